From an optimization exercise on the open Yosys and OpenROAD flow, aimed at small area; shortcuts taken in it are not production practice. In this exercise RTL edits were held to simulation tests only and were not proved equivalent to the original. Order is by start time. A run may have started before the one above it ended, and the first run may already hold edits. Not every run is shown, and edits may drop behaviour that the tests do not exercise. No activity file was given, so power comes from the tool's default toggle rates.

`flow/design.v`:
```
module regfile_sb #(
    parameter int unsigned  XLEN     = 32,
    parameter int unsigned  DEPTH    = 32,
    parameter bit           ZERO_REG = 1'b1,
    parameter bit           BYPASS   = 1'b1,
    localparam int unsigned AW       = $clog2(DEPTH)
) (
    input  logic            Clk,
    input  logic            Rst_n,
    input  logic [AW-1:0]   raddr1,
    input  logic [AW-1:0]   raddr2,
    output logic [XLEN-1:0] rdata1,
    output logic [XLEN-1:0] rdata2,
    output logic            rbusy1,
    output logic            rbusy2,
    output logic            stall,
    input  logic            issue_valid,
    input  logic [AW-1:0]   issue_addr,
    input  logic            RegWrite,
    input  logic [AW-1:0]   waddr,
    input  logic [XLEN-1:0] wdata,
    input  logic            flush,
    output logic [AW:0]     pending_cnt
);
    logic [XLEN-1:0] regs_q [DEPTH];
    logic [DEPTH-1:0] pending_q, pending_d;
    logic [AW:0]      cnt_q, cnt_d;
    logic we, iss, byp1, byp2, inc, dec;
    assign we  = RegWrite && !(ZERO_REG && (waddr == '0));
    assign iss = issue_valid && !(ZERO_REG && (issue_addr == '0));
    always_comb begin
        byp1 = BYPASS && we && (waddr == raddr1);
        byp2 = BYPASS && we && (waddr == raddr2);
        if (ZERO_REG && (raddr1 == '0)) begin
            rdata1 = '0;
        end else if (byp1) begin
            rdata1 = wdata;
        end else begin
            rdata1 = regs_q[raddr1];
        end
        if (ZERO_REG && (raddr2 == '0)) begin
            rdata2 = '0;
        end else if (byp2) begin
            rdata2 = wdata;
        end else begin
            rdata2 = regs_q[raddr2];
        end
        rbusy1      = pending_q[raddr1] && !byp1;
        rbusy2      = pending_q[raddr2] && !byp2;
        stall       = rbusy1 || rbusy2;
        pending_cnt = cnt_q;
    end
    for (genvar g = 0; g < int'(DEPTH); g++) begin : g_reg
        always_ff @(posedge Clk or negedge Rst_n) begin
            if (!Rst_n) begin
                regs_q[g] <= '0;
            end else if (we && (waddr == AW'(g))) begin
                regs_q[g] <= wdata;
            end
        end
    end
    always_comb begin
        pending_d = flush ? '0 : pending_q;
        if (!flush && we) begin
            pending_d[waddr] = 1'b0;
        end
        if (iss) begin
            pending_d[issue_addr] = 1'b1;
        end
        if (ZERO_REG) begin
            pending_d[0] = 1'b0;
        end
    end
    always_comb begin
        inc = iss && !pending_q[issue_addr];
        dec = !flush && we && pending_q[waddr] && !(iss && (issue_addr == waddr));
        if (flush) begin
            cnt_d = {{AW{1'b0}}, iss};
        end else begin
            cnt_d = cnt_q + {{AW{1'b0}}, inc} - {{AW{1'b0}}, dec};
        end
    end
    always_ff @(posedge Clk or negedge Rst_n) begin
        if (!Rst_n) begin
            pending_q <= '0;
            cnt_q     <= '0;
        end else begin
            pending_q <= pending_d;
            cnt_q     <= cnt_d;
        end
    end
endmodule
```
`flow/constraint.sdc`:
```
create_clock -name core_clock -period 9.0 [get_ports {Clk}]
set_input_delay 1.8000 -clock core_clock [delete_from_list [all_inputs] [get_ports {Clk}]]
set_output_delay 1.8000 -clock core_clock [all_outputs]
set_load 0.01 [all_outputs]
```
`flow/run.sh`:
```
#!/bin/bash
# synth_recipe.tcl (not shown) runs the flow's synth.tcl, then flattens the netlist and writes it again
# the make line also repeats each setting of config.mk as NAME=value (left out here)
make -C /OpenROAD-flow-scripts/flow DESIGN_CONFIG=/design/flow/config.mk WORK_HOME=/design/flow/orfs CLKGATE_MAP_FILE= SYNTH_SCRIPT=/design/flow/synth_recipe.tcl finish
```
`flow/config.mk`:
```
export PLATFORM = sky130hd
export DESIGN_NAME = regfile_sb
export DESIGN_NICKNAME = regfile_sb
export VERILOG_FILES = /design/flow/design.v
export SDC_FILE = /design/flow/constraint.sdc
export NUM_CORES = 4
export LEC_CHECK = 0
export CAP_MARGIN = 20
export CELL_PAD_IN_SITES_DETAIL_PLACEMENT = 1
export CELL_PAD_IN_SITES_GLOBAL_PLACEMENT = 2
export CORE_MARGIN = 2
export CORE_UTILIZATION = 30
export PLACE_DENSITY = 0.45
export SLEW_MARGIN = 20
```
==> results of run 1 <==
path summary, 6_finish.rpt:
check / from / endpoint / slack [ps] / cells past startpoint
min in group asynchronous: Rst_n / regs_q[24][24]$_DFFE_PN0P_ / 980 / 1
max reg2reg: pending_q[3]$_DFF_PN0_ / cnt_q[5]$_DFF_PN0_ / 5080 / 14
min: regs_q[5][30]$_DFFE_PN0P_ / regs_q[5][30]$_DFFE_PN0P_ / 490 / 2
max in group asynchronous: Rst_n / regs_q[24][8]$_DFFE_PN0P_ / 5940 / 3
max: raddr2[4] / rdata2[0] / 700 / 10
min reg2reg: regs_q[5][30]$_DFFE_PN0P_ / regs_q[5][30]$_DFFE_PN0P_ / 490 / 2
registers in the layout, indices dropped and copies added, names as in the netlist:
name,cells
regs_q,992
cnt_q,6
pending_q,31
critical path: stages:
cell and delay [ps]:
buf_2 640, buf_4 480, nor2_4 270, buf_4 330
and3_1 230, a2111oi_0 830, o2111ai_1 220, nor4_1 880
o21ai_1 170, clkdlybuf4s50_1 520
report_power, final:
| group | internal (mW) | total (mW) | switching (mW) |
|---|---|---|---|
| Combinational | 1.06 | 2.38 | 1.32 |
| Sequential | 5.51 | 6.49 | 0.972 |
| Clock | 3.27 | 5.56 | 2.30 |
| Total | 9.84 | 14.4 | 4.58 |
metal layers:
layer	part of all wire [%]	vias to the layer above	GRT usage, %
met5	0.032	-	0
met4	6.1	20	20.9
met3	7.8	923	7.98
met2	43	3010	61.2
met1	43	28067	56.1
li1	-	19252	-
through the flow:
stage | power (mW) | setup WS [ps] | instance area, um2 | hold slack, ps | util, %
global placement | 8.80 | 902 | 60400 | 470 | 33.0
detailed placement | 8.84 | 864 | 60500 | 482 | 33.1
CTS | 14.4 | 863 | 64800 | 494 | 35.4
finish | 14.4 | 700 | 64900 | 493 | 35.5
floorplan | 7.39 | 2620 | 55200 | 450 | -
global route | 14.8 | 776 | 64800 | 527 | 35.5
final cells by class:
| type | instances | area (um2) | share of cell area, % |
|---|---|---|---|
| diodes | 23 | 57.6 | 0.0887 |
| clock buffers | 198 | 3890 | 6.00 |
| clock inverters | 35 | 442 | 0.681 |
| inverters | 27 | 101 | 0.156 |
| multi-input cells | 3449 | 28000 | 43.1 |
| flip-flops and latches | 1029 | 25700 | 39.7 |
| well taps | 2464 | 3080 | 4.75 |
| repair buffers | 414 | 3590 | 5.53 |
cell families (layout without fill, tap and decap cells):
group / after synthesis / count (layout) / share of synthesized area, %
AND/OR/NAND/NOR: 1259 / 1259 / 12.6
AO/OA/AOI/OAI: 1155 / 1155 / 14.9
flip-flops: 1029 / 1029 / 46.6
multiplexers: 994 / 994 / 20.9
buffers and inverters: 509 / 674 / 4.12
XOR/XNOR: 24 / 24 / 0.381
adder cells (fa/ha/maj): 17 / 17 / 0.399
other: 0 / 23 / 0
layout by cell type (no fill, tap or decap), drive strengths merged, types with 9 or more instances in the layout:
cell type      count
clkinv            22
diode             23
a2111oi          117
a22oi            571
nor3b             14
or3b               9
a22o              12
nor4              64
a31oi             13
and3             357
clkbuf           198
o21ai            230
a32oi             27
nor3              37
nand4            112
xnor2             18
mux2i             20
or2               11
nand3b            13
bufinv            10
inv               28
mux2             942
and3b              9
nand2b            18
ha                16
o31ai             22
or3               10
a211oi            12
mux4              32
a21oi             69
nand2            295
buf              300
dfrtp           1029
nor2             117
nor2b             52
a221oi            17
nand3            115
clkdlybuf4s50    114
==> impl_metrics.csv, run 1 <==
group,metric,value,unit
synthesis,synth-edff-count,0,
clock_network,numCtsBuffers,136,
power_and_ir_drop,vdd_drop_max,165,uV
floorplan,io_pins,130,
synthesis,yosysMostFrequentCell,"dfrtp_1",
sta,slew-limit-headroom,14.6,%
grt,gr-usage-all-layers,41.0,%
synthesis,yosys_warnings,2,
synthesis,synthArstFlopShare,100,%
drt,routed_wl,390000,um
hold_path,hold_class,"reg2reg",
cells_and_area,area_delta_synth_final,17.6,%
clock_network,clock_sinks,1029,
floorplan,start_util,30.2,%
drt,detail_route.wl_per_cell,51.1,um
run,maxCapViolCount,0,
sta,rsz0062_at_grt,"false",
clock_network,clockBufferDepth,3,
synthesis,ys.flop_type,"dfrtp_1",
setup_path,critPathMaxFanout,24,
synthesis,synth.top_cells.by_area,"dfrtp_1, mux2_2, a22oi_1",
synthesis,netlist_area,55200,um2
clock_network,cts_setup_buffers,0,
sta,skew,11.0,ps
clock_network,clk_latency,800,ps
grt,overflow,0,
floorplan,core_area,183000,um2
grt,grt_max_degree,145,
placement,gp_congestion,0.913,
cells_and_area,stdcell_count,7639,
placement,placed_cells,7382,
floorplan,dieArea,187000,um2
placement,place.detailed.hpwl,250000,um
sta,finalCriticalPeriod,8300,ps
drt,first_pass_iters,7,
sta,fin_crit_sh,92.2,%
sta,fmax,120,MHz
sta,final_max_slew_viol_count,0,
clock_network,cts_tree,"built",
power_and_ir_drop,leakage,29.1,nW
clock_network,clkTransAtPathRegs,50,ps
setup_path,worstPathArrival,6500,ps
drt,first_iter_violations,6934,
cells_and_area,fillers,19667,
grt,grt_pass1_wl,509000,um
grt,antenna_found_initial,52,
grt,first_global_vias,50141,
setup_path,start_kind,"input port",
drt,vias,51272,
synthesis,synth_area_per_cell,11.1,um2
setup_path,crit_type,"in2out",
synthesis,synth-seq-cells,1029,
outcome,outcome,"no timing/DRC/antenna violations",
cells_and_area,drive_gt1_share,31.7,%
sta,fin_setup_tns,0,ps
clock_network,cts_hold_buf,0,
sta,hold_viol,0,
drt,remaining_drc_errors,0,
drt,avgViaCountPerCell,6.71,
clock_network,post_cts_resized,0,
synthesis,synth_cells,4987,
sta,tightest_slew,1280,ps
synthesis,yosysSeqAreaShare,46.6,%
sta,setup_viol,0,
power_and_ir_drop,cellPowerDensity,222,nW/um2
synthesis,synth_area_leader_cell,"dfrtp_1",
clock_network,cts-root-buf,"clkbuf_16",
floorplan,num_rows,157,
floorplan,die-width,433,um
cells_and_area,nets,5131,
floorplan,die_h,433,um
synthesis,synth_common_cells,"dfrtp_1, mux2_2, a22oi_1",
setup_path,required,7200,ps
drt,ant_nets,0,
synthesis,syn_nets,5061,
placement,port-buffer-count,129,
synthesis,netlist.area_leader.share,46.6,%
clock_network,h-tree-depth,4,
synthesis,ys_types,89,
setup_path,cp-end-kind,"output port",
==> inputs of run 2 (changes only) <==
==> flow/design.v (replaced) <==
module regfile_sb_ao22 (
    input  logic a1, a2, b1, b2,
    output logic y
);
    assign y = (a1 & a2) | (b1 & b2);
endmodule
module regfile_sb_aoi222 (
    input  logic a1, a2, b1, b2, c1, c2,
    output logic y
);
    assign y = ~((a1 & a2) | (b1 & b2) | (c1 & c2));
endmodule
module regfile_sb_aoi22 (
    input  logic a1, a2, b1, b2,
    output logic y
);
    assign y = ~((a1 & a2) | (b1 & b2));
endmodule
module regfile_sb #(
    parameter int unsigned  XLEN     = 32,
    parameter int unsigned  DEPTH    = 32,
    parameter bit           ZERO_REG = 1'b1,
    parameter bit           BYPASS   = 1'b1,
    localparam int unsigned AW       = $clog2(DEPTH)
) (
    input  logic            Clk,
    input  logic            Rst_n,
    input  logic [AW-1:0]   raddr1,
    input  logic [AW-1:0]   raddr2,
    output logic [XLEN-1:0] rdata1,
    output logic [XLEN-1:0] rdata2,
    output logic            rbusy1,
    output logic            rbusy2,
    output logic            stall,
    input  logic            issue_valid,
    input  logic [AW-1:0]   issue_addr,
    input  logic            RegWrite,
    input  logic [AW-1:0]   waddr,
    input  logic [XLEN-1:0] wdata,
    input  logic            flush,
    output logic [AW:0]     pending_cnt
);
    localparam int NGRP = (DEPTH + 2) / 3;   
    logic [XLEN-1:0]  regs_q [DEPTH];        
    logic [XLEN-1:0]  regs_d [1:DEPTH-1];
    logic [DEPTH-1:1] valid_q;
    logic [DEPTH-1:1] pending_q, pending_d;
    logic [AW:0]      cnt_q, cnt_d;
    logic [DEPTH-1:1] wsel, wsel_n, isel;
    logic [DEPTH-1:0] rsel1, rsel2;          
    logic             we, iss, byp1, byp2, inc, dec;
    assign we  = RegWrite && (waddr != '0);
    assign iss = issue_valid && (issue_addr != '0);
    assign byp1 = we && (waddr == raddr1);
    assign byp2 = we && (waddr == raddr2);
    always_comb begin
        rsel1[0] = byp1;
        rsel2[0] = byp2;
        for (int i = 1; i < DEPTH; i++) begin
            wsel[i]   = RegWrite && (waddr == AW'(i));
            wsel_n[i] = !wsel[i];
            isel[i]   = issue_valid && (issue_addr == AW'(i));
            rsel1[i]  = (raddr1 == AW'(i)) && valid_q[i] && !byp1;
            rsel2[i]  = (raddr2 == AW'(i)) && valid_q[i] && !byp2;
        end
    end
    assign regs_q[0] = wdata;
    for (genvar b = 0; b < int'(XLEN); b++) begin : g_bit
        logic [NGRP-1:0] grp1, grp2;
        for (genvar k = 0; k < NGRP; k++) begin : g_grp
            if (3 * k + 2 < int'(DEPTH)) begin : g_3
                regfile_sb_aoi222 u_r1 (
                    .a1(regs_q[3*k][b]),   .a2(rsel1[3*k]),
                    .b1(regs_q[3*k+1][b]), .b2(rsel1[3*k+1]),
                    .c1(regs_q[3*k+2][b]), .c2(rsel1[3*k+2]),
                    .y(grp1[k])
                );
                regfile_sb_aoi222 u_r2 (
                    .a1(regs_q[3*k][b]),   .a2(rsel2[3*k]),
                    .b1(regs_q[3*k+1][b]), .b2(rsel2[3*k+1]),
                    .c1(regs_q[3*k+2][b]), .c2(rsel2[3*k+2]),
                    .y(grp2[k])
                );
            end else begin : g_2
                regfile_sb_aoi22 u_r1 (
                    .a1(regs_q[3*k][b]),   .a2(rsel1[3*k]),
                    .b1(regs_q[3*k+1][b]), .b2(rsel1[3*k+1]),
                    .y(grp1[k])
                );
                regfile_sb_aoi22 u_r2 (
                    .a1(regs_q[3*k][b]),   .a2(rsel2[3*k]),
                    .b1(regs_q[3*k+1][b]), .b2(rsel2[3*k+1]),
                    .y(grp2[k])
                );
            end
        end
        assign rdata1[b] = ~&grp1;
        assign rdata2[b] = ~&grp2;
    end
    assign rbusy1      = pending_q[raddr1 == '0 ? 1 : raddr1] && (raddr1 != '0) && !byp1;
    assign rbusy2      = pending_q[raddr2 == '0 ? 1 : raddr2] && (raddr2 != '0) && !byp2;
    assign stall       = rbusy1 || rbusy2;
    assign pending_cnt = cnt_q;
    for (genvar g = 1; g < int'(DEPTH); g++) begin : g_reg
        for (genvar b = 0; b < int'(XLEN); b++) begin : g_bit
            regfile_sb_ao22 u_hold (
                .a1(regs_q[g][b]), .a2(wsel_n[g]),
                .b1(wdata[b]),     .b2(wsel[g]),
                .y(regs_d[g][b])
            );
        end
        always_ff @(posedge Clk) begin
            regs_q[g] <= regs_d[g];
        end
    end
    always_ff @(posedge Clk or negedge Rst_n) begin
        if (!Rst_n) begin
            valid_q <= '0;
        end else begin
            valid_q <= valid_q | wsel;
        end
    end
    always_comb begin
        for (int i = 1; i < DEPTH; i++) begin
            pending_d[i] = isel[i] || (!flush && !wsel[i] && pending_q[i]);
        end
    end
    always_comb begin
        inc = |(isel & ~pending_q);
        dec = !flush && |(wsel & pending_q & ~isel);
        if (flush) begin
            cnt_d = {{AW{1'b0}}, iss};
        end else begin
            cnt_d = cnt_q + {{AW{1'b0}}, inc} - {{AW{1'b0}}, dec};
        end
    end
    always_ff @(posedge Clk or negedge Rst_n) begin
        if (!Rst_n) begin
            pending_q <= '0;
            cnt_q     <= '0;
        end else begin
            pending_q <= pending_d;
            cnt_q     <= cnt_d;
        end
    end
endmodule
--- a/flow/config.mk
+++ b/flow/config.mk
@@ -14 +14,2 @@
 export SLEW_MARGIN = 20
+export SYNTH_HIERARCHICAL = 1
==> run 2 against run 1 <==
Still clean. Setup slack got worse by 270 ps. Critical path depth up 3. Die area down 23%. Global-route usage down 5.3 points. Design area is 19% lower. Count of clock-buffer cells in the layout grew 8. Fmax down 3.1%. Flip-flop and latch count rose by 31. Via count shrank 14%. Final cell count decreased by 21%. Area after synthesis down 23%. Sequential power fell by 1%. Largest cell class is now registers. Highest routed layer unchanged.
==> impl_metrics.csv, run 2 <==
group,metric,value,unit
hold_path,hold_class,"reg2reg",
placement,pre_cts_slack,593,ps
setup_path,cp-end-kind,"output port",
grt,grt_pass1_wl,367000,um
clock_network,post_cts_resized,0,
sta,hold_viol,0,
setup_path,crit_path_start,"raddr1[3]",
floorplan,num_rows,138,
clock_network,clk_latency,750,ps
cells_and_area,nets,4103,
sta,hold_slack,477,ps
hold_path,hp-start,"valid_q[2]$_DFF_PN0_",
setup_path,critPathTopFamily,"simple AND/OR/NAND/NOR gates",
power_and_ir_drop,leakage,19.5,nW
drt,remaining_drc_errors,0,
floorplan,start_util,30.1,%
sta,rsz0062_at_grt,"false",
clock_network,cts_setup_buffers,0,
grt,gr-usage-all-layers,35.7,%
placement,gp_congestion,0.873,
clock_network,cts-root-buf,"clkbuf_16",
synthesis,netlist_area,42500,um2
grt,overflow,0,
setup_path,required,7200,ps
setup_path,crit_buf_inv,3,
sta,setup_viol,0,
placement,placed_cells,5790,
setup_path,cpPeakStageDelay,800,ps
sta,skew,10.3,ps
setup_path,critPathMaxFanout,16,
synthesis,yosys_warnings,10,
synthesis,synth.top_cells.by_area,"dfxtp_1, a22o_1, a222oi_1",
synthesis,synth-edff-count,0,
synthesis,synth_common_cells,"a22o_1, dfxtp_1, a222oi_1",
grt,antenna_found_initial,14,
floorplan,die_h,380,um
synthesis,ys_types,71,
drt,first_iter_violations,7904,
setup_path,reg2reg_slack,5880,ps
synthesis,netlist.area_leader.share,46.7,%
placement,place.detailed.hpwl,162000,um
setup_path,r2r_start,"pending_q[11]$_DFF_PN0_",
grt,grt_max_degree,69,
floorplan,io_pins,130,
power_and_ir_drop,cellPowerDensity,264,nW/um2
clock_network,clock_sinks,1060,
cells_and_area,largest_register_ffs,992,
synthesis,synth-seq-cells,1060,
synthesis,synth_cells,3581,
synthesis,yosysSeqAreaShare,50.8,%
clock_network,h-tree-depth,4,
setup_path,slowest_stage,"clkdlybuf4s50_1",
sta,fin_setup_tns,0,ps
setup_path,crit_type,"in2out",
clock_network,clockBufferDepth,3,
grt,first_global_vias,44536,
sta,slew-limit-headroom,19.1,%
floorplan,die-width,380,um
drt,ant_nets,0,
drt,avgViaCountPerCell,7.32,
sta,final_max_slew_viol_count,0,
synthesis,synth_area_per_cell,11.9,um2
sta,tightest_slew,1210,ps
clock_network,cts_hold_buf,0,
cells_and_area,top_register,"regs_q",
drt,vias,44191,
cells_and_area,stdcell_count,6037,
run,maxCapViolCount,0,
synthesis,synthArstFlopShare,6.42,%
cells_and_area,area_delta_synth_final,23.9,%
floorplan,core_area,141000,um2
sta,fin_ws,435,ps
setup_path,worstPathArrival,6770,ps
synthesis,ys.flop_type,"dfxtp_1",
setup_path,crit_chain,"clkdlybuf4s50_1, xnor2_1, nand3_1, nor4_4, nand2b_1, nor3_1, and3_2, buf_4, a222oi_1, nand4_1, nor2_1, nand4_1, clkdlybuf4s50_1",
sta,finalCriticalPeriod,8570,ps
sta,fmax,117,MHz
setup_path,start_kind,"input port",
drt,first_pass_iters,12,
placement,port-buffer-count,129,
clock_network,clkTransAtPathRegs,50,ps
floorplan,dieArea,145000,um2
drt,detail_route.wl_per_cell,44.6,um
drt,routed_wl,269000,um
power_and_ir_drop,vdd_drop_max,147,uV
synthesis,syn_nets,3647,
sta,fin_crit_sh,95.2,%
clock_network,numCtsBuffers,135,
cells_and_area,reg_top3,"regs_q: 992 flops, pending_q: 31 flops, valid_q: 31 flops",
cells_and_area,layout_common_cells,"a22o_1, dfxtp_1, a222oi_1, buf_4, nand4_1",
outcome,outcome,"no timing/DRC/antenna violations",
cells_and_area,drive_gt1_share,15.4,%
synthesis,synth_area_leader_cell,"dfxtp_1",
clock_network,cts_tree,"built",
run 2: per-module statistics from Yosys, one instance, submodules excluded:
module | area, um2 | flops+latches
regfile_sb_aoi222 | 10.0 | 0
regfile_sb_ao22 | 8.76 | 0
regfile_sb | 26600 | 1060
regfile_sb_aoi22 | 12.5 | 0
run 2: per-stage QoR:
stage | util [%] | power (mW) | instance area, um2
finish | 37.3 | 13.9 | 52600
global route | 37.3 | 14.4 | 52600
CTS | 37.3 | 13.9 | 52600
detailed placement | 34.1 | 8.32 | 48100
global placement | 34.1 | 8.19 | 48100
floorplan | - | 7.40 | 42500
run 2: layout make-up:
cell class              count  area (um2)
inverters                  52         195
clock inverters            33         484
multi-input cells        2431       20800
clock buffers             206        4070
flip-flops and latches   1060       21600
well taps                1890        2360
fillers                 15062       88400
diodes                      8        20.0
repair buffers            357        3120
run 2: layer usage:
metal  track usage, %  up-vias  wire length [um]
met1             45.8    23113            109000
met3             10.0      684             27800
li1                 -    17317                 -
met2             53.6     3073            116000
met5           0.0331        -                32
met4             20.2        4             16200
run 2: power by group:
group | total, mW | switching (mW) | internal, mW
sequential | 6.41 | 0.785 | 5.63
clock | 5.62 | 2.22 | 3.40
combinational | 1.88 | 0.864 | 1.02
total | 13.9 | 3.87 | 10.0
run 2: kinds of logic after synthesis:
kind of cell | count (synthesis) | synth area share [%]
AND/OR/NAND/NOR | 561 | 7.53
AO/OA/AOI/OAI | 1828 | 39.7
XOR/XNOR | 23 | 0.474
flip-flops | 1060 | 50.8
buffers and inverters | 90 | 0.851
adder cells (fa/ha/maj) | 9 | 0.283
multiplexers | 10 | 0.430
run 2: worst reg2reg max path, stage by stage, from the launching register on:
cell,delay (ps)
dfrtp_1,520
o211ai_1,190
nand4_1,130
nor4_1,370
a41oi_1,260
ha_1,350
inv_1,40
ha_1,190
fa_1,410
a21oi_1,150
nor2_1,50
nor2_1,110
xor2_1,160
nor2_1,60
run 2: worst paths after layout:
kind | to | cells past startpoint
worst max-delay path | rdata1[31] | 13
worst min-delay path | valid_q[2]$_DFF_PN0_ | 1
worst max register to register | cnt_q[4]$_DFF_PN0_ | 13
worst min register to register | valid_q[2]$_DFF_PN0_ | 1
max in group asynchronous | valid_q[30]$_DFF_PN0_ | 2
min in group asynchronous | cnt_q[3]$_DFF_PN0_ | 2
==> inputs of run 3 (changes only) <==
--- a/flow/config.mk
+++ b/flow/config.mk
@@ -12,2 +12,5 @@
 export CORE_UTILIZATION = 30
+export CTS_BUF_LIST = sky130_fd_sc_hd__clkbuf_8
+export CTS_CLUSTER_DIAMETER = 60
+export CTS_CLUSTER_SIZE = 30
 export PLACE_DENSITY = 0.45
==> run 3 against run 2 <==
Still clean. Fmax is 1.3% lower. Clock skew is 8.5 ps higher. Routed wire length hardly changed. Critical path type unchanged. Largest cell class unchanged.
==> impl_metrics.csv, run 3 <==
group,metric,value,unit
synthesis,synth_area_leader_cell,"dfxtp_1",
placement,place.detailed.hpwl,162000,um
synthesis,yosys_warnings,10,
drt,first_pass_iters,12,
sta,fin_setup_tns,0,ps
run,maxCapViolCount,0,
cells_and_area,top_register,"regs_q",
drt,ant_nets,0,
grt,first_global_vias,44545,
hold_path,holdPathStages,1,
grt,grt_pass1_wl,367000,um
setup_path,critPathTopFamily,"simple AND/OR/NAND/NOR gates",
grt,gr-usage-all-layers,35.8,%
sta,fmax,115,MHz
synthesis,synth-seq-cells,1060,
clock_network,cts_hold_buf,0,
synthesis,syn_nets,3647,
floorplan,die-width,380,um
setup_path,crit_type,"in2out",
drt,avgViaCountPerCell,7.32,
drt,routed_wl,269000,um
floorplan,core_area,141000,um2
setup_path,rr_endpoint,"cnt_q[4]$_DFF_PN0_",
synthesis,ys.flop_type,"dfxtp_1",
setup_path,crit_path_start,"raddr1[3]",
drt,first_iter_violations,7867,
cells_and_area,nets,4103,
grt,grt_max_degree,69,
power_and_ir_drop,finalPower,12.5,mW
clock_network,clk_latency,880,ps
floorplan,io_pins,130,
cells_and_area,fillers,15209,
clock_network,post_cts_resized,0,
setup_path,cp-end-kind,"output port",
cells_and_area,layout_common_cells,"a22o_1, dfxtp_1, a222oi_1, buf_4, nand4_1",
synthesis,synth-edff-count,0,
clock_network,cts_tree,"built",
setup_path,cpPeakStageDelay,810,ps
cells_and_area,area_delta_synth_final,20.6,%
cells_and_area,largest_register_ffs,992,
sta,slew-limit-headroom,15.6,%
setup_path,required,7200,ps
drt,detail_route.wl_per_cell,44.6,um
hold_path,holdPathEnd,"valid_q[2]$_DFF_PN0_",
setup_path,r2r_start,"pending_q[11]$_DFF_PN0_",
outcome,outcome,"no timing/DRC/antenna violations",
synthesis,synthArstFlopShare,6.42,%
setup_path,crit_chain,"clkdlybuf4s50_1, xnor2_1, nand3_1, nor4_4, nand2b_1, nor3b_2, and3_2, a222oi_1, nand4_1, nor2_1, nand4_1, clkdlybuf4s50_1",
clock_network,cts-root-buf,"clkbuf_8",
floorplan,num_rows,138,
sta,setup_viol,0,
power_and_ir_drop,vdd_drop_max,120,uV
clock_network,clockBufferDepth,3,
clock_network,clkTransAtPathRegs,80,ps
setup_path,reg2reg_slack,5910,ps
sta,hold_viol,0,
synthesis,netlist_area,42500,um2
clock_network,h-tree-depth,4,
cells_and_area,reg_top3,"regs_q: 992 flops, pending_q: 31 flops, valid_q: 31 flops",
setup_path,start_kind,"input port",
floorplan,start_util,30.1,%
sta,rsz0062_at_grt,"false",
hold_path,hp-start,"valid_q[2]$_DFF_PN0_",
synthesis,synth_cells,3581,
sta,hold_slack,490,ps
drt,remaining_drc_errors,0,
sta,final_max_slew_viol_count,0,
setup_path,crit_buf_inv,2,
setup_path,slowest_stage,"clkdlybuf4s50_1",
cells_and_area,fin_util,36.3,%
setup_path,critPathMaxFanout,24,
sta,fin_crit_sh,96.4,%
setup_path,worstPathArrival,6880,ps
cells_and_area,multiInputGateArea,20800,um2
synthesis,ys_types,71,
synthesis,netlist.area_leader.share,46.7,%
placement,placed_cells,5790,
grt,antenna_found_initial,12,
synthesis,synth_common_cells,"a22o_1, dfxtp_1, a222oi_1",
grt,overflow,0,
placement,gp_congestion,0.873,
placement,port-buffer-count,129,
sta,finalCriticalPeriod,8680,ps
sta,skew,18.8,ps
sta,tightest_slew,1270,ps
synthesis,synth.top_cells.by_area,"dfxtp_1, a22o_1, a222oi_1",
power_and_ir_drop,cellPowerDensity,245,nW/um2
hold_path,hold_class,"reg2reg",
setup_path,r2r_cells,13,
drt,vias,44217,
cells_and_area,drive_gt1_share,16.0,%
synthesis,yosysSeqAreaShare,50.8,%
synthesis,synth_area_per_cell,11.9,um2
cells_and_area,stdcell_count,6038,
clock_network,clock_sinks,1060,
floorplan,dieArea,145000,um2
power_and_ir_drop,leakage,18.9,nW
clock_network,cts_setup_buffers,0,
cells_and_area,regArea,21600,um2
clock_network,numCtsBuffers,135,
floorplan,die_h,380,um
[run 3: per-stage QoR]
stage | cell area [um2] | setup slack (ps)
finish | 51200 | 325
floorplan | 42500 | 1710
global placement | 48100 | 569
CTS | 51200 | 578
global route | 51200 | 295
detailed placement | 48100 | 593
[run 3: worst reg2reg max path, delay by kind of cell, from the launching register on]
| family | cells | cell delay [ps] |
|---|---|---|
| AO/OA/AOI/OAI | 3 | 580 |
| XOR/XNOR | 1 | 160 |
| adder cells (fa/ha/maj) | 3 | 960 |
| buffers and inverters | 1 | 40 |
| flip-flops | 1 | 530 |
| AND/OR/NAND/NOR | 5 | 700 |
[run 3: logic make-up after synthesis]
group / after synthesis / share of synthesized area, %
adder cells (fa/ha/maj): 9 / 0.283
flip-flops: 1060 / 50.8
XOR/XNOR: 23 / 0.474
multiplexers: 10 / 0.430
buffers and inverters: 90 / 0.851
AND/OR/NAND/NOR: 561 / 7.53
AO/OA/AOI/OAI: 1828 / 39.7
[run 3: how the worst max path moves through the flow]
stage                 endpoint  slack [ps]  cells past startpoint
global route        rdata1[21]         290                     13
CTS                 rdata1[17]         580                     13
detailed placement  rdata1[29]         590                     13
floorplan            rdata2[0]        1710                     11
finish              rdata1[21]         320                     12
global placement    rdata1[17]         570                     13
[run 3: modules after synthesis (local to each module, per instance)]
module | copies in the design | cells inside | area, um2
regfile_sb | 1 | 1885 | 26600
regfile_sb_ao22 | 992 | 1 | 8.76
regfile_sb_aoi22 | 64 | 1 | 12.5
regfile_sb_aoi222 | 640 | 1 | 10.0
[run 3: layout make-up]
cell class	instances	area share [%]
antenna	2	0.00977
clock buffer	160	4.30
clock inverter	86	1.85
inverter	52	0.381
multi-input combinational	2431	40.6
sequential	1060	42.1
tap	1890	4.62
timing repair buffer	357	6.10
[run 3: power by group]
group,internal (mW),switching [mW]
sequential,5.62,0.784
combinational,1.02,0.862
clock,2.13,2.13
total,8.77,3.78
[run 3: per-layer routing]
layer | up-vias | GRT usage (%) | part of all wire (%) | wire length, um
met4 | 4 | 20.7 | 6.2 | 16600
met2 | 3037 | 53.7 | 43 | 116000
met5 | - | 0.529 | 0.045 | 122
li1 | 17292 | - | - | -
met3 | 656 | 9.28 | 10 | 26900
met1 | 23228 | 46.2 | 41 | 110000
==> inputs of run 4 (changes only) <==
--- a/flow/design.v
+++ b/flow/design.v
@@ -17,2 +17,8 @@
     assign y = ~((a1 & a2) | (b1 & b2));
+endmodule
+module regfile_sb_nand11 (
+    input  logic [10:0] a,
+    output logic        y
+);
+    assign y = ~&a;
 endmodule
@@ -45,8 +51,11 @@
     logic [XLEN-1:0]  regs_d [1:DEPTH-1];
-    logic [DEPTH-1:1] valid_q;
+    logic [DEPTH-1:1] valid_q, valid_d;
     logic [DEPTH-1:1] pending_q, pending_d;
     logic [AW:0]      cnt_q, cnt_d;
-    logic [DEPTH-1:1] wsel, wsel_n, isel;
-    logic [DEPTH-1:0] rsel1, rsel2;          
-    logic             we, iss, byp1, byp2, inc, dec;
+    logic [3:0]       r1_lo, r2_lo, w_lo, i_lo;    
+    logic [7:0]       r1_hi, r2_hi, w_hi, i_hi;    
+    logic [DEPTH-1:1] wsel, wsel_n, isel, dec1, dec2;
+    logic [DEPTH-1:1] vw, pw;                    
+    logic [DEPTH-1:0] rsel1, rsel2;              
+    logic             we, iss, byp1, byp2, inc, dec, iw_same;
     assign we  = RegWrite && (waddr != '0);
@@ -56,2 +65,10 @@
     always_comb begin
+        r1_lo = 4'b1 << raddr1[1:0];
+        r2_lo = 4'b1 << raddr2[1:0];
+        w_lo  = 4'b1 << waddr[1:0];
+        i_lo  = 4'b1 << issue_addr[1:0];
+        r1_hi = 8'b1 << raddr1[4:2];
+        r2_hi = 8'b1 << raddr2[4:2];
+        w_hi  = RegWrite    ? (8'b1 << waddr[4:2])      : 8'b0;
+        i_hi  = issue_valid ? (8'b1 << issue_addr[4:2]) : 8'b0;
         rsel1[0] = byp1;
@@ -59,7 +76,11 @@
         for (int i = 1; i < DEPTH; i++) begin
-            wsel[i]   = RegWrite && (waddr == AW'(i));
+            wsel[i]   = w_lo[i % 4] && w_hi[i / 4];
             wsel_n[i] = !wsel[i];
-            isel[i]   = issue_valid && (issue_addr == AW'(i));
-            rsel1[i]  = (raddr1 == AW'(i)) && valid_q[i] && !byp1;
-            rsel2[i]  = (raddr2 == AW'(i)) && valid_q[i] && !byp2;
+            isel[i]   = i_lo[i % 4] && i_hi[i / 4];
+            dec1[i]   = r1_lo[i % 4] && r1_hi[i / 4];
+            dec2[i]   = r2_lo[i % 4] && r2_hi[i / 4];
+            vw[i]     = valid_q[i] && wsel_n[i];
+            pw[i]     = pending_q[i] && wsel_n[i];
+            rsel1[i]  = dec1[i] && vw[i];
+            rsel2[i]  = dec2[i] && vw[i];
         end
@@ -96,7 +117,7 @@
         end
-        assign rdata1[b] = ~&grp1;
-        assign rdata2[b] = ~&grp2;
+        regfile_sb_nand11 u_o1 (.a(grp1), .y(rdata1[b]));
+        regfile_sb_nand11 u_o2 (.a(grp2), .y(rdata2[b]));
     end
-    assign rbusy1      = pending_q[raddr1 == '0 ? 1 : raddr1] && (raddr1 != '0) && !byp1;
-    assign rbusy2      = pending_q[raddr2 == '0 ? 1 : raddr2] && (raddr2 != '0) && !byp2;
+    assign rbusy1      = |(dec1 & pw);
+    assign rbusy2      = |(dec2 & pw);
     assign stall       = rbusy1 || rbusy2;
@@ -115,7 +136,6 @@
     end
-    always_ff @(posedge Clk or negedge Rst_n) begin
-        if (!Rst_n) begin
-            valid_q <= '0;
-        end else begin
-            valid_q <= valid_q | wsel;
+    always_comb begin
+        for (int i = 1; i < DEPTH; i++) begin
+            valid_d[i]   = valid_q[i] || wsel[i];
+            pending_d[i] = isel[i] || (pw[i] && !flush);
         end
@@ -123,9 +143,5 @@
     always_comb begin
-        for (int i = 1; i < DEPTH; i++) begin
-            pending_d[i] = isel[i] || (!flush && !wsel[i] && pending_q[i]);
-        end
-    end
-    always_comb begin
-        inc = |(isel & ~pending_q);
-        dec = !flush && |(wsel & pending_q & ~isel);
+        iw_same = (issue_addr == waddr);
+        inc     = iss && !(|(isel & pending_q));
+        dec     = !flush && (|(wsel & pending_q)) && !(issue_valid && iw_same);
         if (flush) begin
@@ -138,2 +154,3 @@
         if (!Rst_n) begin
+            valid_q   <= '0;
             pending_q <= '0;
@@ -141,2 +158,3 @@
         end else begin
+            valid_q   <= valid_d;
             pending_q <= pending_d;
==> flow/flow/run.sh (new file) <==
#!/bin/bash
# Standard layout, with two changes to how it is built:
#  * the port buffers are the smallest buffer (buf_1) instead of the default choice;
#  * clock tree synthesis uses clkbuf_8 with small sink clusters and adds no dummy loads.
# Each tool's full output goes to the ORFS logs under orfs/logs; make's own output to flow.log.
set -euo pipefail
bash standard.sh \
  "BUFFER_PORTS_ARGS=-buffer_cell sky130_fd_sc_hd__buf_1" \
  "CTS_ARGS=-sink_clustering_enable -repair_clock_nets -dont_use_dummy_load -sink_clustering_size 18 -sink_clustering_max_diameter 45 -buf_list sky130_fd_sc_hd__clkbuf_8" \
  finish > flow.log 2>&1
==> flow/standard.sh (new file) <==
#!/bin/bash
# synth_recipe.tcl (not shown) runs the flow's synth.tcl, then flattens the netlist and writes it again
# the make line also repeats each setting of config.mk as NAME=value (left out here)
make -C /OpenROAD-flow-scripts/flow DESIGN_CONFIG=/design/flow/config.mk WORK_HOME=/design/flow/orfs CLKGATE_MAP_FILE= SYNTH_SCRIPT=/design/flow/synth_recipe.tcl "${@:-finish}"
==> flow/config.mk (replaced) <==
export PLATFORM = sky130hd
export DESIGN_NAME = regfile_sb
export DESIGN_NICKNAME = regfile_sb
export VERILOG_FILES = /design/flow/design.v
export SDC_FILE = /design/flow/constraint.sdc
export NUM_CORES = 4
export LEC_CHECK = 0
export CAP_MARGIN = 10
export CELL_PAD_IN_SITES_DETAIL_PLACEMENT = 0
export CELL_PAD_IN_SITES_GLOBAL_PLACEMENT = 1
export CORE_MARGIN = 2
export CORE_UTILIZATION = 45
export CTS_BUF_LIST = sky130_fd_sc_hd__clkbuf_8
export CTS_CLUSTER_DIAMETER = 45
export CTS_CLUSTER_SIZE = 18
export PLACE_DENSITY = 0.6
export SLEW_MARGIN = 10
export SYNTH_HIERARCHICAL = 1
removed: flow/run.sh
==> run 4 against run 3 <==
Core utilization increased by 15 points. Power is 11% lower. Critical path type unchanged. Final cell count shrank 14%. Fmax increased by 10%. Critical path depth is the same. Worst hold slack got worse by 21 ps. Area after synthesis shrank 0.70%. Register-to-register slack lost 170 ps. Critical endpoint is now rdata2[23]. Via count down 0.56%. Clock skew rose by 37 ps. Design area down 7.1%. Setup slack improved by 790 ps.
==> impl_metrics.csv, run 4 <==
group,metric,value,unit
outcome,outcome,"no timing/DRC/antenna violations",
cells_and_area,area_delta_synth_final,12.8,%
cells_and_area,mostFrequentLayoutCell,"a22o_1",
setup_path,start_kind,"input port",
clock_network,h-tree-depth,4,
clock_network,clock_sinks,1060,
synthesis,ys.flop_type,"dfxtp_1",
floorplan,dieArea,96200,um2
drt,detail_route.wl_per_cell,43.0,um
floorplan,core_area,93000,um2
cells_and_area,multiInputGateArea,20700,um2
power_and_ir_drop,clkPwrFrac,27.6,%
drt,top_layer,"met5",
cells_and_area,top_register,"regs_q",
synthesis,yosysMostFrequentCell,"a22o_1",
setup_path,crit_buf_inv,5,
cells_and_area,nets,4012,
drt,routed_wl,224000,um
drt,route.met3.wl,34600,um
cells_and_area,layout_common_cells,"a22o_1, dfxtp_1, a222oi_1, buf_4, clkbuf_8",
power_and_ir_drop,vdd_drop_max,140,uV
floorplan,die-width,310,um
synthesis,synth_area_leader_cell,"dfxtp_1",
synthesis,netlist_area,42200,um2
clock_network,cts_tree,"built",
drt,remaining_drc_errors,0,
placement,place_area,45700,um2
setup_path,cp-end-kind,"output port",
sta,tightest_slew,1090,ps
clock_network,cts_setup_buffers,0,
placement,port-buffer-count,129,
synthesis,yosys_warnings,10,
setup_path,crit_type,"in2out",
drt,vias,43970,
grt,grt_max_degree,69,
power_and_ir_drop,power_frac_comb,15.4,%
placement,gp_congestion,0.933,
sta,fin_crit_sh,87.6,%
run,maxCapViolCount,0,
floorplan,die_h,310,um
synthesis,synth-seq-cells,1060,
drt,wl_met2,92100,um
sta,hold_viol,0,
grt,first_global_vias,42944,
sta,final_max_slew_viol_count,0,
clock_network,cts_hold_buf,0,
sta,fmax,127,MHz
cells_and_area,regArea,21600,um2
clock_network,post_cts_resized,0,
drt,ant_nets,0,
setup_path,required,7200,ps
floorplan,start_util,45.3,%
power_and_ir_drop,switchingPower,3.34,mW
clock_network,cts-root-buf,"clkbuf_8",
drt,first_iter_violations,10233,
setup_path,cpPeakStageDelay,700,ps
synthesis,ys_types,64,
setup_path,critPathMaxFanout,33,
sta,slew-limit-headroom,26.6,%
drt,first_pass_iters,12,
cells_and_area,drive_gt1_share,12.5,%
synthesis,syn_nets,3633,
sta,hold_slack,469,ps
floorplan,io_pins,130,
clock_network,numCtsBuffers,137,
synthesis,synth.top_cells.by_area,"dfxtp_1, a22o_1, a222oi_1",
setup_path,worstPathArrival,6090,ps
power_and_ir_drop,cellPowerDensity,235,nW/um2
hold_path,hold_class,"reg2reg",
cells_and_area,reg_top3,"regs_q: 992 flops, pending_q: 31 flops, valid_q: 31 flops",
synthesis,synth_common_cells,"a22o_1, dfxtp_1, a222oi_1",
clock_network,clk_latency,860,ps
clock_network,clkTransAtPathRegs,40,ps
floorplan,num_rows,112,
clock_network,clockBufferDepth,3,
drt,avgViaCountPerCell,8.43,
grt,gr-usage-all-layers,44.8,%
sta,rsz0062_at_grt,"false",
synthesis,synth_cells,3569,
power_and_ir_drop,leakage,17.8,nW
power_and_ir_drop,p_seq_share,57.0,%
setup_path,slowest_stage,"nand4b_1",
synthesis,synthArstFlopShare,6.42,%
sta,setup_viol,0,
sta,skew,56.3,ps
synthesis,yosysSeqAreaShare,51.1,%
sta,fin_setup_tns,0,ps
cells_and_area,final_cell_area,47600,um2
placement,place.detailed.hpwl,126000,um
cells_and_area,fillers,8333,
grt,overflow,0,
cells_and_area,largest_register_ffs,992,
grt,grt_pass1_wl,310000,um
drt,wl_met1,81700,um
sta,finalCriticalPeriod,7890,ps
setup_path,crit_chain,"buf_1, nand4b_1, nor2_4, inv_1, buf_4, nand2_1, nor3_2, buf_4, a222oi_1, nand4_1, or3_1, buf_1",
power_and_ir_drop,intPower,7.86,mW
synthesis,synth_area_per_cell,11.8,um2
synthesis,synth-edff-count,0,
power_and_ir_drop,netSwitchingFraction,29.8,%
grt,antenna_found_initial,26,
setup_path,critPathTopFamily,"simple AND/OR/NAND/NOR gates",
synthesis,netlist.area_leader.share,47.1,%
## run 4: cell types whose count changed after synthesis, moves of 8 or more
cell and change:
o22ai_1 +24, nand4_1 -64, nor3_1 +52, nand2_1 +27
a22oi_1 +15, a32o_1 -22, or2_2 -9, and3_1 -57
nor2_1 -82, o211ai_1 -8, or3_1 +65, nand3_1 +63
## run 4: final cells by class
cell class                 count  share of cell area [%]
sequential                  1060                    45.3
multi-input combinational   2420                    43.5
clock buffer                 137                    3.96
tap                         1254                    3.30
antenna                       13                  0.0683
inverter                      48                   0.378
timing repair buffer         281                    3.49
## run 4: path summary, 6_finish.rpt
kind | start | end | slack [ps] | cells after the start
setup / recovery | waddr[4] | rdata2[23] | 1110 | 12
hold / removal | valid_q[5]$_DFF_PN0_ | valid_q[5]$_DFF_PN0_ | 470 | 1
setup reg to reg | pending_q[6]$_DFF_PN0_ | cnt_q[4]$_DFF_PN0_ | 5740 | 13
hold reg to reg | valid_q[5]$_DFF_PN0_ | valid_q[5]$_DFF_PN0_ | 470 | 1
max in group asynchronous | Rst_n | valid_q[22]$_DFF_PN0_ | 7120 | 2
min in group asynchronous | Rst_n | pending_q[15]$_DFF_PN0_ | 1180 | 2
## run 4: modules after synthesis (local to each module, per instance)
module,area (um2),times used
regfile_sb,24800,1
regfile_sb_nand11,23.8,64
regfile_sb_ao22,8.76,992
regfile_sb_aoi222,10.0,640
regfile_sb_aoi22,12.5,64
## run 4: metal layers
layer  vias up  track usage, %
met5         -               0
met4        14            28.4
met3       965            17.3
met2      4210            63.6
met1     21789            56.7
li1      16992               -
## run 4: kinds of logic (layout without fill, tap and decap cells)
| group | after synthesis | after routing | share of synthesized area, % |
|---|---|---|---|
| buf+inv | 89 | 466 | 0.822 |
| compound gates | 1843 | 1843 | 40.1 |
| mux | 2 | 2 | 0.0475 |
| simple gates | 548 | 548 | 7.29 |
| fa+ha+maj | 7 | 7 | 0.225 |
| flops | 1060 | 1060 | 51.1 |
| xor+xnor | 20 | 20 | 0.415 |
| other cells | 0 | 13 | 0 |
## run 4: metrics by stage
stage / power [mW] / setup WS, ps / cells / util [%]
4_1_cts: 11.1 / 1370 / 5200 / 51.1
5_1_grt: 11.6 / 1110 / 5207 / 51.1
6_report: 11.2 / 1110 / 5213 / 51.2
3_3_place_gp: 7.96 / 1420 / 5063 / 49.1
3_5_place_dp: 8.10 / 1390 / 5063 / 49.1
2_1_floorplan: 7.37 / 463 / 3569 / -
## run 4: power by group through the flow
stage	clock [mW]	combinational [mW]	sequential, mW
final	3.09	1.72	6.38
after global routing	3.28	1.81	6.47
after CTS	3.09	1.67	6.34
after detailed placement	0	1.67	6.43
after global placement	0	1.61	6.35
after floorplan	0	1.14	6.24
==> inputs of run 5 (changes only) <==
--- a/flow/flow/run.sh
+++ b/flow/flow/run.sh
@@ -8,3 +8,3 @@
   "BUFFER_PORTS_ARGS=-buffer_cell sky130_fd_sc_hd__buf_1" \
-  "CTS_ARGS=-sink_clustering_enable -repair_clock_nets -dont_use_dummy_load -sink_clustering_size 18 -sink_clustering_max_diameter 45 -buf_list sky130_fd_sc_hd__clkbuf_8" \
+  "CTS_ARGS=-sink_clustering_enable -repair_clock_nets -dont_use_dummy_load -sink_clustering_size 16 -sink_clustering_max_diameter 50 -buf_list sky130_fd_sc_hd__clkbuf_8" \
   finish > flow.log 2>&1
==> flow/config.mk (replaced) <==
export PLATFORM = sky130hd
export DESIGN_NAME = regfile_sb
export DESIGN_NICKNAME = regfile_sb
export VERILOG_FILES = /design/flow/design.v
export SDC_FILE = /design/flow/constraint.sdc
export NUM_CORES = 4
export LEC_CHECK = 0
export CAP_MARGIN = 10
export CELL_PAD_IN_SITES_DETAIL_PLACEMENT = 1
export CELL_PAD_IN_SITES_GLOBAL_PLACEMENT = 2
export CORE_MARGIN = 2
export CORE_UTILIZATION = 40
export CTS_BUF_LIST = sky130_fd_sc_hd__clkbuf_8
export CTS_CLUSTER_DIAMETER = 50
export CTS_CLUSTER_SIZE = 16
export PLACE_DENSITY = 0.5
export SLEW_MARGIN = 10
export SYNTH_HIERARCHICAL = 1
==> run 5 against run 4 <==
Clock power about the same. Final cell count increased by 2.9%. Count of clock-buffer cells in the layout unchanged. Power increased by 1.0%. Combinational power increased by 2%. Core utilization decreased by 5.5 points. Register-to-register slack improved by 40 ps. Flip-flop and latch count unchanged. Via count increased by 0.90%. Area after synthesis unchanged. Largest cell class unchanged.
==> impl_metrics.csv, run 5 <==
group,metric,value,unit
synthesis,yosysSeqAreaShare,51.1,%
cells_and_area,drive_gt1_share,13.1,%
setup_path,required,7200,ps
synthesis,synth-seq-cells,1060,
synthesis,synth.top_cells.by_area,"dfxtp_1, a22o_1, a222oi_1",
placement,place.detailed.hpwl,142000,um
floorplan,core_area,105000,um2
clock_network,cts-root-buf,"clkbuf_8",
power_and_ir_drop,finalPower,11.3,mW
synthesis,synth_common_cells,"a22o_1, dfxtp_1, a222oi_1",
floorplan,io_pins,130,
floorplan,die_h,329,um
floorplan,start_util,40.2,%
clock_network,h-tree-depth,4,
grt,grt_pass1_wl,341000,um
placement,place_area,46000,um2
sta,fmax,126,MHz
grt,grt_max_degree,69,
synthesis,netlist_area,42200,um2
drt,avgViaCountPerCell,8.27,
grt,overflow,0,
drt,first_pass_iters,13,
grt,antenna_found_initial,22,
synthesis,yosysMostFrequentCell,"a22o_1",
setup_path,crit_buf_inv,5,
sta,rsz0062_at_grt,"false",
setup_path,critPathTopFamily,"simple AND/OR/NAND/NOR gates",
drt,routed_wl,248000,um
power_and_ir_drop,cellPowerDensity,236,nW/um2
drt,remaining_drc_errors,0,
power_and_ir_drop,vdd_drop_max,124,uV
floorplan,dieArea,108000,um2
synthesis,syn_nets,3633,
placement,pre_cts_slack,1320,ps
setup_path,start_kind,"input port",
cells_and_area,nets,4028,
outcome,outcome,"no timing/DRC/antenna violations",
setup_path,cp-end-kind,"output port",
grt,gr-usage-all-layers,44.1,%
clock_network,cts_hold_buf,0,
cells_and_area,final_cell_area,47900,um2
floorplan,num_rows,119,
sta,skew,44.3,ps
clock_network,cts_setup_buffers,0,
setup_path,crit_chain,"buf_1, nand4b_1, nor2_4, inv_1, buf_4, nand2_1, nor3_2, buf_4, a222oi_1, nand4_1, or3_1, buf_1",
clock_network,cts_tree,"built",
cells_and_area,layout_common_cells,"a22o_1, dfxtp_1, a222oi_1, buf_4, clkbuf_8",
synthesis,ys.flop_type,"dfxtp_1",
cells_and_area,mostFrequentLayoutCell,"a22o_1",
sta,fin_setup_tns,0,ps
sta,slew-limit-headroom,9.77,%
placement,gp_congestion,0.945,
clock_network,clockBufferDepth,3,
setup_path,crit_type,"in2out",
drt,vias,44367,
floorplan,die-width,329,um
cells_and_area,area_delta_synth_final,13.6,%
cells_and_area,fillers,11151,
sta,tightest_slew,1350,ps
sta,final_max_slew_viol_count,0,
cells_and_area,reg_top3,"regs_q: 992 flops, pending_q: 31 flops, valid_q: 31 flops",
clock_network,clk_latency,820,ps
sta,setup_viol,0,
setup_path,cpPeakStageDelay,690,ps
setup_path,slowest_stage,"nand4b_1",
drt,detail_route.wl_per_cell,46.2,um
synthesis,synth-edff-count,0,
synthesis,ys_types,64,
clock_network,post_cts_resized,0,
sta,hold_viol,0,
sta,finalCriticalPeriod,7940,ps
synthesis,synth_cells,3569,
cells_and_area,top_register,"regs_q",
setup_path,critPathMaxFanout,33,
cells_and_area,fin_util,45.6,%
run,maxCapViolCount,0,
synthesis,yosys_warnings,10,
clock_network,numCtsBuffers,137,
sta,fin_ws,1060,ps
setup_path,worstPathArrival,6140,ps
sta,fin_crit_sh,88.2,%
cells_and_area,largest_register_ffs,992,
placement,port-buffer-count,129,
clock_network,clock_sinks,1060,
synthesis,netlist.area_leader.share,47.1,%
synthesis,synth_area_leader_cell,"dfxtp_1",
drt,ant_nets,0,
synthesis,synthArstFlopShare,6.42,%
power_and_ir_drop,leakage,17.8,nW
clock_network,clkTransAtPathRegs,50,ps
synthesis,synth_area_per_cell,11.8,um2
drt,first_iter_violations,8972,
hold_path,hold_class,"reg2reg",
grt,first_global_vias,44162,
[run 5: modules after synthesis, one instance, submodules excluded]
module | copies in the design | cells inside | area, um2
regfile_sb | 1 | 1617 | 24800
regfile_sb_ao22 | 992 | 1 | 8.76
regfile_sb_aoi22 | 64 | 1 | 12.5
regfile_sb_aoi222 | 640 | 1 | 10.0
regfile_sb_nand11 | 64 | 4 | 23.8
[run 5: per-stage QoR]
stage	instances	hold WS, ps
after floorplan	3569	435
after global placement	5215	449
after detailed placement	5216	452
after CTS	5353	468
after global routing	5358	484
final	5363	467
[run 5: layout make-up]
class / instances / area (um2) / share of cell area (%)
inverters: 48 / 180 / 0.376
diodes: 10 / 25.0 / 0.0522
repair buffers: 297 / 1790 / 3.73
clock buffers: 137 / 1890 / 3.94
multi-input cells: 2420 / 20700 / 43.3
well taps: 1391 / 1740 / 3.63
flip-flops and latches: 1060 / 21600 / 45.0
[run 5: cells by family (layout without fill, tap and decap cells)]
group / Yosys count / count (layout) / synth area share (%)
other cells: 0 / 10 / 0
fa+ha+maj: 7 / 7 / 0.225
compound gates: 1843 / 1843 / 40.1
buf+inv: 89 / 482 / 0.822
flops: 1060 / 1060 / 51.1
xor+xnor: 20 / 20 / 0.415
mux: 2 / 2 / 0.0475
simple gates: 548 / 548 / 7.29
[run 5: per-layer routing]
metal / GRT usage [%] / up-vias / routed length, um
met5: 0.887 / - / 207
met4: 26.4 / 18 / 16000
met3: 18.0 / 999 / 34000
met2: 65.2 / 3618 / 106000
met1: 53.6 / 22696 / 91300
li1: - / 17036 / -
[run 5: where the power goes]
group | switching [mW] | leakage [nW] | internal, mW | total (mW)
logic | 0.869 | 7.71 | 0.895 | 1.76
registers | 0.801 | 9.12 | 5.62 | 6.42
clock network | 1.77 | 0.985 | 1.35 | 3.12
total | 3.44 | 17.8 | 7.86 | 11.3
[run 5: path summary, 6_finish.rpt]
kind	startpoint	slack, ps	to	cells past startpoint
max in group asynchronous	Rst_n	7060	valid_q[16]$_DFF_PN0_	1
max reg2reg	pending_q[6]$_DFF_PN0_	5780	cnt_q[4]$_DFF_PN0_	13
min reg2reg	valid_q[16]$_DFF_PN0_	470	valid_q[16]$_DFF_PN0_	1
max	waddr[3]	1060	rdata1[23]	12
min in group asynchronous	Rst_n	1190	valid_q[14]$_DFF_PN0_	1
min	valid_q[16]$_DFF_PN0_	470	valid_q[16]$_DFF_PN0_	1
==> inputs of run 6 (changes only) <==
--- a/flow/design.v
+++ b/flow/design.v
@@ -12,7 +12,7 @@
 endmodule
-module regfile_sb_aoi22 (
-    input  logic a1, a2, b1, b2,
+module regfile_sb_nand2 (
+    input  logic a, b,
     output logic y
 );
-    assign y = ~((a1 & a2) | (b1 & b2));
+    assign y = ~(a & b);
 endmodule
@@ -48,4 +48,4 @@
 );
-    localparam int NGRP = (DEPTH + 2) / 3;   
-    logic [XLEN-1:0]  regs_q [DEPTH];        
+    localparam int NGRP = (DEPTH - 1) / 3;   
+    logic [XLEN-1:0]  regs_q [1:DEPTH-1];
     logic [XLEN-1:0]  regs_d [1:DEPTH-1];
@@ -57,9 +57,6 @@
     logic [DEPTH-1:1] wsel, wsel_n, isel, dec1, dec2;
-    logic [DEPTH-1:1] vw, pw;                    
-    logic [DEPTH-1:0] rsel1, rsel2;              
-    logic             we, iss, byp1, byp2, inc, dec, iw_same;
-    assign we  = RegWrite && (waddr != '0);
+    logic [DEPTH-1:1] pw;                        
+    logic [DEPTH-1:1] rsel1, rsel2;
+    logic             iss, inc, dec, iw_same;
     assign iss = issue_valid && (issue_addr != '0);
-    assign byp1 = we && (waddr == raddr1);
-    assign byp2 = we && (waddr == raddr2);
     always_comb begin
@@ -73,46 +70,32 @@
         i_hi  = issue_valid ? (8'b1 << issue_addr[4:2]) : 8'b0;
-        rsel1[0] = byp1;
-        rsel2[0] = byp2;
         for (int i = 1; i < DEPTH; i++) begin
-            wsel[i]   = w_lo[i % 4] && w_hi[i / 4];
-            wsel_n[i] = !wsel[i];
-            isel[i]   = i_lo[i % 4] && i_hi[i / 4];
-            dec1[i]   = r1_lo[i % 4] && r1_hi[i / 4];
-            dec2[i]   = r2_lo[i % 4] && r2_hi[i / 4];
-            vw[i]     = valid_q[i] && wsel_n[i];
-            pw[i]     = pending_q[i] && wsel_n[i];
-            rsel1[i]  = dec1[i] && vw[i];
-            rsel2[i]  = dec2[i] && vw[i];
+            wsel[i]    = w_lo[i % 4] && w_hi[i / 4];
+            wsel_n[i]  = !wsel[i];
+            isel[i]    = i_lo[i % 4] && i_hi[i / 4];
+            dec1[i]    = r1_lo[i % 4] && r1_hi[i / 4];
+            dec2[i]    = r2_lo[i % 4] && r2_hi[i / 4];
+            valid_d[i] = valid_q[i] || wsel[i];
+            pw[i]      = pending_q[i] && wsel_n[i];
+            rsel1[i]   = dec1[i] && valid_d[i];
+            rsel2[i]   = dec2[i] && valid_d[i];
         end
     end
-    assign regs_q[0] = wdata;
     for (genvar b = 0; b < int'(XLEN); b++) begin : g_bit
-        logic [NGRP-1:0] grp1, grp2;
+        logic [NGRP:0] grp1, grp2;
         for (genvar k = 0; k < NGRP; k++) begin : g_grp
-            if (3 * k + 2 < int'(DEPTH)) begin : g_3
-                regfile_sb_aoi222 u_r1 (
-                    .a1(regs_q[3*k][b]),   .a2(rsel1[3*k]),
-                    .b1(regs_q[3*k+1][b]), .b2(rsel1[3*k+1]),
-                    .c1(regs_q[3*k+2][b]), .c2(rsel1[3*k+2]),
-                    .y(grp1[k])
-                );
-                regfile_sb_aoi222 u_r2 (
-                    .a1(regs_q[3*k][b]),   .a2(rsel2[3*k]),
-                    .b1(regs_q[3*k+1][b]), .b2(rsel2[3*k+1]),
-                    .c1(regs_q[3*k+2][b]), .c2(rsel2[3*k+2]),
-                    .y(grp2[k])
-                );
-            end else begin : g_2
-                regfile_sb_aoi22 u_r1 (
-                    .a1(regs_q[3*k][b]),   .a2(rsel1[3*k]),
-                    .b1(regs_q[3*k+1][b]), .b2(rsel1[3*k+1]),
-                    .y(grp1[k])
-                );
-                regfile_sb_aoi22 u_r2 (
-                    .a1(regs_q[3*k][b]),   .a2(rsel2[3*k]),
-                    .b1(regs_q[3*k+1][b]), .b2(rsel2[3*k+1]),
-                    .y(grp2[k])
-                );
-            end
+            regfile_sb_aoi222 u_r1 (
+                .a1(regs_d[3*k+1][b]), .a2(rsel1[3*k+1]),
+                .b1(regs_d[3*k+2][b]), .b2(rsel1[3*k+2]),
+                .c1(regs_d[3*k+3][b]), .c2(rsel1[3*k+3]),
+                .y(grp1[k])
+            );
+            regfile_sb_aoi222 u_r2 (
+                .a1(regs_d[3*k+1][b]), .a2(rsel2[3*k+1]),
+                .b1(regs_d[3*k+2][b]), .b2(rsel2[3*k+2]),
+                .c1(regs_d[3*k+3][b]), .c2(rsel2[3*k+3]),
+                .y(grp2[k])
+            );
         end
+        regfile_sb_nand2 u_l1 (.a(regs_d[DEPTH-1][b]), .b(rsel1[DEPTH-1]), .y(grp1[NGRP]));
+        regfile_sb_nand2 u_l2 (.a(regs_d[DEPTH-1][b]), .b(rsel2[DEPTH-1]), .y(grp2[NGRP]));
         regfile_sb_nand11 u_o1 (.a(grp1), .y(rdata1[b]));
@@ -138,3 +121,2 @@
         for (int i = 1; i < DEPTH; i++) begin
-            valid_d[i]   = valid_q[i] || wsel[i];
             pending_d[i] = isel[i] || (pw[i] && !flush);
==> run 6 against run 5 <==
Power is 1.0% lower. Design area decreased by 0.77%. Worst hold slack better by 24 ps. Final cell count grew 0.34%. Count of clock-buffer cells in the layout is 1 lower. Routed wire length fell by 1.1%. Sequential power decreased by 8.6%.
==> impl_metrics.csv, run 6 <==
group,metric,value,unit
outcome,outcome,"no timing/DRC/antenna violations",
sta,slew-limit-headroom,8.37,%
clock_network,cts_hold_buf,0,
clock_network,clockBufferDepth,3,
clock_network,h-tree-depth,4,
setup_path,critPathMaxFanout,20,
power_and_ir_drop,leakage,17.9,nW
clock_network,cts_setup_buffers,0,
floorplan,start_util,40.2,%
floorplan,core_area,103000,um2
placement,port-buffer-count,129,
grt,grt_pass1_wl,340000,um
cells_and_area,drive_gt1_share,12.2,%
cells_and_area,final_cell_area,47500,um2
synthesis,synth_area_leader_cell,"dfxtp_1",
floorplan,dieArea,106000,um2
power_and_ir_drop,finalPower,11.2,mW
sta,hold_viol,0,
clock_network,cts-root-buf,"clkbuf_8",
sta,tightest_slew,1370,ps
cells_and_area,fillers,10944,
synthesis,synth_cells,3551,
cells_and_area,mostFrequentLayoutCell,"a22o_1",
drt,top_layer,"met5",
synthesis,ys_types,67,
sta,finalCriticalPeriod,7910,ps
floorplan,die_h,326,um
drt,routed_wl,245000,um
synthesis,synth-seq-cells,1060,
clock_network,numCtsBuffers,136,
placement,gp_congestion,0.954,
cells_and_area,largest_register_ffs,992,
run,maxCapViolCount,0,
cells_and_area,reg_top3,"regs_q: 992 flops, pending_q: 31 flops, valid_q: 31 flops",
drt,first_pass_iters,14,
sta,final_max_slew_viol_count,0,
drt,remaining_drc_errors,0,
drt,avgViaCountPerCell,8.23,
hold_path,hold_class,"reg2reg",
grt,gr-usage-all-layers,44.4,%
placement,pre_cts_slack,1470,ps
synthesis,netlist.area_leader.share,47.9,%
synthesis,ys.flop_type,"dfxtp_1",
cells_and_area,fin_util,46.1,%
clock_network,post_cts_resized,0,
placement,placed_cells,5237,
clock_network,clkTransAtPathRegs,50,ps
cells_and_area,top_register,"regs_q",
cells_and_area,area_delta_synth_final,14.7,%
floorplan,die-width,326,um
sta,fin_crit_sh,87.8,%
setup_path,start_kind,"input port",
clock_network,cts_tree,"built",
cells_and_area,layout_common_cells,"a22o_1, dfxtp_1, a222oi_1, buf_4, clkbuf_8",
drt,first_iter_violations,8731,
setup_path,crit_chain,"buf_1, nand4_2, buf_4, or2_2, inv_2, nor2_1, nor3_2, buf_4, a222oi_1, nand4_1, or3_1, buf_1",
floorplan,num_rows,118,
power_and_ir_drop,cellPowerDensity,235,nW/um2
setup_path,worstPathArrival,6110,ps
sta,fmax,126,MHz
synthesis,syn_nets,3615,
grt,antenna_found_initial,15,
synthesis,synthArstFlopShare,6.42,%
drt,detail_route.wl_per_cell,45.5,um
floorplan,io_pins,130,
drt,ant_nets,0,
sta,fin_ws,1090,ps
setup_path,required,7200,ps
synthesis,synth-edff-count,0,
power_and_ir_drop,vdd_drop_max,150,uV
setup_path,slowest_stage,"a222oi_1",
grt,first_global_vias,44959,
sta,hold_slack,490,ps
synthesis,synth_area_per_cell,11.7,um2
drt,vias,44307,
synthesis,yosysMostFrequentCell,"a22o_1",
synthesis,netlist_area,41400,um2
setup_path,crit_type,"in2out",
cells_and_area,nets,4059,
sta,rsz0062_at_grt,"false",
drt,route.met3.wl,31100,um
placement,place_area,45600,um2
sta,setup_viol,0,
cells_and_area,stdcell_count,5381,
sta,skew,47.0,ps
synthesis,yosysSeqAreaShare,52.0,%
clock_network,clock_sinks,1060,
grt,grt_max_degree,69,
synthesis,synth.top_cells.by_area,"dfxtp_1, a22o_1, a222oi_1",
grt,overflow,0,
sta,fin_setup_tns,0,ps
drt,wl_met2,105000,um
placement,place.detailed.hpwl,150000,um
clock_network,clk_latency,860,ps
synthesis,yosys_warnings,10,
synthesis,synth_common_cells,"a22o_1, dfxtp_1, a222oi_1",
drt,wl_met1,90300,um
setup_path,cpPeakStageDelay,970,ps
setup_path,cp-end-kind,"output port",
==> run 6: cell count changes after synthesis, sizes merged, moves of 4 or more <==
cell / change
nand2b: -19
o32ai: -4
nor2: +51
xnor2: -6
o22ai: +8
nor3: -7
a22oi: -69
o221ai: -5
o2111ai: -4
inv: +25
nand2: +29
==> run 6: final timing paths <==
path | from | cells after the start | end | slack (ps)
worst max register to register | pending_q[25]$_DFF_PN0_ | 13 | cnt_q[4]$_DFF_PN0_ | 5720
max in group asynchronous | Rst_n | 2 | valid_q[1]$_DFF_PN0_ | 6980
worst max-delay path | waddr[4] | 12 | rdata2[6] | 1090
worst min-delay path | valid_q[20]$_DFF_PN0_ | 2 | valid_q[20]$_DFF_PN0_ | 490
min in group asynchronous | Rst_n | 2 | valid_q[19]$_DFF_PN0_ | 1240
worst min register to register | valid_q[20]$_DFF_PN0_ | 2 | valid_q[20]$_DFF_PN0_ | 490
==> run 6: logic make-up (layout without fill, tap and decap cells) <==
group / count (synthesis) / after routing / share of synthesized area [%]
mux: 7 / 7 / 0.202
fa+ha+maj: 7 / 7 / 0.229
other cells: 0 / 8 / 0
flops: 1060 / 1060 / 52.0
buf+inv: 114 / 556 / 1.08
simple gates: 582 / 582 / 7.50
compound gates: 1770 / 1770 / 38.7
xor+xnor: 11 / 11 / 0.232
==> run 6: area by class of cell <==
class | count | area (um2) | area share, %
tap | 1380 | 1730 | 3.63
inverter | 73 | 274 | 0.576
antenna | 8 | 20.0 | 0.0421
multi-input combinational | 2377 | 19900 | 41.9
clock buffer | 136 | 1870 | 3.94
sequential | 1060 | 21600 | 45.4
timing repair buffer | 347 | 2150 | 4.53
==> run 6: metal layers <==
metal	GRT usage, %	vias up
li1	-	16875
met1	54.1	22492
met2	66.4	3810
met3	14.5	1114
met4	30.9	16
met5	0	-
==> run 6: report_power, final <==
part / switching (mW) / internal (mW)
Clock: 1.77 / 1.34
Sequential: 0.272 / 5.60
Combinational: 1.30 / 0.912
Total: 3.34 / 7.85
==> run 6: critical path, delay by kind of cell <==
| family | cells | cell delay [ps] |
|---|---|---|
| AOI/OAI and AO/OA | 1 | 970 |
| buffers and inverters | 5 | 1030 |
| and+or+nand+nor | 6 | 2270 |
==> run 6: modules after synthesis (local to each module, per instance) <==
module | cell area [um2] | cells inside | times used
regfile_sb_nand11 | 23.8 | 4 | 64
regfile_sb_ao22 | 8.76 | 1 | 992
regfile_sb_aoi222 | 10.0 | 1 | 640
regfile_sb | 24600 | 1599 | 1
regfile_sb_nand2 | 3.75 | 1 | 64
==> inputs of run 7 (changes only) <==
==> flow/flow/run.sh (replaced) <==
#!/bin/bash
# Standard layout, with two changes to how it is built:
#  * the port buffers are the smallest buffer (buf_1) instead of the default choice;
#  * clock tree synthesis uses small sink clusters driven by clkbuf_4, clkbuf_8 above
#    them, and adds no dummy loads.
# Each tool's full output goes to the ORFS logs under orfs/logs; make's own output to flow.log.
set -euo pipefail
bash standard.sh \
  "BUFFER_PORTS_ARGS=-buffer_cell sky130_fd_sc_hd__buf_1" \
  "CTS_ARGS=-sink_clustering_enable -repair_clock_nets -dont_use_dummy_load -sink_clustering_size 10 -sink_clustering_max_diameter 35 -buf_list sky130_fd_sc_hd__clkbuf_4 sky130_fd_sc_hd__clkbuf_8 -sink_clustering_buffer sky130_fd_sc_hd__clkbuf_4 -root_buf sky130_fd_sc_hd__clkbuf_8" \
  finish > flow.log 2>&1
==> run 7 against run 6 <==
The run now fails in clock tree synthesis. Synthesized cell count is the same. Area after synthesis is the same.
==> impl_metrics.csv, run 7 <==
group,metric,value,unit
outcome,outcome,"did not finish",
outcome,haltStage,"clock tree synthesis",
outcome,stop_error,"[ERROR STA-0564] clock_tree_synthesis positional arguments not supported.",
floorplan,die_h,326,um
floorplan,start_util,40.2,%
synthesis,netlist.area_leader.share,47.9,%
synthesis,synthArstFlopShare,6.42,%
placement,place.detailed.hpwl,150000,um
placement,port-buffer-count,129,
placement,place_area,45600,um2
synthesis,yosysMostFrequentCell,"a22o_1",
synthesis,synth-edff-count,0,
synthesis,synth_area_per_cell,11.7,um2
synthesis,synth_area_leader_cell,"dfxtp_1",
synthesis,synth_cells,3551,
floorplan,num_rows,118,
synthesis,netlist_area,41400,um2
floorplan,io_pins,130,
synthesis,yosys_warnings,10,
floorplan,die-width,326,um
synthesis,ys.flop_type,"dfxtp_1",
synthesis,yosysSeqAreaShare,52.0,%
synthesis,synth_common_cells,"a22o_1, dfxtp_1, a222oi_1",
synthesis,ys_types,67,
placement,gp_congestion,0.954,
synthesis,synth.top_cells.by_area,"dfxtp_1, a22o_1, a222oi_1",
synthesis,synth-seq-cells,1060,
synthesis,syn_nets,3615,
==> run 7: cell counts after synthesis <==
Identical to the previous run, type by type.
==> run 7: how the worst min path moves through the flow <==
| stage | to | slack (ps) |
|---|---|---|
| 2_1_floorplan | valid_q[10]$_DFF_PN0_ | 430 |
| 3_3_place_gp | valid_q[14]$_DFF_PN0_ | 460 |
| 3_5_place_dp | valid_q[14]$_DFF_PN0_ | 470 |
==> run 7: power by group through the flow <==
stage | Combinational (mW) | Sequential (mW) | Clock [mW]
2_1_floorplan | 1.46 | 5.88 | 0
3_3_place_gp | 2.01 | 5.92 | 0
3_5_place_dp | 2.13 | 5.96 | 0
==> run 7: logic make-up after synthesis <==
group	Yosys count	share of synthesized area, %
AND/OR/NAND/NOR	582	7.50
AO/OA/AOI/OAI	1770	38.7
flip-flops	1060	52.0
buffers and inverters	114	1.08
adder cells (fa/ha/maj)	7	0.229
XOR/XNOR	11	0.232
multiplexers	7	0.202
==> run 7: modules after synthesis (local to each module, per instance) <==
module	flops+latches	times used
regfile_sb	1060	1
regfile_sb_nand11	0	64
regfile_sb_aoi222	0	640
regfile_sb_nand2	0	64
regfile_sb_ao22	0	992
==> run 7: through the flow <==
step	cells	hold WS, ps	util (%)	setup slack (ps)
3_3_place_gp	5236	456	44.2	1550
2_1_floorplan	3551	428	-	1260
3_5_place_dp	5237	467	44.2	1470
==> inputs of run 8 (changes only) <==
--- a/flow/flow/run.sh
+++ b/flow/flow/run.sh
@@ -9,3 +9,3 @@
   "BUFFER_PORTS_ARGS=-buffer_cell sky130_fd_sc_hd__buf_1" \
-  "CTS_ARGS=-sink_clustering_enable -repair_clock_nets -dont_use_dummy_load -sink_clustering_size 10 -sink_clustering_max_diameter 35 -buf_list sky130_fd_sc_hd__clkbuf_4 sky130_fd_sc_hd__clkbuf_8 -sink_clustering_buffer sky130_fd_sc_hd__clkbuf_4 -root_buf sky130_fd_sc_hd__clkbuf_8" \
+  "CTS_ARGS=-sink_clustering_enable -repair_clock_nets -dont_use_dummy_load -sink_clustering_size 10 -sink_clustering_max_diameter 35 -buf_list {sky130_fd_sc_hd__clkbuf_4 sky130_fd_sc_hd__clkbuf_8} -sink_clustering_buffer sky130_fd_sc_hd__clkbuf_4 -root_buf sky130_fd_sc_hd__clkbuf_8" \
   finish > flow.log 2>&1
==> run 8 against run 7 <==
The run now finishes clean. Area after synthesis unchanged. Synthesized cell count unchanged.
==> impl_metrics.csv, run 8 <==
group,metric,value,unit
outcome,outcome,"no timing/DRC/antenna violations",
cells_and_area,nets,4117,
synthesis,synthArstFlopShare,6.42,%
setup_path,reg2reg_slack,5770,ps
synthesis,synthSimpleGateAreaFrac,7.50,%
drt,first_iter_violations,8926,
power_and_ir_drop,vdd_drop_max,128,uV
clock_network,cts_hold_buf,0,
grt,overflow,0,
clock_network,clock_sinks,1060,
floorplan,core_area,103000,um2
cells_and_area,largest_register_ffs,992,
drt,first_pass_iters,13,
clock_network,cts-root-buf,"clkbuf_8",
sta,tightest_slew,1330,ps
synthesis,netlist_area,41400,um2
synthesis,ys.flop_type,"dfxtp_1",
setup_path,crit_path_start,"waddr[4]",
setup_path,crit_chain,"buf_1, nand4_2, buf_4, or2_2, inv_2, nor2_1, nor3_2, buf_4, a222oi_1, nand4_1, or3_1, buf_1",
grt,grt_max_degree,69,
clock_network,clkTransAtPathRegs,50,ps
cells_and_area,reg_top3,"regs_q: 992 flops, pending_q: 31 flops, valid_q: 31 flops",
cells_and_area,area_delta_synth_final,13.9,%
cells_and_area,drive_gt1_share,13.4,%
setup_path,crit_type,"in2out",
sta,fmax,125,MHz
placement,gp_congestion,0.954,
synthesis,syn_nets,3615,
hold_path,holdPathEnd,"valid_q[16]$_DFF_PN0_",
setup_path,cpPeakStageDelay,1030,ps
clock_network,clockBufferDepth,3,
floorplan,die-width,326,um
sta,finalCriticalPeriod,7990,ps
drt,remaining_drc_errors,0,
power_and_ir_drop,leakage,17.9,nW
sta,fin_setup_tns,0,ps
synthesis,synth_compound_area_share,38.7,%
synthesis,synth.top_cells.by_area,"dfxtp_1, a22o_1, a222oi_1",
drt,vias,44689,
synthesis,synth-seq-cells,1060,
placement,port-buffer-count,129,
floorplan,start_util,40.2,%
cells_and_area,fillers,11033,
setup_path,worstPathArrival,6190,ps
synthesis,synth-edff-count,0,
clock_network,numCtsBuffers,194,
drt,routed_wl,245000,um
setup_path,r2r_start,"pending_q[25]$_DFF_PN0_",
hold_path,holdPathStages,2,
grt,antenna_found_initial,10,
sta,setup_viol,0,
clock_network,post_cts_resized,0,
synthesis,synth_cells,3551,
synthesis,synth_comb_area_leader,"compound AO/OA/AOI/OAI gates",
drt,avgViaCountPerCell,8.22,
synthesis,yosys_warnings,10,
placement,placed_cells,5237,
power_and_ir_drop,cellPowerDensity,231,nW/um2
synthesis,ys_types,67,
clock_network,cts_tree,"built",
sta,slew-limit-headroom,11.4,%
synthesis,synth_area_per_cell,11.7,um2
setup_path,critPathMaxFanout,20,
hold_path,hold_class,"reg2reg",
setup_path,slowest_stage,"a222oi_1",
setup_path,required,7200,ps
setup_path,rr_endpoint,"cnt_q[4]$_DFF_PN0_",
synthesis,netlist.area_leader.share,47.9,%
placement,place.detailed.hpwl,150000,um
floorplan,num_rows,118,
clock_network,clk_latency,860,ps
floorplan,dieArea,106000,um2
synthesis,synthXorXnorAreaFrac,0.232,%
sta,rsz0062_at_grt,"false",
cells_and_area,layout_common_cells,"a22o_1, dfxtp_1, a222oi_1, buf_4, clkbuf_4",
grt,gr-usage-all-layers,44.4,%
grt,first_global_vias,45552,
clock_network,cts_setup_buffers,0,
drt,ant_nets,0,
synthesis,synth_area_leader_cell,"dfxtp_1",
sta,hold_viol,0,
grt,grt_pass1_wl,341000,um
clock_network,h-tree-depth,4,
synthesis,synth_adder_area_share,0.229,%
floorplan,die_h,326,um
synthesis,synth_mux_area_share,0.202,%
sta,fin_crit_sh,88.7,%
synthesis,synth_common_cells,"a22o_1, dfxtp_1, a222oi_1",
setup_path,start_kind,"input port",
cells_and_area,mostFrequentLayoutCell,"a22o_1",
cells_and_area,stdcell_count,5437,
run,maxCapViolCount,0,
hold_path,hp-start,"valid_q[16]$_DFF_PN0_",
synthesis,yosysMostFrequentCell,"a22o_1",
cells_and_area,top_register,"regs_q",
setup_path,cp-end-kind,"output port",
drt,detail_route.wl_per_cell,45.0,um
synthesis,yosysSeqAreaShare,52.0,%
floorplan,io_pins,130,
sta,skew,59.9,ps
setup_path,r2r_cells,13,
sta,final_max_slew_viol_count,0,
==> run 8: cell counts after synthesis <==
No cell type changed its count.
==> run 8: critical path, delay by kind of cell <==
family                 cells  cell delay [ps]
buffers and inverters      5             1040
and+or+nand+nor            6             2290
AOI/OAI and AO/OA          1             1030
==> run 8: final cells by class <==
cell class                      count  area, um2  area share, %
Tap cell                         1380       1730           3.66
Antenna cell                        6       15.0         0.0318
Inverter                           73        274          0.580
Multi-Input combinational cell   2377      19900           42.2
Timing Repair Buffer              347       2150           4.56
Sequential cell                  1060      21600           45.7
Clock buffer                      194       1560           3.31
==> run 8: worst max path at each step <==
stage | endpoint | slack [ps]
finish | rdata1[6] | 1010
global route | rdata1[6] | 1030
CTS | rdata1[16] | 1460
detailed placement | rdata1[16] | 1470
global placement | rdata2[25] | 1550
floorplan | rdata2[0] | 1260
==> run 8: power by group <==
| group | switching, mW | internal, mW | leakage, nW | total (mW) |
|---|---|---|---|---|
| Sequential | 0.272 | 5.60 | 9.12 | 5.87 |
| Clock | 1.75 | 1.07 | 0.937 | 2.82 |
| Combinational | 1.29 | 0.912 | 7.80 | 2.21 |
| Total | 3.32 | 7.58 | 17.9 | 10.9 |
==> run 8: routing by layer <==
layer	global-route usage, %	wire, um	up-vias	part of all wire [%]
met4	30.2	18800	6	7.7
met5	0.444	44	-	0.018
met3	15.6	32000	1175	13
met2	66.2	104000	3933	43
met1	53.8	89700	22543	37
li1	-	-	17032	-
==> run 8: kinds of logic after synthesis <==
| family | after synthesis |
|---|---|
| compound gates | 1770 |
| flops | 1060 |
| simple gates | 582 |
| buf+inv | 114 |
| xor+xnor | 11 |
| mux | 7 |
| fa+ha+maj | 7 |
==> run 8: through the flow <==
| stage | setup slack, ps | instance area (um2) | hold slack (ps) | total power, mW | utilization (%) |
|---|---|---|---|---|---|
| CTS | 1460 | 47200 | 484 | 10.9 | 45.7 |
| detailed placement | 1470 | 45600 | 467 | 8.09 | 44.2 |
| floorplan | 1260 | 41400 | 428 | 7.34 | - |
| finish | 1010 | 47200 | 485 | 10.9 | 45.8 |
| global route | 1030 | 47200 | 501 | 11.3 | 45.8 |
| global placement | 1550 | 45600 | 456 | 7.93 | 44.2 |
==> run 8: modules after synthesis (local to each module, per instance) <==
module | area [um2] | cells | times used
regfile_sb_nand2 | 3.75 | 1 | 64
regfile_sb_nand11 | 23.8 | 4 | 64
regfile_sb | 24600 | 1599 | 1
regfile_sb_ao22 | 8.76 | 1 | 992
regfile_sb_aoi222 | 10.0 | 1 | 640
==> inputs of run 9 (changes only) <==
--- a/flow/design.v
+++ b/flow/design.v
@@ -17,2 +17,14 @@
     assign y = ~(a & b);
+endmodule
+module regfile_sb_and2 (
+    input  logic a, b,
+    output logic y
+);
+    assign y = a & b;
+endmodule
+module regfile_sb_and3 (
+    input  logic a, b, c,
+    output logic y
+);
+    assign y = a & b & c;
 endmodule
@@ -71,4 +83,2 @@
         for (int i = 1; i < DEPTH; i++) begin
-            wsel[i]    = w_lo[i % 4] && w_hi[i / 4];
-            wsel_n[i]  = !wsel[i];
             isel[i]    = i_lo[i % 4] && i_hi[i / 4];
@@ -78,5 +88,9 @@
             pw[i]      = pending_q[i] && wsel_n[i];
-            rsel1[i]   = dec1[i] && valid_d[i];
-            rsel2[i]   = dec2[i] && valid_d[i];
         end
+    end
+    for (genvar g = 1; g < int'(DEPTH); g++) begin : g_sel
+        regfile_sb_and2  u_w  (.a(w_lo[g % 4]), .b(w_hi[g / 4]), .y(wsel[g]));
+        regfile_sb_nand2 u_wn (.a(w_lo[g % 4]), .b(w_hi[g / 4]), .y(wsel_n[g]));
+        regfile_sb_and3  u_r1 (.a(r1_lo[g % 4]), .b(r1_hi[g / 4]), .c(valid_d[g]), .y(rsel1[g]));
+        regfile_sb_and3  u_r2 (.a(r2_lo[g % 4]), .b(r2_hi[g / 4]), .c(valid_d[g]), .y(rsel2[g]));
     end
==> flow/flow/run.sh (replaced) <==
#!/bin/bash
# Standard layout, with two changes to how it is built:
#  * the port buffers are the smallest buffer (buf_1) instead of the default choice;
#  * clock tree synthesis uses clkbuf_8 with small sink clusters and adds no dummy loads.
# Each tool's full output goes to the ORFS logs under orfs/logs; make's own output to flow.log.
set -euo pipefail
bash standard.sh \
  "BUFFER_PORTS_ARGS=-buffer_cell sky130_fd_sc_hd__buf_1" \
  "CTS_ARGS=-sink_clustering_enable -repair_clock_nets -dont_use_dummy_load -sink_clustering_size 16 -sink_clustering_max_diameter 50 -buf_list sky130_fd_sc_hd__clkbuf_8" \
  finish > flow.log 2>&1
==> run 9 against run 8 <==
Count of clock-buffer cells in the layout shrank 57. Sequential power is essentially flat. Setup slack gained 250 ps. Critical path type unchanged. Largest power group unchanged.
==> impl_metrics.csv, run 9 <==
group,metric,value,unit
floorplan,num_rows,117,
synthesis,synth-seq-cells,1060,
drt,avgViaCountPerCell,8.64,
cells_and_area,fillers,10991,
sta,finalCriticalPeriod,7740,ps
drt,vias,45803,
synthesis,synth_cells,3508,
run,maxCapViolCount,0,
floorplan,io_pins,130,
sta,rsz0062_at_grt,"false",
placement,place_area,45000,um2
drt,routed_wl,269000,um
cells_and_area,mostFrequentLayoutCell,"a22o_1",
grt,grt_max_degree,69,
synthesis,yosys_warnings,10,
setup_path,r2r_start,"pending_q[18]$_DFF_PN0_",
cells_and_area,layout_common_cells,"a22o_1, dfxtp_1, a222oi_1, buf_4, clkbuf_8",
hold_path,holdPathStages,1,
sta,fin_crit_sh,86.0,%
synthesis,synth_area_per_cell,11.8,um2
grt,overflow,0,
cells_and_area,top_register,"regs_q",
synthesis,yosysSeqAreaShare,52.1,%
synthesis,synth_common_cells,"a22o_1, dfxtp_1, a222oi_1",
clock_network,numCtsBuffers,137,
outcome,outcome,"no timing/DRC/antenna violations",
clock_network,post_cts_resized,0,
sta,hold_slack,464,ps
cells_and_area,reg_top3,"regs_q: 992 flops, pending_q: 31 flops, valid_q: 31 flops",
power_and_ir_drop,vdd_drop_max,127,uV
power_and_ir_drop,cellPowerDensity,239,nW/um2
sta,hold_viol,0,
grt,first_global_vias,45362,
setup_path,start_kind,"input port",
setup_path,cp-end-kind,"output port",
grt,gr-usage-all-layers,48.4,%
placement,port-buffer-count,129,
setup_path,worstPathArrival,5940,ps
synthesis,netlist_area,41400,um2
clock_network,cts-root-buf,"clkbuf_8",
clock_network,cts_setup_buffers,0,
sta,skew,68.3,ps
clock_network,clockBufferDepth,3,
power_and_ir_drop,leakage,18.0,nW
clock_network,clkTransAtPathRegs,60,ps
sta,final_max_slew_viol_count,0,
clock_network,h-tree-depth,4,
cells_and_area,nets,3987,
sta,setup_viol,0,
grt,grt_pass1_wl,362000,um
cells_and_area,drive_gt1_share,12.2,%
clock_network,clk_latency,850,ps
placement,gp_congestion,0.930,
setup_path,crit_type,"in2out",
grt,antenna_found_initial,14,
drt,ant_nets,0,
setup_path,rr_endpoint,"cnt_q[4]$_DFF_PN0_",
sta,slew-limit-headroom,5.57,%
setup_path,reg2reg_slack,5370,ps
synthesis,synth-edff-count,0,
setup_path,r2r_cells,15,
floorplan,core_area,102000,um2
sta,fin_setup_tns,0,ps
synthesis,netlist.area_leader.share,48.0,%
drt,detail_route.wl_per_cell,50.7,um
synthesis,yosysMostFrequentCell,"a22o_1",
synthesis,ys_types,56,
drt,first_iter_violations,10291,
floorplan,die_h,326,um
cells_and_area,final_cell_area,47000,um2
placement,place.detailed.hpwl,146000,um
synthesis,synthArstFlopShare,6.42,%
hold_path,holdPathEnd,"valid_q[9]$_DFF_PN0_",
synthesis,synth_area_leader_cell,"dfxtp_1",
floorplan,die-width,326,um
sta,fmax,129,MHz
drt,first_pass_iters,13,
setup_path,required,7200,ps
hold_path,hold_class,"reg2reg",
placement,pre_cts_slack,1540,ps
clock_network,cts_hold_buf,0,
drt,remaining_drc_errors,0,
synthesis,syn_nets,3572,
clock_network,clock_sinks,1060,
floorplan,start_util,40.5,%
cells_and_area,fin_util,46.0,%
synthesis,synth.top_cells.by_area,"dfxtp_1, a22o_1, a222oi_1",
sta,fin_ws,1260,ps
floorplan,dieArea,106000,um2
sta,tightest_slew,1420,ps
hold_path,hp-start,"valid_q[9]$_DFF_PN0_",
setup_path,critPathMaxFanout,26,
synthesis,ys.flop_type,"dfxtp_1",
cells_and_area,largest_register_ffs,992,
clock_network,cts_tree,"built",
cells_and_area,area_delta_synth_final,13.6,%
[run 9: critical path: stages]
cell      delay (ps)
buf_1            210
and2_1           820
nand2_2          960
buf_4            500
a22o_1           250
a222oi_1         310
nand4_1          230
or3_1            570
buf_1            190
[run 9: layout make-up]
cell class	instances	area [um2]	share of cell area, %
tap	1368	1710	3.64
antenna	11	27.5	0.0586
multi-input combinational	2410	19900	42.3
sequential	1060	21600	45.9
inverter	17	63.8	0.136
timing repair buffer	297	1830	3.90
clock buffer	137	1890	4.02
[run 9: modules after synthesis, one instance, submodules excluded]
module / cells inside / copies in the design / cell area, um2 / flops+latches
regfile_sb_nand2: 1 / 95 / 3.75 / 0
regfile_sb_and3: 1 / 62 / 6.26 / 0
regfile_sb_nand11: 4 / 64 / 23.8 / 0
regfile_sb_aoi222: 1 / 640 / 10.0 / 0
regfile_sb_ao22: 1 / 992 / 8.76 / 0
regfile_sb: 1432 / 1 / 23800 / 1060
regfile_sb_and2: 1 / 31 / 6.26 / 0
[run 9: how the worst max path moves through the flow]
stage / startpoint / end / slack (ps)
after global routing: waddr[1] / rdata1[29] / 1230
final: waddr[0] / rdata1[29] / 1260
after floorplan: waddr[1] / rdata2[0] / 2810
after detailed placement: waddr[0] / rdata2[29] / 1540
after global placement: waddr[0] / rdata1[10] / 1700
after CTS: waddr[0] / rdata2[29] / 1500
[run 9: layer usage]
| layer | vias to the layer above | track usage (%) | wire length (um) |
|---|---|---|---|
| met3 | 1260 | 21.2 | 42200 |
| met1 | 23243 | 59.2 | 96000 |
| met4 | 6 | 34.5 | 21300 |
| met2 | 4566 | 67.3 | 109000 |
| met5 | - | 1.51 | 149 |
| li1 | 16728 | - | - |
[run 9: kinds of logic (layout without fill, tap and decap cells)]
group	count (synthesis)	in the layout	share of synthesized area [%]
AOI/OAI and AO/OA	1734	1734	38.2
xor gates and xnor gates	10	10	0.212
other	0	11	0
adders and majority gates	7	7	0.230
and+or+nand+nor	650	650	8.55
muxes	9	9	0.287
DFF	1060	1060	52.1
buffers and inverters	38	451	0.369
[run 9: stage by stage]
stage	total power [mW]	instances
floorplan	7.32	3508
global placement	7.90	5151
detailed placement	8.06	5151
CTS	11.1	5288
global route	11.6	5294
finish	11.2	5300
[run 9: where the power goes]
group | total [mW] | switching [mW] | leakage (nW) | internal (mW)
clock | 3.15 | 1.80 | 0.985 | 1.35
sequential | 5.87 | 0.272 | 9.12 | 5.60
combinational | 2.21 | 1.29 | 7.86 | 0.916
total | 11.2 | 3.37 | 18.0 | 7.86
==> inputs of run 10 (changes only) <==
==> flow/flow/run.sh (replaced) <==
#!/bin/bash
# Standard layout, with two changes to how it is built:
#  * the port buffers are the smallest buffer (buf_1) instead of the default choice;
#  * clock tree synthesis uses small sink clusters driven by clkbuf_4, clkbuf_8 above
#    them, and adds no dummy loads.
# Each tool's full output goes to the ORFS logs under orfs/logs; make's own output to flow.log.
set -euo pipefail
bash standard.sh \
  "BUFFER_PORTS_ARGS=-buffer_cell sky130_fd_sc_hd__buf_1" \
  "CTS_ARGS=-sink_clustering_enable -repair_clock_nets -dont_use_dummy_load -sink_clustering_size 10 -sink_clustering_max_diameter 35 -buf_list {sky130_fd_sc_hd__clkbuf_4 sky130_fd_sc_hd__clkbuf_8} -sink_clustering_buffer sky130_fd_sc_hd__clkbuf_4 -root_buf sky130_fd_sc_hd__clkbuf_8" \
  finish > flow.log 2>&1
--- a/flow/config.mk
+++ b/flow/config.mk
@@ -8,6 +8,6 @@
 export CAP_MARGIN = 10
-export CELL_PAD_IN_SITES_DETAIL_PLACEMENT = 1
-export CELL_PAD_IN_SITES_GLOBAL_PLACEMENT = 2
+export CELL_PAD_IN_SITES_DETAIL_PLACEMENT = 0
+export CELL_PAD_IN_SITES_GLOBAL_PLACEMENT = 1
 export CORE_MARGIN = 2
-export CORE_UTILIZATION = 40
+export CORE_UTILIZATION = 50
 export CTS_BUF_LIST = sky130_fd_sc_hd__clkbuf_8
@@ -15,3 +15,3 @@
 export CTS_CLUSTER_SIZE = 16
-export PLACE_DENSITY = 0.5
+export PLACE_DENSITY = 0.6
 export SLEW_MARGIN = 10
==> run 10 against run 9 <==
Now fails the layout checks on capacitance limit, slew limit. Sequential share of layout area is 1.1 points higher. Setup slack got worse by 85 ps. Global-route usage is 2.4 points higher. Clock skew shrank 16 ps. Area after synthesis did not move. Routed wire length shrank 16%. First-iteration DRC count grew 2.4%. Worst hold slack lost 7.5 ps. Critical path type unchanged. Largest cell class unchanged.
==> impl_metrics.csv, run 10 <==
group,metric,value,unit
power_and_ir_drop,netSwitchingFraction,30.0,%
synthesis,synth.top_cells.by_area,"dfxtp_1, a22o_1, a222oi_1",
synthesis,synth-seq-cells,1060,
synthesis,syn_nets,3572,
clock_network,cts_hold_buf,0,
grt,gr-usage-all-layers,50.8,%
clock_network,cts_setup_buffers,0,
hold_path,hold_class,"reg2reg",
clock_network,numCtsBuffers,170,
sta,skew,52.0,ps
grt,overflow,0,
cells_and_area,area_delta_synth_final,10.9,%
floorplan,dieArea,85000,um2
synthesis,netlist_area,41400,um2
floorplan,die-width,292,um
clock_network,clk_latency,850,ps
power_and_ir_drop,cellPowerDensity,232,nW/um2
cells_and_area,fillers,7178,
sta,hold_slack,456,ps
floorplan,start_util,50.4,%
sta,setup_viol,0,
sta,fin_setup_tns,0,ps
power_and_ir_drop,clkPwrFrac,24.8,%
power_and_ir_drop,intPower,7.46,mW
sta,tightest_slew,1510,ps
cells_and_area,nets,4011,
hold_path,holdPathStages,1,
clock_network,h-tree-depth,4,
drt,vias,45175,
synthesis,synth_area_leader_cell,"dfxtp_1",
grt,antenna_found_initial,18,
placement,place.detailed.hpwl,130000,um
cells_and_area,reg_top3,"regs_q: 992 flops, pending_q: 31 flops, valid_q: 31 flops",
power_and_ir_drop,power_frac_comb,20.1,%
sta,hold_viol,0,
synthesis,yosysMostFrequentCell,"a22o_1",
cells_and_area,layout_common_cells,"a22o_1, dfxtp_1, a222oi_1, buf_4, clkbuf_4",
floorplan,io_pins,130,
setup_path,r2r_cells,15,
setup_path,start_kind,"input port",
sta,fmax,128,MHz
synthesis,synth_area_per_cell,11.8,um2
setup_path,crit_type,"in2out",
drt,detail_route.wl_per_cell,44.7,um
power_and_ir_drop,finalPower,10.7,mW
clock_network,cts_tree,"built",
floorplan,die_h,292,um
floorplan,core_area,82000,um2
placement,port-buffer-count,129,
synthesis,ys_types,56,
setup_path,cp-end-kind,"output port",
synthesis,ys.flop_type,"dfxtp_1",
outcome,so_faults,"capacitance limit, slew limit",
cells_and_area,drive_gt1_share,11.8,%
drt,remaining_drc_errors,0,
grt,grt_pass1_wl,313000,um
clock_network,post_cts_resized,0,
setup_path,critPathMaxFanout,17,
power_and_ir_drop,leakage,17.6,nW
drt,first_pass_iters,14,
clock_network,clkTransAtPathRegs,50,ps
drt,ant_nets,0,
synthesis,synthArstFlopShare,6.42,%
run,maxCapViolCount,1,
sta,slew-limit-headroom,-0.540,%
cells_and_area,top_register,"regs_q",
clock_network,cts-root-buf,"clkbuf_8",
sta,finalCriticalPeriod,7820,ps
synthesis,yosysSeqAreaShare,52.1,%
synthesis,synth_cells,3508,
drt,avgViaCountPerCell,8.97,
synthesis,synth-edff-count,0,
drt,first_iter_violations,10541,
cells_and_area,largest_register_ffs,992,
outcome,outcome,"failed layout checks",
clock_network,clock_sinks,1060,
power_and_ir_drop,switchingPower,3.20,mW
floorplan,num_rows,105,
cells_and_area,mostFrequentLayoutCell,"a22o_1",
synthesis,yosys_warnings,10,
synthesis,netlist.area_leader.share,48.0,%
placement,gp_congestion,0.984,
placement,place_area,44400,um2
clock_network,clockBufferDepth,3,
synthesis,synth_common_cells,"a22o_1, dfxtp_1, a222oi_1",
sta,rsz0062_at_grt,"false",
grt,first_global_vias,43809,
sta,fin_crit_sh,86.9,%
drt,routed_wl,225000,um
power_and_ir_drop,vdd_drop_max,160,uV
grt,grt_max_degree,69,
cells_and_area,final_cell_area,45900,um2
setup_path,required,7200,ps
sta,final_max_slew_viol_count,1,
setup_path,worstPathArrival,6020,ps
power_and_ir_drop,p_seq_share,55.1,%
[run 10: cell counts after synthesis]
No cell type changed its count.
[run 10: per-layer routing]
layer  global-route usage (%)  part of all wire, %  vias up
li1                         -                    -    16845
met1                     59.9                   34    22004
met2                     69.4                   40     4933
met3                     26.4                   18     1373
met4                     38.1                  8.6       20
met5                    0.681                0.088        -
[run 10: critical path: stages]
cell and delay, ps:
buf_1 140, nor2_1 990, nand2_1 690, buf_4 440, a22o_1 280, a222oi_1 590
nand4_1 410, or3_1 500, buf_1 150
[run 10: cell type report]
cell class	count	area (um2)	share of cell area, %
inverters	17	63.8	0.139
multi-input cells	2410	19800	43.1
well taps	1070	1340	2.92
flip-flops and latches	1060	21600	47.0
diodes	23	57.6	0.125
clock buffers	170	1380	3.01
repair buffers	288	1690	3.67
[run 10: path summary, 6_finish.rpt]
| check | startpoint | to | slack (ps) |
|---|---|---|---|
| min in group asynchronous | Rst_n | valid_q[18]$_DFF_PN0_ | 1160 |
| worst min register to register | valid_q[27]$_DFF_PN0_ | valid_q[27]$_DFF_PN0_ | 460 |
| worst min-delay path | valid_q[27]$_DFF_PN0_ | valid_q[27]$_DFF_PN0_ | 460 |
| worst max register to register | pending_q[26]$_DFF_PN0_ | cnt_q[4]$_DFF_PN0_ | 5460 |
| worst max-delay path | waddr[0] | rdata1[23] | 1180 |
| max in group asynchronous | Rst_n | pending_q[16]$_DFF_PN0_ | 7140 |
[run 10: kinds of logic after synthesis]
| logic type | synth area share, % |
|---|---|
| AOI/OAI and AO/OA | 38.2 |
| DFF | 52.1 |
| and+or+nand+nor | 8.55 |
| buffers and inverters | 0.369 |
| xor gates and xnor gates | 0.212 |
| muxes | 0.287 |
| adders and majority gates | 0.230 |
[run 10: power groups by stage]
stage	logic, mW	clock network, mW	registers (mW)
after floorplan	1.45	0	5.87
after global placement	1.94	0	5.93
after detailed placement	2.04	0	5.96
after CTS	2.06	2.62	5.86
after global routing	2.24	2.82	5.94
final	2.15	2.64	5.87
[run 10: metrics by stage]
| step | util, % | setup WS (ps) | instances |
|---|---|---|---|
| final | 56.0 | 1180 | 5038 |
| after global routing | 55.9 | 1260 | 5018 |
| after CTS | 55.9 | 1420 | 5015 |
| after detailed placement | 54.2 | 1420 | 4845 |
| after global placement | 54.2 | 1400 | 4845 |
| after floorplan | - | 2810 | 3508 |
[run 10: Yosys stat by module, one instance, submodules excluded, a selection]
module             cells inside  area, um2
regfile_sb_aoi222             1       10.0
regfile_sb_nand2              1       3.75
regfile_sb_nand11             4       23.8
regfile_sb_and2               1       6.26
regfile_sb_ao22               1       8.76
regfile_sb_and3               1       6.26

## port drivers added, routing unchanged
The flow's constraints put no driver on any port. The routed layouts listed below were extracted and timed again, unchanged, in two steps. Step 1, drivers: a clkbuf_16 drives Clk and a buf_2 each remaining input, both assumed. Step 2 adds t to the input delays and takes it off the output delays; t is the mean of the earliest and latest rising clock arrival at the registers after step 1. Input paths then give back, and output paths get back, about the clock's delay inside the block. Three values: ideal, step 1, step 2; two values: the first two.
run	shift t [ns]	setup WS [ns]	latest minus earliest clock arrival (ns)
run 1	0.894	0.700 / 0.624 / 0.624	0.029 / 0.028
run 2	0.825	0.435 / 0.408 / 0.408	0.026 / 0.026
run 3	0.962	0.325 / 0.297 / 0.297	0.050 / 0.050
run 4	0.908	1.112 / 1.076 / 1.076	0.085 / 0.085
run 5	0.891	1.062 / 1.031 / 1.031	0.089 / 0.089
run 6	0.915	1.094 / 1.072 / 1.072	0.083 / 0.083
run 8	0.921	1.014 / 0.991 / 0.991	0.116 / 0.117
run 9	0.916	1.261 / 1.230 / 1.230	0.108 / 0.109
run 10	0.900	1.176 / 1.150 / 1.150	0.108 / 0.108
For run 1, which loses most, drivers alone change the setup slack by -0.076 ns; drivers and shift together by -0.076 ns.
